This is an optimization exercise on Yosys and OpenROAD, whose aim is small area, a short achievable clock period and few clock cycles per item, not a production implementation.
The RTL was checked by simulation tests, not by an equivalence proof against the original design.
The runs stand in the order in which they began. Some may have run side by side, so a run need not build on the results above it, and the first need not be the original design.
The series may have gaps, and a smaller design here may also do less where the tests do not look.
No activity file was given, so power comes from the tool's default toggle rates.

--- flow/config.mk ---
export PLATFORM = sky130hd
export DESIGN_NAME = best_fit_block_allocator_core
export DESIGN_NICKNAME = best_fit_block_allocator_core
export VERILOG_FILES = /design/flow/design.v
export SDC_FILE = /design/flow/constraint.sdc
export NUM_CORES = 4
export LEC_CHECK = 0
export CAP_MARGIN = 20
export CORE_MARGIN = 2
export CORE_UTILIZATION = 40
export SLEW_MARGIN = 20
--- flow/constraint.sdc ---
create_clock -name core_clock -period 10.0 [get_ports {clk}]
set_input_delay 2.0000 -clock core_clock [delete_from_list [all_inputs] [get_ports {clk}]]
set_output_delay 2.0000 -clock core_clock [all_outputs]
set_load 0.01 [all_outputs]
--- flow/design.v ---
`default_nettype none
package bfa_pkg;
  localparam int SLOTS_DEFAULT        = 16;
  localparam int ADDRESS_BITS_DEFAULT = 16;
  localparam int CFG_W    = 5;
  localparam int MODE_W   = 2;
  localparam int SLOT_F_W = 4;
  localparam int SIZE_W   = 16;
  localparam int ADDR_F_W = 16;
  localparam int STATUS_W = 2;
  localparam logic [MODE_W-1:0] MODE_LOAD  = 2'd0;
  localparam logic [MODE_W-1:0] MODE_ALLOC = 2'd1;
  localparam logic [MODE_W-1:0] MODE_READ  = 2'd2;
  localparam logic [STATUS_W-1:0] ST_DONE  = 2'd0;
  localparam logic [STATUS_W-1:0] ST_NOFIT = 2'd1;
  localparam logic [STATUS_W-1:0] ST_RANGE = 2'd2;
  typedef struct packed {
    logic [MODE_W-1:0]   mode;
    logic [SLOT_F_W-1:0] slot;
    logic [SIZE_W-1:0]   size;
    logic [ADDR_F_W-1:0] start_address;
  } bfa_in_t;
  typedef struct packed {
    logic [STATUS_W-1:0] status;
    logic [SLOT_F_W-1:0] chosen_slot;
    logic [ADDR_F_W-1:0] granted_address;
    logic [SIZE_W-1:0]   remaining_size;
  } bfa_out_t;
endpackage
`default_nettype wire
`default_nettype none
module bfa_ram #(
  parameter int WIDTH = 32,
  parameter int DEPTH = 16,
  parameter int AW    = (DEPTH > 1) ? $clog2(DEPTH) : 1
) (
  input  logic             clk,
  input  logic             we,
  input  logic [AW-1:0]    waddr,
  input  logic [WIDTH-1:0] wdata,
  input  logic [AW-1:0]    raddr,
  output logic [WIDTH-1:0] rdata
);
  logic [WIDTH-1:0] mem [DEPTH];
  always_ff @(posedge clk) begin
    if (we) begin
      mem[waddr] <= wdata;
    end
    rdata <= mem[raddr];
  end
endmodule
`default_nettype wire
`default_nettype none
import bfa_pkg::*;
module best_fit_block_allocator_core #(
  parameter int SLOTS        = bfa_pkg::SLOTS_DEFAULT,
  parameter int ADDRESS_BITS = bfa_pkg::ADDRESS_BITS_DEFAULT
) (
  input  logic                      clk,
  input  logic                      rst,
  input  logic                      cfg_valid,
  output logic                      cfg_ready,
  input  logic [bfa_pkg::CFG_W-1:0] cfg_data,
  input  logic                      in_valid,
  output logic                      in_ready,
  input  logic [37:0]               in_data,
  output logic                      out_valid,
  input  logic                      out_ready,
  output logic [37:0]               out_data
);
  bfa_pkg::bfa_in_t  in_word;
  bfa_pkg::bfa_out_t out_word;
  assign in_word  = in_data;
  assign out_data = out_word;
  localparam int SLOT_W  = (SLOTS > 1) ? $clog2(SLOTS) : 1;
  localparam int ENTRY_W = SIZE_W + ADDRESS_BITS;
  typedef enum logic [4:0] {
    S_IDLE   = 5'b00001,
    S_RDWAIT = 5'b00010,
    S_SCAN   = 5'b00100,
    S_WB     = 5'b01000,
    S_RESP   = 5'b10000
  } state_t;
  state_t state;
  logic [CFG_W-1:0]        blocks_in_use;
  logic [CFG_W-1:0]        scan_count;
  logic [CFG_W-1:0]        scan_last;
  logic [CFG_W-1:0]        cmp_idx;
  logic [SIZE_W-1:0]       req_size;
  logic                    best_found;
  logic [CFG_W-1:0]        best_slot;
  logic [SIZE_W-1:0]       best_left;
  logic [ADDRESS_BITS-1:0] best_start;
  bfa_pkg::bfa_out_t       res;
  logic                    ram_we;
  logic [SLOT_W-1:0]       ram_waddr;
  logic [ENTRY_W-1:0]      ram_wdata;
  logic [SLOT_W-1:0]       ram_raddr;
  logic [ENTRY_W-1:0]      ram_rdata;
  logic [SIZE_W-1:0]       e_size;
  logic [ADDRESS_BITS-1:0] e_start;
  logic [SIZE_W-1:0]       e_left;
  logic                    fits;
  logic                    take;
  logic                    in_range;
  assign cfg_ready = 1'b1;
  assign in_ready  = (state == S_IDLE);
  always_ff @(posedge clk) begin
    if (rst) begin
      blocks_in_use <= '0;
    end else if (cfg_valid && cfg_ready) begin
      blocks_in_use <= cfg_data;
    end
  end
  assign scan_count = (32'(blocks_in_use) > SLOTS) ? CFG_W'(SLOTS) : blocks_in_use;
  assign in_range   = (32'(in_word.slot) < SLOTS);
  assign e_size  = ram_rdata[ENTRY_W-1 -: SIZE_W];
  assign e_start = ram_rdata[ADDRESS_BITS-1:0];
  assign fits    = (e_size >= req_size);
  assign e_left  = e_size - req_size;
  assign take    = fits && (!best_found || (e_left < best_left) ||
                            ((e_left == best_left) && (e_start < best_start)));
  always_comb begin
    ram_we = ((state == S_IDLE) && in_valid && (in_word.mode == MODE_LOAD) && in_range) ||
             ((state == S_WB) && best_found);
    if (state == S_WB) begin
      ram_waddr = SLOT_W'(best_slot);
      ram_wdata = {best_left, best_start + ADDRESS_BITS'(req_size)};
    end else begin
      ram_waddr = SLOT_W'(in_word.slot);
      ram_wdata = {in_word.size, ADDRESS_BITS'(in_word.start_address)};
    end
    if (state == S_SCAN) begin
      ram_raddr = SLOT_W'(cmp_idx + CFG_W'(1));
    end else if (in_word.mode == MODE_ALLOC) begin
      ram_raddr = '0;
    end else begin
      ram_raddr = SLOT_W'(in_word.slot);
    end
  end
  bfa_ram #(
    .WIDTH (ENTRY_W),
    .DEPTH (SLOTS),
    .AW    (SLOT_W)
  ) u_free_list (
    .clk   (clk),
    .we    (ram_we),
    .waddr (ram_waddr),
    .wdata (ram_wdata),
    .raddr (ram_raddr),
    .rdata (ram_rdata)
  );
  always_ff @(posedge clk) begin
    if (rst) begin
      state     <= S_IDLE;
      out_valid <= 1'b0;
    end else begin
      if (out_valid && out_ready && (state != S_RESP)) begin
        out_valid <= 1'b0;
      end
      case (state)
        S_IDLE: begin
          if (in_valid) begin
            req_size   <= in_word.size;
            best_found <= 1'b0;
            cmp_idx    <= '0;
            scan_last  <= scan_count - CFG_W'(1);
            case (in_word.mode)
              MODE_LOAD: begin
                res.chosen_slot <= in_word.slot;
                if (in_range) begin
                  res.status          <= ST_DONE;
                  res.granted_address <=
                    ADDR_F_W'(ADDRESS_BITS'(in_word.start_address));
                  res.remaining_size  <= in_word.size;
                end else begin
                  res.status          <= ST_RANGE;
                  res.granted_address <= '0;
                  res.remaining_size  <= '0;
                end
                state <= S_RESP;
              end
              MODE_READ: begin
                res.status          <= ST_RANGE;
                res.chosen_slot     <= in_word.slot;
                res.granted_address <= '0;
                res.remaining_size  <= '0;
                if (in_range) begin
                  state <= S_RDWAIT;
                end else begin
                  state <= S_RESP;
                end
              end
              MODE_ALLOC: begin
                if (scan_count == '0) begin
                  res.status          <= ST_NOFIT;
                  res.chosen_slot     <= '0;
                  res.granted_address <= '0;
                  res.remaining_size  <= '0;
                  state               <= S_RESP;
                end else begin
                  state <= S_SCAN;
                end
              end
              default: begin
                res.status          <= ST_RANGE;
                res.chosen_slot     <= in_word.slot;
                res.granted_address <= '0;
                res.remaining_size  <= '0;
                state               <= S_RESP;
              end
            endcase
          end
        end
        S_RDWAIT: begin
          res.status          <= ST_DONE;
          res.granted_address <= ADDR_F_W'(e_start);
          res.remaining_size  <= e_size;
          state               <= S_RESP;
        end
        S_SCAN: begin
          if (take) begin
            best_found <= 1'b1;
            best_slot  <= cmp_idx;
            best_left  <= e_left;
            best_start <= e_start;
          end
          cmp_idx <= cmp_idx + CFG_W'(1);
          if (cmp_idx == scan_last) begin
            state <= S_WB;
          end
        end
        S_WB: begin
          if (best_found) begin
            res.status          <= ST_DONE;
            res.chosen_slot     <= SLOT_F_W'(best_slot);
            res.granted_address <= ADDR_F_W'(best_start);
            res.remaining_size  <= best_left;
          end else begin
            res.status          <= ST_NOFIT;
            res.chosen_slot     <= '0;
            res.granted_address <= '0;
            res.remaining_size  <= '0;
          end
          state <= S_RESP;
        end
        S_RESP: begin
          if (!out_valid || out_ready) begin
            out_valid <= 1'b1;
            out_word  <= res;
            state     <= S_IDLE;
          end
        end
        default: state <= S_IDLE;
      endcase
    end
  end
endmodule
`default_nettype wire
--- flow/run.sh ---
#!/bin/bash
# synth_recipe.tcl (not shown) runs the flow's synth.tcl, then flattens the netlist and writes it again
# the make line also repeats each setting of config.mk as NAME=value (left out here)
make -C /OpenROAD-flow-scripts/flow DESIGN_CONFIG=/design/flow/config.mk WORK_HOME=/design/flow/orfs CLKGATE_MAP_FILE= SYNTH_SCRIPT=/design/flow/synth_recipe.tcl finish
==> impl_metrics.ini, run 1 <==
[synthesis]
ys_warn_count = 2
synth_flop_cell = edfxtp_1
netlist_top_cells_area = edfxtp_1, mux2_2, o211ai_1, nand2_1, dfxtp_1
synth_comb_area_leader = compound AO/OA/AOI/OAI gates
synthAdderAreaFrac = 0.02847
netlist.area_leader.share = 0.6336
synth_seq_area_share = 0.6615
synth_compound_area_frac = 0.1034
synth_cells = 2315
yosys.area_share.simple = 0.09129
synth_xor_xnor_area_share = 0.008800
avgSynthCellArea_um2 = 13.33
muxShareOfSynthArea = 0.07247
synth_edf_count = 651
yosys.area.top_type = edfxtp_1
yosysUniqueCellTypes = 64
synthesis.area_um2 = 30850
synth-async-reset-ratio = 0
ys_seq_elements = 694

[floorplanning]
start_util = 0.4049
die_x_um = 281.7
die_h_um = 281.7
pin_count = 89
dieArea_um2 = 79370
coreArea_um2 = 76200
num_rows = 101

[clock_tree]
ctsHoldBuffers = 0
h-tree-depth = 3
clk_path_buf_depth = 3
cts_tree = done
clk_pin_slew_ps = 60
clk_latency_ps = 610
cts_buffers = 71
postCtsSetupBuffers = 0
cts.sinks = 694
cts_resized = 0
cts-root-buf = clkbuf_16

[hold_path]
hp-start = res[28]
min_path_type = reg2reg

[setup_path]
required_ps = 10450
crit_type = in2reg
slowest_delay_ps = 810
start_kind = primary input
r2r-start = req_size[8]
critPathLaunch = in_data[37]
crit_chain = clkdlybuf4s50_1 -> inv_1 -> ha_1 -> nor2b_4 -> buf_4 -> a21o_4 -> buf_4 -> mux2_2 -> o211ai_1 -> o2111ai_1
cpMaxStageDelayCell = a21o_4
crit_family = buffers and inverters
reg2reg_setup_slack_ps = 4720
critPathCaptureType = register
worst-path-buf-inv = 4
cp_max_fo = 68
cp_data_arrival_time_ps = 6150
path_common_cell = buf_4

[sta]
hold_ws_ps = 407.7
max_freq_mhz = 175.4
fin_setup_tns_ps = 0
drv_slew = 0
fin_skew_ps = 17.46
period_share = 0.5700
rsz0062_at_grt = false
min_period_ps = 5700
slew-limit-headroom = 0.2543
worst_pin_slew_ps = 1119
setup_viol = 0
hold_viol = 0

[detailed_routing]
routed_via_density = 5.720
remaining_drc_errors = 0
firstDrtPassIters = 8
vias = 20000
avgRoutedWirePerCell_um = 23.97
postRouteAntennaNets = 0
drt_iter0_markers = 2232
finalWirelength_um = 83820

[cells_and_area]
diodes = 0
multi_input_area_um2 = 9623
synthToLayoutAreaGrowth_pct = 14.92
drive_gt1_frac = 0.1415
fill_cells = 6649
nets = 2527
seq_area_um2 = 20410

[status]
status = finished clean

[global_routing]
grt_max_degree = 74
grt_pass1_vias = 19830
grt_pass1_wl_um = 123300
antenna_found_initial = 0
overflow = 0
track_usage = 0.2093

[power]
pwr_density_cell_nw_per_um2 = 184.1
max-vdd-ir-drop_uv = 106.3
finalPower_w = 0.006526
p_leak_nw = 12.57

[run]
maxCapViolations = 0

[placed_design]
hpwl_um = 48320
io_buffers = 87
gp_congestion = 0.8811
-- through the flow --
| stage | util | instances | setup WS [ps] | cell area, um2 |
|---|---|---|---|---|
| global route | 0.4653 | 3497 | 4126 | 35460 |
| finish | 0.4653 | 3497 | 4300 | 35460 |
| global placement | 0.4355 | 3367 | 3878 | 33190 |
| CTS | 0.4653 | 3497 | 4368 | 35450 |
| detailed placement | 0.4355 | 3367 | 3721 | 33190 |
| floorplan | - | 2315 | 3114 | 30850 |
-- final timing paths --
| check | end | cells past startpoint |
|---|---|---|
| max reg2reg | best_start[5] | 15 |
| max | u_free_list.rdata[6] | 10 |
| min reg2reg | out_word[28] | 0 |
| min | out_word[28] | 0 |
-- per-layer routing --
metal	routed length, um	up-vias	track usage
met1	34400	10000	0.2712
met5	0	-	0
li1	-	8941	-
met4	2798	0	0.08361
met2	40140	879	0.3514
met3	6485	182	0.03364
-- cells by family (layout without fill, tap and decap cells) --
group                    after synthesis  count (layout)
AO/OA/AOI/OAI                        472             472
XOR/XNOR                              31              31
buffers and inverters                262             414
adder cells (fa/ha/maj)               69              69
multiplexers                         203             203
other                                  1               1
AND/OR/NAND/NOR                      583             583
flip-flops                           694             694
-- cell type report --
| cell class | instances | area share |
|---|---|---|
| clock buffers | 96 | 0.05650 |
| clock inverters | 34 | 0.007411 |
| inverters | 128 | 0.01355 |
| multi-input cells | 1359 | 0.2714 |
| flip-flops and latches | 694 | 0.5756 |
| well taps | 1030 | 0.03635 |
| repair buffers | 156 | 0.03917 |
-- synth_stat cells (5+ instances only) --
master     count
a211oi_1       8
a21o_1        11
a21oi_1      164
a222oi_1      32
a31oi_1        5
and2_1         7
and3_1         6
buf_1          8
buf_2         11
buf_4          7
clkbuf_1     105
dfxtp_1       43
edfxtp_1     651
ha_1          67
inv_1        127
mux2_2       119
mux2_4        11
mux2i_1       73
nand2_1      265
nand2b_1      73
nand3_1       57
nand4_1        9
nor2_1        50
nor2b_1        9
nor3_1        13
nor3b_1        5
o2111ai_1     34
o211ai_1     134
o21a_1         5
o21ai_0       41
o31ai_1        5
or3_1         71
xnor2_1       18
xor2_1        13
-- sequential cells by signal (all words and copies together) (netlist names) --
register           flops
best_found             1
scan_last              5
state                  5
cmp_idx                5
res                   38
out_valid              1
req_size              16
best_slot              4
best_start            16
best_left             16
u_free_list.mem      512
blocks_in_use          5
u_free_list.rdata     32
out_word              38
-- worst register-to-register path, cell delays in order, from the launching register on --
cell and delay [ps]:
edfxtp_1 540, inv_1 80, ha_1 400, and3_1 210, and3_1 190, a211oi_1 510, nand2_1 210, xor2_1 200
ha_1 300, nand3_1 140, nor3_1 630, o2111ai_1 220, o211ai_1 370, a21oi_1 150, nor4_2 320, buf_4 420
-- placed cells by master (no fill, tap or decap), types with 34 or more instances in the layout --
master	n
a21oi_1	163
buf_4	69
clkbuf_16	73
clkdlybuf4s50_1	87
dfxtp_1	43
edfxtp_1	651
ha_1	66
inv_1	127
mux2_2	119
mux2i_1	73
nand2_1	263
nand2b_1	72
nand3_1	57
o2111ai_1	34
o211ai_1	134
o21ai_0	41
or3_1	71
-- where the power goes --
group | switching [W] | internal [W]
registers | 0.0000555 | 0.00324
clock network | 0.00111 | 0.00149
logic | 0.000385 | 0.000244
total | 0.00155 | 0.00498
Testbench counts, summed over its fixed seeds: cycles 61,999, items 6,528.
==> inputs of run 2 (changes only) <==
==> flow/design.v (replaced) <==
`default_nettype none
package bfa_pkg;
  localparam int SLOTS_DEFAULT        = 16;
  localparam int ADDRESS_BITS_DEFAULT = 16;
  localparam int CFG_W    = 5;
  localparam int MODE_W   = 2;
  localparam int SLOT_F_W = 4;
  localparam int SIZE_W   = 16;
  localparam int ADDR_F_W = 16;
  localparam int STATUS_W = 2;
  localparam logic [MODE_W-1:0] MODE_LOAD  = 2'd0;
  localparam logic [MODE_W-1:0] MODE_ALLOC = 2'd1;
  localparam logic [MODE_W-1:0] MODE_READ  = 2'd2;
  localparam logic [STATUS_W-1:0] ST_DONE  = 2'd0;
  localparam logic [STATUS_W-1:0] ST_NOFIT = 2'd1;
  localparam logic [STATUS_W-1:0] ST_RANGE = 2'd2;
  typedef struct packed {
    logic [MODE_W-1:0]   mode;
    logic [SLOT_F_W-1:0] slot;
    logic [SIZE_W-1:0]   size;
    logic [ADDR_F_W-1:0] start_address;
  } bfa_in_t;
  typedef struct packed {
    logic [STATUS_W-1:0] status;
    logic [SLOT_F_W-1:0] chosen_slot;
    logic [ADDR_F_W-1:0] granted_address;
    logic [SIZE_W-1:0]   remaining_size;
  } bfa_out_t;
endpackage
`default_nettype wire
`default_nettype none
module bfa_ram #(
  parameter int WIDTH = 32,
  parameter int DEPTH = 16,
  parameter int AW    = (DEPTH > 1) ? $clog2(DEPTH) : 1
) (
  input  logic             clk,
  input  logic             we,
  input  logic [AW-1:0]    waddr,
  input  logic [WIDTH-1:0] wdata,
  input  logic [AW-1:0]    raddr,
  output logic [WIDTH-1:0] rdata
);
  logic [WIDTH-1:0] mem [DEPTH];
  always_ff @(posedge clk) begin
    if (we) begin
      mem[waddr] <= wdata;
    end
    rdata <= mem[raddr];
  end
endmodule
`default_nettype wire
`default_nettype none
import bfa_pkg::*;
module best_fit_block_allocator_core #(
  parameter int SLOTS        = bfa_pkg::SLOTS_DEFAULT,
  parameter int ADDRESS_BITS = bfa_pkg::ADDRESS_BITS_DEFAULT
) (
  input  logic                      clk,
  input  logic                      rst,
  input  logic                      cfg_valid,
  output logic                      cfg_ready,
  input  logic [bfa_pkg::CFG_W-1:0] cfg_data,
  input  logic                      in_valid,
  output logic                      in_ready,
  input  logic [37:0]               in_data,
  output logic                      out_valid,
  input  logic                      out_ready,
  output logic [37:0]               out_data
);
  localparam int N = 16;
  logic [15:0] t_size  [N];
  logic [15:0] t_start [N];
  logic [N-1:0] mask;
  logic         w_valid;
  logic         w_load, w_alloc, w_read, w_bad;
  logic [3:0]   w_slot;
  logic [15:0]  w_size;    
  logic [15:0]  w_start;
  logic [N-1:0] w_amask;   
  logic [N-1:0] w_dec;     
  logic [N-1:0] w_ldec;    
  logic [N-1:0] b [N];
  logic [N-1:0] bt [N];    
  logic [N-1:0] l_oh;
  logic [15:0]  l_size;
  logic [15:0]  l_start;
  logic advance;
  assign advance   = !out_valid || out_ready;
  assign in_ready  = !w_valid || advance;
  assign cfg_ready = 1'b1;
  wire [1:0]  i_mode  = in_data[37:36];
  wire [3:0]  i_slot  = in_data[35:32];
  wire [15:0] i_size  = in_data[31:16];
  wire [15:0] i_start = in_data[15:0];
  always_ff @(posedge clk) begin
    if (rst) begin
      mask <= '0;
    end else if (cfg_valid) begin
      for (int k = 0; k < N; k++) mask[k] <= (5'(k) < cfg_data);
    end
  end
  always_ff @(posedge clk) begin
    if (rst) begin
      w_valid <= 1'b0;
    end else if (in_ready) begin
      w_valid <= in_valid;
    end
  end
  always_ff @(posedge clk) begin
    if (in_ready) begin
      w_load  <= in_valid && (i_mode == MODE_LOAD);
      w_alloc <= in_valid && (i_mode == MODE_ALLOC);
      w_read  <= in_valid && (i_mode == MODE_READ);
      w_bad   <= in_valid && (i_mode == 2'd3);
      w_slot  <= i_slot;
      w_size  <= ((i_mode == MODE_LOAD) || (i_mode == MODE_ALLOC)) ? i_size : 16'd0;
      w_start <= i_start;
      for (int k = 0; k < N; k++) begin
        w_amask[k] <= in_valid && (i_mode == MODE_ALLOC) && mask[k];
        w_dec[k]   <= in_valid && ((i_mode == MODE_LOAD) || (i_mode == MODE_READ)) &&
                      (i_slot == 4'(k));
        w_ldec[k]  <= in_valid && (i_mode == MODE_LOAD) && (i_slot == 4'(k));
      end
    end
  end
  logic [N-1:0] fits;
  logic [N-1:0] wb;        
  logic [N-1:0] below;     
  logic [N-1:0] win;
  logic         found;
  always_comb begin
    for (int j = 0; j < N; j++) begin
      fits[j] = w_amask[j] && (t_size[j] >= w_size);
    end
    below[0] = 1'b0;
    for (int j = 1; j < N; j++) below[j] = below[j-1] | l_oh[j-1];
    for (int j = 0; j < N; j++) begin
      wb[j] = (l_size < t_size[j]) ||
              ((l_size == t_size[j]) && ((l_start < t_start[j]) ||
                                         ((l_start == t_start[j]) && below[j])));
    end
    for (int i = 0; i < N; i++) begin
      for (int j = 0; j < N; j++) begin
        if (j > i) begin
          bt[i][j] = l_oh[i] ? wb[j] : (l_oh[j] ? !wb[i] : b[i][j]);
        end else begin
          bt[i][j] = 1'b0;
        end
      end
    end
    for (int i = 0; i < N; i++) begin
      win[i] = fits[i];
      for (int j = 0; j < N; j++) begin
        if (j > i) win[i] = win[i] && (!fits[j] || bt[i][j]);
        if (j < i) win[i] = win[i] && (!fits[j] || !bt[j][i]);
      end
    end
    found = |fits;
  end
  always_ff @(posedge clk) begin
    for (int i = 0; i < N; i++) b[i] <= bt[i];
  end
  logic [N-1:0] sel;
  logic [N-1:0] wen;
  logic [15:0]  s_sel, a_sel;
  logic [3:0]   win_idx;
  logic [15:0]  diff;
  logic [15:0]  nstart;
  logic [15:0]  bus_size, bus_start;
  logic         go;
  assign go = w_valid && advance;
  always_comb begin
    sel = win | w_dec;
    wen = (win | w_ldec) & {N{go}};
    s_sel = '0;
    a_sel = '0;
    win_idx = '0;
    for (int i = 0; i < N; i++) begin
      s_sel   = s_sel | (t_size[i]  & {16{sel[i]}});
      a_sel   = a_sel | (t_start[i] & {16{sel[i]}});
      win_idx = win_idx | (4'(i) & {4{win[i]}});
    end
    diff      = s_sel - w_size;
    nstart    = a_sel + w_size;
    bus_size  = w_load ? w_size  : diff;
    bus_start = w_load ? w_start : nstart;
  end
  always_ff @(posedge clk) begin
    for (int i = 0; i < N; i++) begin
      if (wen[i]) begin
        t_size[i]  <= bus_size;
        t_start[i] <= bus_start;
      end
    end
    l_oh    <= wen;
    l_size  <= bus_size;
    l_start <= bus_start;
  end
  logic [37:0] res;
  always_comb begin
    if (w_load) begin
      res = {ST_DONE, w_slot, w_start, w_size};
    end else if (w_read) begin
      res = {ST_DONE, w_slot, a_sel, s_sel};
    end else if (w_alloc) begin
      if (found) res = {ST_DONE, win_idx, a_sel, diff};
      else       res = {ST_NOFIT, 4'd0, 16'd0, 16'd0};
    end else begin
      res = {ST_RANGE, w_slot, 16'd0, 16'd0};
    end
  end
  always_ff @(posedge clk) begin
    if (rst) begin
      out_valid <= 1'b0;
    end else if (advance) begin
      out_valid <= w_valid;
    end
  end
  always_ff @(posedge clk) begin
    if (go) out_data <= res;
  end
endmodule
`default_nettype wire
==> impl_metrics.ini, run 2 <==
[sta]
hold_viol = 0
max_freq_mhz = 103.1
drv_slew = 0
min_period_ps = 9698
period_share = 0.9698
slew-limit-headroom = 0.1927
fin_skew_ps = 64.98
fin_setup_tns_ps = 0
worst_pin_slew_ps = 1206
setup_viol = 0
worst_slack_ps = 301.9
rsz0062_at_grt = false

[detailed_routing]
avgRoutedWirePerCell_um = 38.01
remaining_drc_errors = 0
routed_via_density = 6.637
firstDrtPassIters = 10
finalWirelength_um = 283300
vias = 49480
drt_iter0_markers = 7870
postRouteAntennaNets = 0

[clock_tree]
cts_tree = done
clk_latency_ps = 780
cts.sinks = 823
cts_buffers = 97
h-tree-depth = 3
clk_path_buf_depth = 3
clk_pin_slew_ps = 60
postCtsSetupBuffers = 0
cts-root-buf = clkbuf_16

[power]
p_leak_nw = 26.75
pwr_density_cell_nw_per_um2 = 228.5
max-vdd-ir-drop_uv = 161.3

[floorplanning]
coreArea_um2 = 132000
pin_count = 89
start_util = 0.4041
die_h_um = 369.1
dieArea_um2 = 136300
num_rows = 133
die_x_um = 369.1

[synthesis]
netlist.area_leader.share = 0.3587
ys_top_cells_by_count = ha_1, edfxtp_1, inv_1, a21oi_1, nor2_1
synth_flop_cell = edfxtp_1
ys_seq_elements = 823
synth_xor_xnor_area_share = 0.004434
synth_comb_area_leader = compound AO/OA/AOI/OAI gates
synthAdderAreaFrac = 0.1877
avgSynthCellArea_um2 = 10.31
synth_compound_area_frac = 0.1989
synth_cells = 5171
synth_seq_area_share = 0.4285
synth-async-reset-ratio = 0
yosysMostFrequentCell = ha_1
synth_edf_count = 637
netlist_top_cells_area = edfxtp_1, ha_1, dfxtp_1, inv_1, a21oi_1
yosys.area.top_type = edfxtp_1
yosysUniqueCellTypes = 103
yosys.area_share.simple = 0.1196
ys_warn_count = 5
synthesis.area_um2 = 53330
muxShareOfSynthArea = 0.004293

[placed_design]
post-place-ws_ps = 667.3
io_buffers = 87
hpwl_um = 221100
gp_congestion = 1.077

[global_routing]
track_usage = 0.4071
antenna_found_initial = 11
grt_pass1_wl_um = 382500
grt_pass1_vias = 46400
grt_max_degree = 61
overflow = 0

[hold_path]
hp-start = mask[2]
min_path_type = reg2reg

[setup_path]
r2r-start = t_size[11][15]
cp_max_fo = 17
critPathLaunch = t_size[11][15]
required_ps = 10490
crit_type = reg2reg
critPathCaptureType = register
path_common_cell = a21oi_1
start_kind = register
slowest_delay_ps = 880
cpMaxStageDelayCell = a2111oi_0
cp_data_arrival_time_ps = 10190

[cells_and_area]
nets = 6457
drive_gt1_frac = 0.1238
layout_common_cells = ha_1, edfxtp_1, inv_1
layout_commonest_cell = ha_1
largestRegisters = t_size (256), t_start (256), b (120)
fill_cells = 12240
synthToLayoutAreaGrowth_pct = 18.56

[run]
maxCapViolations = 0

[status]
status = finished clean
## run 2: timing repair
item                       CTS  global route
resized for setup            0             3
hold buffers                 0             0
setup endpoints to repair    0            16
## run 2: per-layer routing
metal / up-vias / track usage / wire length [um] / part of all wire
met5: - / 0 / 36 / 0.00013
met1: 24320 / 0.5273 / 109500 / 0.39
met4: 6 / 0.2782 / 23770 / 0.084
met3: 836 / 0.1318 / 35970 / 0.13
li1: 20810 / - / - / -
met2: 3501 / 0.5737 / 114000 / 0.40
## run 2: cell families (layout without fill, tap and decap cells)
group	count (synthesis)	after routing
other	1	7
xor gates and xnor gates	27	27
AOI/OAI and AO/OA	1493	1493
DFF	823	823
and+or+nand+nor	1230	1230
muxes	21	21
adders and majority gates	799	799
buffers and inverters	777	1299
## run 2: path summary, 6_finish.rpt
path / end / slack, ps / cells past startpoint
hold reg to reg: mask[2] / 480 / 2
hold / removal: mask[2] / 480 / 2
setup / recovery: t_start[15][14] / 300 / 36
setup reg to reg: t_start[15][14] / 300 / 36
## run 2: power by group
group | total, W | switching [W] | internal [W]
Combinational | 0.00580 | 0.00379 | 0.00200
Clock | 0.00396 | 0.00165 | 0.00231
Sequential | 0.00469 | 0.000328 | 0.00437
## run 2: layout make-up
cell class	count	area [um2]	area share
repair buffers	526	4564	0.07218
well taps	1755	2196	0.03473
diodes	6	15.01	0.0002374
inverters	591	2218	0.03508
clock inverters	60	892.1	0.01411
multi-input cells	3571	27880	0.4409
flip-flops and latches	823	22850	0.3614
clock buffers	122	2611	0.04130
## run 2: stage by stage
step                utilization  instances  cell area [um2]  hold slack (ps)  total power, W
detailed placement       0.4522       7264            59670            468.5         0.01030
finish                   0.4792       7454            63230            480.2         0.01445
global route             0.4791       7448            63220            498.8         0.01498
floorplan                     -       5171            53330            449.1        0.007649
global placement         0.4519       7262            59630            462.1         0.01026
CTS                      0.4788       7446            63180            478.4         0.01425
## run 2: critical path: cells and delay by family (launching register included)
family	cells	cell delay, ps
compound gates	19	4540
simple gates	6	1560
buf+inv	7	1530
fa+ha+maj	3	1040
flops	1	550
xor+xnor	1	160
Testbench counts for the RTL of run 2, summed over its fixed seeds: cycles 6,640, items 6,528.
==> inputs of run 3 (changes only) <==
==> flow/design.v (replaced) <==
`default_nettype none
package bfa_pkg;
  localparam int SLOTS_DEFAULT        = 16;
  localparam int ADDRESS_BITS_DEFAULT = 16;
  localparam int CFG_W    = 5;
  localparam int MODE_W   = 2;
  localparam int SLOT_F_W = 4;
  localparam int SIZE_W   = 16;
  localparam int ADDR_F_W = 16;
  localparam int STATUS_W = 2;
  localparam logic [MODE_W-1:0] MODE_LOAD  = 2'd0;
  localparam logic [MODE_W-1:0] MODE_ALLOC = 2'd1;
  localparam logic [MODE_W-1:0] MODE_READ  = 2'd2;
  localparam logic [STATUS_W-1:0] ST_DONE  = 2'd0;
  localparam logic [STATUS_W-1:0] ST_NOFIT = 2'd1;
  localparam logic [STATUS_W-1:0] ST_RANGE = 2'd2;
  typedef struct packed {
    logic [MODE_W-1:0]   mode;
    logic [SLOT_F_W-1:0] slot;
    logic [SIZE_W-1:0]   size;
    logic [ADDR_F_W-1:0] start_address;
  } bfa_in_t;
  typedef struct packed {
    logic [STATUS_W-1:0] status;
    logic [SLOT_F_W-1:0] chosen_slot;
    logic [ADDR_F_W-1:0] granted_address;
    logic [SIZE_W-1:0]   remaining_size;
  } bfa_out_t;
endpackage
`default_nettype wire
`default_nettype none
module bfa_ram #(
  parameter int WIDTH = 32,
  parameter int DEPTH = 16,
  parameter int AW    = (DEPTH > 1) ? $clog2(DEPTH) : 1
) (
  input  logic             clk,
  input  logic             we,
  input  logic [AW-1:0]    waddr,
  input  logic [WIDTH-1:0] wdata,
  input  logic [AW-1:0]    raddr,
  output logic [WIDTH-1:0] rdata
);
  logic [WIDTH-1:0] mem [DEPTH];
  always_ff @(posedge clk) begin
    if (we) begin
      mem[waddr] <= wdata;
    end
    rdata <= mem[raddr];
  end
endmodule
`default_nettype wire
`default_nettype none
import bfa_pkg::*;
module best_fit_block_allocator_core #(
  parameter int SLOTS        = bfa_pkg::SLOTS_DEFAULT,
  parameter int ADDRESS_BITS = bfa_pkg::ADDRESS_BITS_DEFAULT
) (
  input  logic                      clk,
  input  logic                      rst,
  input  logic                      cfg_valid,
  output logic                      cfg_ready,
  input  logic [bfa_pkg::CFG_W-1:0] cfg_data,
  input  logic                      in_valid,
  output logic                      in_ready,
  input  logic [37:0]               in_data,
  output logic                      out_valid,
  input  logic                      out_ready,
  output logic [37:0]               out_data
);
  localparam int N = 16;
  logic [16*N-1:0] t_size;
  logic [16*N-1:0] t_start;
  logic [N-1:0] mask;
  logic         w_valid;
  logic         w_load, w_alloc, w_read;
  logic [3:0]   w_slot;
  logic [15:0]  w_ops;
  logic [15:0]  w_opa;
  logic         w_cin;
  logic [N*N-1:0] b;
  logic [N*N-1:0] bt;
  logic [N-1:0] l_oh;
  logic [N-1:0] l_below;
  logic [15:0]  l_size;
  logic [15:0]  l_start;
  logic advance;
  logic go;
  assign advance   = !out_valid || out_ready;
  assign go        = w_valid && advance;
  assign in_ready  = !w_valid || advance;
  assign cfg_ready = 1'b1;
  wire [1:0]  i_mode  = in_data[37:36];
  wire [3:0]  i_slot  = in_data[35:32];
  wire [15:0] i_size  = in_data[31:16];
  wire [15:0] i_start = in_data[15:0];
  always_ff @(posedge clk) begin
    if (rst) begin
      mask <= '0;
    end else if (cfg_valid) begin
      for (int k = 0; k < N; k++) mask[k] <= (5'(k) < cfg_data);
    end
  end
  always_ff @(posedge clk) begin
    if (rst) begin
      w_valid <= 1'b0;
    end else if (in_ready) begin
      w_valid <= in_valid;
    end
  end
  always_ff @(posedge clk) begin
    if (in_ready) begin
      w_load  <= in_valid && (i_mode == MODE_LOAD);
      w_alloc <= in_valid && (i_mode == MODE_ALLOC);
      w_read  <= in_valid && (i_mode == MODE_READ);
      w_slot  <= i_slot;
      w_ops   <= (i_mode == MODE_ALLOC) ? ~i_size :
                 (i_mode == MODE_LOAD)  ? i_size  : 16'd0;
      w_opa   <= (i_mode == MODE_ALLOC) ? i_size  :
                 (i_mode == MODE_LOAD)  ? i_start : 16'd0;
      w_cin   <= (i_mode == MODE_ALLOC);
    end
  end
  logic [N-1:0] amask, dec, ldec;
  always_comb begin
    for (int k = 0; k < N; k++) begin
      amask[k] = w_alloc && mask[k];
      dec[k]   = w_read && (w_slot == 4'(k));
      ldec[k]  = w_load && (w_slot == 4'(k));
    end
  end
  logic [N-1:0] win;
  logic         found;
  bfa_pick u_pick (
    .t_size  (t_size),
    .t_start (t_start),
    .req_n   (w_ops),
    .amask   (amask),
    .l_size  (l_size),
    .l_start (l_start),
    .l_oh    (l_oh),
    .l_below (l_below),
    .b       (b),
    .bt      (bt),
    .win     (win),
    .found   (found)
  );
  for (genvar i = 0; i < N; i++) begin : g_b
    for (genvar j = 0; j < N; j++) begin : g_bj
      if (j > i) begin : g_keep
        always_ff @(posedge clk) b[N*i + j] <= bt[N*i + j];
      end else begin : g_zero
        assign b[N*i + j] = 1'b0;
      end
    end
  end
  logic [N-1:0] sel;
  logic [N-1:0] wen;
  logic [15:0]  s_sel, a_sel;
  logic [15:0]  bus_size, bus_start;
  assign sel = win | dec;
  assign wen = (win | ldec) & {N{go}};
  logic [N-1:0] wen_below;
  always_comb begin
    wen_below[0] = 1'b0;
    for (int i = 1; i < N; i++) wen_below[i] = wen_below[i-1] | wen[i-1];
  end
  bfa_upd u_upd (
    .t_size    (t_size),
    .t_start   (t_start),
    .sel       (sel),
    .ops       (w_ops),
    .opa       (w_opa),
    .cin       (w_cin),
    .s_sel     (s_sel),
    .a_sel     (a_sel),
    .bus_size  (bus_size),
    .bus_start (bus_start)
  );
  always_ff @(posedge clk) begin
    for (int i = 0; i < N; i++) begin
      if (wen[i]) begin
        t_size[16*i +: 16]  <= bus_size;
        t_start[16*i +: 16] <= bus_start;
      end
    end
    l_oh    <= wen;
    l_below <= wen_below;
    l_size  <= bus_size;
    l_start <= bus_start;
  end
  logic [3:0]  win_idx;
  logic [37:0] res;
  always_comb begin
    win_idx = '0;
    for (int i = 0; i < N; i++) win_idx = win_idx | (4'(i) & {4{win[i]}});
    if (w_load) begin
      res = {ST_DONE, w_slot, bus_start, bus_size};
    end else if (w_read) begin
      res = {ST_DONE, w_slot, bus_start, bus_size};
    end else if (w_alloc) begin
      if (found) res = {ST_DONE, win_idx, a_sel, bus_size};
      else       res = {ST_NOFIT, 4'd0, 16'd0, 16'd0};
    end else begin
      res = {ST_RANGE, w_slot, 16'd0, 16'd0};
    end
  end
  always_ff @(posedge clk) begin
    if (rst) begin
      out_valid <= 1'b0;
    end else if (advance) begin
      out_valid <= w_valid;
    end
  end
  always_ff @(posedge clk) begin
    if (go) out_data <= res;
  end
endmodule
module bfa_pick #(
  parameter int N = 16
) (
  input  logic [16*N-1:0] t_size,
  input  logic [16*N-1:0] t_start,
  input  logic [15:0]     req_n,     
  input  logic [N-1:0]    amask,
  input  logic [15:0]     l_size,
  input  logic [15:0]     l_start,
  input  logic [N-1:0]    l_oh,
  input  logic [N-1:0]    l_below,
  input  logic [N*N-1:0]  b,
  output logic [N*N-1:0]  bt,
  output logic [N-1:0]    win,
  output logic            found
);
  logic [N-1:0] ge, wb, fits, x;
  logic         fw, y;
  for (genvar j = 0; j < N; j++) begin : g_cmp
    bfa_cmp #(.W(16)) u_ge (.a(t_size[16*j +: 16]), .b(~req_n), .lt(), .ge(ge[j]));
    bfa_cmp #(.W(33)) u_wb (.a({l_size, l_start, 1'b0}),
                            .b({t_size[16*j +: 16], t_start[16*j +: 16], l_below[j]}),
                            .lt(wb[j]), .ge());
  end
  always_comb begin
    fits = amask & ge;
    bt = '0;
    for (int i = 0; i < N; i++) begin
      for (int j = i + 1; j < N; j++) begin
        bt[N*i + j] = l_oh[i] ? wb[j] : (l_oh[j] ? !wb[i] : b[N*i + j]);
      end
    end
    fw = |(fits & l_oh);
    y = 1'b1;
    for (int j = 0; j < N; j++) y = y && (!fits[j] || wb[j] || l_oh[j]);
    for (int i = 0; i < N; i++) begin
      x[i] = fits[i];
      for (int j = 0; j < N; j++) begin
        if (j > i) x[i] = x[i] && (!fits[j] || b[N*i + j] || l_oh[j]);
        if (j < i) x[i] = x[i] && (!fits[j] || !b[N*j + i] || l_oh[j]);
      end
      win[i] = l_oh[i] ? (fits[i] && y) : (x[i] && (!fw || !wb[i]));
    end
    found = |fits;
  end
endmodule
module bfa_upd #(
  parameter int N = 16
) (
  input  logic [16*N-1:0] t_size,
  input  logic [16*N-1:0] t_start,
  input  logic [N-1:0]    sel,
  input  logic [15:0]     ops,
  input  logic [15:0]     opa,
  input  logic            cin,
  output logic [15:0]     s_sel,
  output logic [15:0]     a_sel,
  output logic [15:0]     bus_size,
  output logic [15:0]     bus_start
);
  always_comb begin
    s_sel = '0;
    a_sel = '0;
    for (int i = 0; i < N; i++) begin
      s_sel = s_sel | (t_size[16*i +: 16]  & {16{sel[i]}});
      a_sel = a_sel | (t_start[16*i +: 16] & {16{sel[i]}});
    end
  end
  bfa_add16 u_sub (.a(s_sel), .b(ops), .cin(cin),  .s(bus_size));
  bfa_add16 u_add (.a(a_sel), .b(opa), .cin(1'b0), .s(bus_start));
endmodule
module bfa_add16 (
  input  logic [15:0] a,
  input  logic [15:0] b,
  input  logic        cin,
  output logic [15:0] s
);
  logic [15:0] p, g, t, c;
  assign p = a ^ b;
  assign g = a & b;
  assign t = a | b;
  bfa_carry16 u_c (.g(g), .t(t), .cin(cin), .c(c));
  assign s = p ^ {c[14:0], cin};
endmodule
module bfa_carry16 (
  input  logic [15:0] g,
  input  logic [15:0] t,
  input  logic        cin,
  output logic [15:0] c
);
  logic [15:0] gg [5];
  logic [15:0] pp [5];
  always_comb begin
    gg[0] = g;
    gg[0][0] = g[0] | (t[0] & cin);
    pp[0] = t;
    for (int l = 0; l < 4; l++) begin
      gg[l+1] = gg[l];
      pp[l+1] = pp[l];
      for (int k = (1 << l); k < 16; k++) begin
        gg[l+1][k] = gg[l][k] | (pp[l][k] & gg[l][k - (1 << l)]);
        pp[l+1][k] = pp[l][k] & pp[l][k - (1 << l)];
      end
    end
    c = gg[4];
  end
endmodule
module bfa_cmp #(
  parameter int W = 16
) (
  input  logic [W-1:0] a,
  input  logic [W-1:0] b,
  output logic         lt,
  output logic         ge
);
  logic [W-1:0] l, e;
  assign l = ~a & b;
  assign e = ~a | b;
  bfa_cmp_tree #(.W(W)) u_t (.l(l), .e(e), .lt(lt));
  assign ge = !lt;
endmodule
module bfa_cmp_tree #(
  parameter int W = 16
) (
  input  logic [W-1:0] l,
  input  logic [W-1:0] e,
  output logic         lt
);
  localparam int L = $clog2(W);
  localparam int P = 1 << L;
  logic [P-1:0] ll [L+1];
  logic [P-1:0] ee [L+1];
  always_comb begin
    ll[0] = '0;
    ee[0] = '1;
    ll[0][W-1:0] = l;
    ee[0][W-1:0] = e;
    for (int s = 0; s < L; s++) begin
      ll[s+1] = '0;
      ee[s+1] = '1;
      for (int k = 0; k < (P >> (s + 1)); k++) begin
        ll[s+1][k] = ll[s][2*k+1] || (ee[s][2*k+1] && ll[s][2*k]);
        ee[s+1][k] = ll[s][2*k+1] || (ee[s][2*k+1] && ee[s][2*k]);
      end
    end
    lt = ll[L][0];
  end
endmodule
`default_nettype wire
--- a/flow/config.mk
+++ b/flow/config.mk
@@ -7,5 +7,9 @@
 export LEC_CHECK = 0
 export CAP_MARGIN = 20
 export CORE_MARGIN = 2
-export CORE_UTILIZATION = 40
+export CORE_UTILIZATION = 55
+export SETUP_SLACK_MARGIN = 4.5
 export SLEW_MARGIN = 20
+export SYNTH_HIERARCHICAL = 1
+export SYNTH_MINIMUM_KEEP_SIZE = 0
+export TNS_END_PERCENT = 5
==> impl_metrics.ini, run 3 <==
[synthesis]
avgSynthCellArea_um2 = 9.692
synthesis.area_um2 = 52350
synth_cells = 5401
ys_warn_count = 153

[setup_path]
critPathLaunch = w_ops[0]
r2r-start = w_ops[0]
r2r_cells = 29
cpMaxStageDelayCell = edfxtp_1
crit_type = reg2reg
slowest_delay_ps = 440
critPathCapture = out_data[11]
required_ps = 10440
path_common_cell = buf_12
cp_data_arrival_time_ps = 6950
critPathCaptureType = register
cp_max_fo = 12
start_kind = register
r2r-end = out_data[11]
reg2reg_setup_slack_ps = 3490

[detailed_routing]
vias = 48210
postRouteAntennaNets = 0
finalWirelength_um = 223600
routed_via_density = 6.621
firstDrtPassIters = 10
remaining_drc_errors = 0
drt_iter0_markers = 6822
avgRoutedWirePerCell_um = 30.72

[clock_tree]
ctsHoldBuffers = 0
cts.sinks = 790
cts_buffers = 88
clk_pin_slew_ps = 60
cts-root-buf = clkbuf_16
clk_latency_ps = 710
clk_path_buf_depth = 3
h-tree-depth = 3
cts_tree = done

[sta]
hold_viol = 0
fin_skew_ps = 28.63
setup_viol = 0
max_freq_mhz = 153.6
fin_setup_tns_ps = 0
rsz0062_at_grt = true
drv_slew = 0
min_period_ps = 6509
slew-limit-headroom = 0.3124
period_share = 0.6509
worst_slack_ps = 3491
worst_pin_slew_ps = 1028

[floorplanning]
dieArea_um2 = 97660
die_h_um = 312.5
die_x_um = 312.5
num_rows = 113
pin_count = 89
coreArea_um2 = 94730
start_util = 0.5526

[cells_and_area]
largestRegisters = t_size (256), t_start (256), b (120)
synthToLayoutAreaGrowth_pct = 24.57
layout_commonest_cell = nor2b_2
multi_input_area_um2 = 32120
utilization = 0.6884
fill_cells = 7339
seq_area_um2 = 21830
layout_common_cells = nor2b_2, nand2b_1, edfxtp_1
nets = 6047
drive_gt1_frac = 0.3369

[global_routing]
top_usage_layer = met2
grt_pass1_wl_um = 312600
track_usage = 0.4399
grt_util_met3 = 0.1065
grt_pass1_vias = 44630
use_met1 = 0.5708
antenna_found_initial = 11
overflow = 0
grt_max_degree = 41
met2_usage = 0.6532

[hold_path]
min_path_cells = 2
min_path_type = reg2reg

[power]
max-vdd-ir-drop_uv = 150.4
pwr_density_cell_nw_per_um2 = 159.7
p_leak_nw = 24.51

[run]
maxCapViolations = 0

[placed_design]
io_buffers = 87
hpwl_um = 150500
post-place-ws_ps = 1664
gp_congestion = 1.033

[status]
status = finished clean
## run 3: cell types whose count changed in the layout (fill, tap and decap cells not counted), sizes merged, moves of 197 or more
cell / delta
nand2b: +722
inv: -446
ha: -735
o21ai: +202
nand2: +197
nor2b: +678
## run 3: worst max-delay path: cells and delay by family, from the launching register on
kind | cells | cell delay [ps]
AO/OA/AOI/OAI | 13 | 3100
XOR/XNOR | 1 | 180
adder cells (fa/ha/maj) | 1 | 220
buffers and inverters | 9 | 1450
flip-flops | 1 | 440
AND/OR/NAND/NOR | 5 | 820
## run 3: area by class of cell
| cell class | instances | share of cell area |
|---|---|---|
| tap | 1265 | 0.02427 |
| multi-input combinational | 4319 | 0.4926 |
| inverter | 153 | 0.009805 |
| timing repair inverter | 9 | 0.001036 |
| clock buffer | 124 | 0.03874 |
| antenna | 6 | 0.0002303 |
| timing repair buffer | 576 | 0.09159 |
| sequential | 790 | 0.3348 |
| clock inverter | 39 | 0.006927 |
## run 3: repair_timing
action | CTS | global route
setup buffers | 286 | 49
resized for setup | 520 | 225
gates cloned | 26 | 5
setup endpoints to repair | 1094 | 575
pin swaps | 108 | 102
## run 3: per-stage QoR
step,total power (W),hold slack [ps],cell area [um2],cells
after floorplan,0.005458,449.1,52530,5417
after global placement,0.006402,462.2,55430,6744
after detailed placement,0.006441,465.3,55430,6744
after CTS,0.01018,477.8,63700,7219
after global routing,0.01068,504.5,65190,7275
final,0.01041,475.6,65210,7281
## run 3: metal layers
layer,vias to the layer above,wire [um]
li1,20700,-
met1,23340,83110
met2,3332,94280
met3,831,27440
met4,6,18780
met5,-,38
## run 3: report_power, final
| group | total [W] | leakage [nW] | internal [W] | switching [W] |
|---|---|---|---|---|
| logic | 0.00283 | 15.9 | 0.00104 | 0.00178 |
| registers | 0.00417 | 7.14 | 0.00380 | 0.000369 |
| clock network | 0.00341 | 1.45 | 0.00197 | 0.00144 |
## run 3: worst min-delay path by stage
stage	startpoint	slack, ps	to
after global routing	mask[14]	500	mask[14]
final	mask[7]	480	mask[7]
after global placement	mask[7]	460	mask[7]
after CTS	mask[10]	480	mask[10]
after detailed placement	mask[3]	470	mask[3]
after floorplan	mask[10]	450	mask[10]
Testbench counts for the RTL of run 3, summed over its fixed seeds: cycles 6,640, items 6,528.
==> inputs of run 4 (changes only) <==
--- a/flow/config.mk
+++ b/flow/config.mk
@@ -7,7 +7,7 @@
 export LEC_CHECK = 0
 export CAP_MARGIN = 20
 export CORE_MARGIN = 2
-export CORE_UTILIZATION = 55
+export CORE_UTILIZATION = 40
 export SETUP_SLACK_MARGIN = 4.5
 export SLEW_MARGIN = 20
 export SYNTH_HIERARCHICAL = 1
==> impl_metrics.ini, run 4 <==
[floorplanning]
num_rows = 132
coreArea_um2 = 129600
die_h_um = 365.8
pin_count = 89
die_x_um = 365.8
dieArea_um2 = 133800
start_util = 0.4037

[sta]
period_share = 0.6596
worst_pin_slew_ps = 1193
rsz0062_at_grt = true
hold_viol = 0
fin_setup_tns_ps = 0
setup_viol = 0
worst_slack_ps = 3404
hold_ws_ps = 472.7
min_period_ps = 6596
fin_skew_ps = 32.36
drv_slew = 0
max_freq_mhz = 151.6
slew-limit-headroom = 0.2018

[global_routing]
overflow = 0
grt_pass1_wl_um = 312000
track_usage = 0.3189
antenna_found_initial = 10
grt_max_degree = 36
grt_pass1_vias = 44970

[setup_path]
cp_max_fo = 7
crit_type = reg2reg
cp_data_arrival_time_ps = 7040
r2r-start = w_ops[9]
critPathCaptureType = register
critPathLaunch = w_ops[9]
cpMaxStageDelayCell = or4_4
required_ps = 10450
start_kind = register
slowest_delay_ps = 550

[placed_design]
io_buffers = 87
hpwl_um = 148800
post-place-ws_ps = 1358
gp_congestion = 0.9926
placedCellCount = 7216
dpl-instance-area_um2 = 56040

[cells_and_area]
final_area_um2 = 66220
synthToLayoutAreaGrowth_pct = 26.50
layout_common_cells = nor2b_2, nand2b_1, edfxtp_1
largestRegisters = t_size (256), t_start (256), b (120)
nets = 6113
layout_commonest_cell = nor2b_2
drive_gt1_frac = 0.3399
final_cells = 7825

[clock_tree]
clk_path_buf_depth = 3
clk_latency_ps = 720
clk_pin_slew_ps = 60
h-tree-depth = 3
cts.sinks = 790
cts_tree = done
cts_buffers = 91
cts-root-buf = clkbuf_16

[detailed_routing]
avgRoutedWirePerCell_um = 28.46
routed_via_density = 6.004
vias = 46980
drt_iter0_markers = 5286
finalWirelength_um = 222700
postRouteAntennaNets = 0
firstDrtPassIters = 6
remaining_drc_errors = 0

[status]
status = finished clean

[synthesis]
avgSynthCellArea_um2 = 9.692
synthesis.area_um2 = 52350
synth_cells = 5401
ys_warn_count = 153

[power]
pwr_density_cell_nw_per_um2 = 157.9
p_leak_nw = 24.64
max-vdd-ir-drop_uv = 137.5

[hold_path]
hp-start = mask[1]
min_path_type = reg2reg

[run]
maxCapViolations = 0
-- run 4: where the power goes --
| part | internal (W) | leakage (nW) | switching (W) | total (W) |
|---|---|---|---|---|
| clock | 0.00202 | 1.46 | 0.00148 | 0.00350 |
| sequential | 0.00380 | 7.14 | 0.000343 | 0.00415 |
| combinational | 0.00105 | 16.0 | 0.00176 | 0.00281 |
-- run 4: worst max-delay path, delay by kind of cell, from the launching register on --
kind | cells | cell delay (ps)
AO/OA/AOI/OAI | 11 | 2100
XOR/XNOR | 1 | 170
adder cells (fa/ha/maj) | 1 | 180
buffers and inverters | 12 | 1760
flip-flops | 1 | 460
AND/OR/NAND/NOR | 7 | 1660
-- run 4: final timing paths --
kind	end	slack, ps	cells past startpoint
worst max-delay path	t_size[95]	3400	32
worst min-delay path	mask[1]	470	2
worst max register to register	t_size[95]	3400	32
worst min register to register	mask[1]	470	2
-- run 4: cell type report --
type | count | area (um2)
timing repair inverter | 23 | 172.7
inverter | 153 | 649.4
tap | 1742 | 2180
antenna | 4 | 10.01
clock buffer | 109 | 2385
fill | 11510 | 63430
sequential | 790 | 21840
clock inverter | 60 | 665.6
timing repair buffer | 623 | 6306
multi-input combinational | 4321 | 32010
-- run 4: timing repair --
| action | 4_1_cts | 5_1_grt |
|---|---|---|
| pin swaps | 137 | 76 |
| resized for setup | 542 | 149 |
| endpoints found under the setup margin | 1083 | 577 |
| gates cloned | 38 | 2 |
| hold buffers | 0 | 0 |
| setup buffers | 335 | 60 |
-- run 4: per-stage QoR --
stage | power (W) | utilization
6_report | 0.01046 | 0.5107
4_1_cts | 0.01034 | 0.5005
3_5_place_dp | 0.006434 | 0.4323
5_1_grt | 0.01079 | 0.5107
3_3_place_gp | 0.006392 | 0.4323
2_1_floorplan | 0.005458 | -
-- run 4: metal layers --
metal  track usage  vias to the layer above  share of wire
met3       0.06073                      581          0.087
met1        0.3926                    23170           0.39
met5             0                        -        0.00018
met4        0.1951                        6          0.068
met2        0.5166                     2387           0.46
li1              -                    20840              -
==> inputs of run 5 (changes only) <==
--- a/flow/design.v
+++ b/flow/design.v
@@ -78,6 +78,7 @@
   logic [15:0]  w_ops;
   logic [15:0]  w_opa;
   logic         w_cin;
+  logic [15:0]  w_req;     
   logic [N*N-1:0] b;
   logic [N*N-1:0] bt;
   logic [N-1:0] l_oh;
@@ -119,6 +120,7 @@
       w_opa   <= (i_mode == MODE_ALLOC) ? i_size  :
                  (i_mode == MODE_LOAD)  ? i_start : 16'd0;
       w_cin   <= (i_mode == MODE_ALLOC);
+      w_req   <= i_size;
     end
   end
   logic [N-1:0] amask, dec, ldec;
@@ -134,7 +136,7 @@
   bfa_pick u_pick (
     .t_size  (t_size),
     .t_start (t_start),
-    .req_n   (w_ops),
+    .req     (w_req),
     .amask   (amask),
     .l_size  (l_size),
     .l_start (l_start),
@@ -221,7 +223,7 @@
 ) (
   input  logic [16*N-1:0] t_size,
   input  logic [16*N-1:0] t_start,
-  input  logic [15:0]     req_n,     
+  input  logic [15:0]     req,
   input  logic [N-1:0]    amask,
   input  logic [15:0]     l_size,
   input  logic [15:0]     l_start,
@@ -235,7 +237,7 @@
   logic [N-1:0] ge, wb, fits, x;
   logic         fw, y;
   for (genvar j = 0; j < N; j++) begin : g_cmp
-    bfa_cmp #(.W(16)) u_ge (.a(t_size[16*j +: 16]), .b(~req_n), .lt(), .ge(ge[j]));
+    bfa_cmp #(.W(16)) u_ge (.a(t_size[16*j +: 16]), .b(req), .lt(), .ge(ge[j]));
     bfa_cmp #(.W(33)) u_wb (.a({l_size, l_start, 1'b0}),
                             .b({t_size[16*j +: 16], t_start[16*j +: 16], l_below[j]}),
                             .lt(wb[j]), .ge());
--- a/flow/config.mk
+++ b/flow/config.mk
@@ -7,7 +7,7 @@
 export LEC_CHECK = 0
 export CAP_MARGIN = 20
 export CORE_MARGIN = 2
-export CORE_UTILIZATION = 40
+export CORE_UTILIZATION = 55
 export SETUP_SLACK_MARGIN = 4.5
 export SLEW_MARGIN = 20
 export SYNTH_HIERARCHICAL = 1
==> impl_metrics.ini, run 5 <==
[global_routing]
met2_usage = 0.6563
track_usage = 0.4388
antenna_found_initial = 4
top_usage_layer = met2
grt_max_degree = 36
overflow = 0
use_met1 = 0.5720
grt_pass1_wl_um = 312900
grt_pass1_vias = 45290
grt_util_met3 = 0.1013

[setup_path]
cp_max_fo = 7
cp_data_arrival_time_ps = 6950
start_kind = register
required_ps = 10440
crit_type = reg2reg
path_common_cell = buf_6
critPathCaptureType = register
cpMaxStageDelayCell = or4_4
slowest_delay_ps = 560

[power]
seq_power_share = 0.376
p_comb_frac = 0.325
p_leak_nw = 25.03
pwr-share-clk = 0.298
max-vdd-ir-drop_uv = 214.2
p_sw_frac = 0.3636
p_int_w = 0.007619
pwr_density_cell_nw_per_um2 = 179.8
power_switching_w = 0.004354

[cells_and_area]
nets = 6130
utilization = 0.7011
largestRegisters = t_size (256), t_start (256), b (120)
final_area_um2 = 66610
drive_gt1_frac = 0.3460
layout_common_cells = nor2b_2, nand2b_1, edfxtp_1
synthToLayoutAreaGrowth_pct = 26.37
layout_commonest_cell = nor2b_2

[sta]
worst_pin_slew_ps = 1148
setup_viol = 0
max_freq_mhz = 153.7
hold_viol = 0
hold_ws_ps = 474.8
slew-limit-headroom = 0.2349
rsz0062_at_grt = true
drv_slew = 0
period_share = 0.6505
fin_setup_tns_ps = 0
min_period_ps = 6505
fin_skew_ps = 30.11

[clock_tree]
ctsHoldBuffers = 0
clk_path_buf_depth = 3
clk_pin_slew_ps = 60
cts_buffers = 90
cts_tree = done
cts-root-buf = clkbuf_16
cts.sinks = 806
h-tree-depth = 3
clk_latency_ps = 700

[detailed_routing]
postRouteAntennaNets = 0
avgRoutedWirePerCell_um = 30.35
vias = 48760
drt_iter0_markers = 7496
firstDrtPassIters = 6
remaining_drc_errors = 0
routed_via_density = 6.624
finalWirelength_um = 223400

[synthesis]
ys_warn_count = 153
avgSynthCellArea_um2 = 9.747
synthesis.area_um2 = 52710
synth_cells = 5408

[floorplanning]
pin_count = 89
num_rows = 113
coreArea_um2 = 95010
die_x_um = 313.6
die_h_um = 313.6
dieArea_um2 = 98330
start_util = 0.5548

[placed_design]
dpl-instance-area_um2 = 55800
io_buffers = 87
gp_congestion = 1.051
hpwl_um = 146800

[run]
maxCapViolations = 0

[hold_path]
min_path_type = reg2reg

[status]
status = finished clean
-- run 5: through the flow --
stage | std cells | total power, W | setup WS, ps
3_5_place_dp | 6743 | 0.007394 | 1930
2_1_floorplan | 5424 | 0.006169 | 4443
3_3_place_gp | 6743 | 0.007343 | 1806
4_1_cts | 7257 | 0.01165 | 3746
5_1_grt | 7361 | 0.01230 | 3422
6_report | 7361 | 0.01197 | 3495
-- run 5: timing repair --
| item | in CTS | in global routing |
|---|---|---|
| pin swaps | 121 | 117 |
| cloned | 25 | 5 |
| setup buffers | 322 | 97 |
| resized for setup | 530 | 189 |
| setup endpoints to repair | 1020 | 577 |
-- run 5: path summary, 6_finish.rpt --
check / startpoint / endpoint / slack [ps] / cells past startpoint
setup reg to reg: w_req[11] / out_data[29] / 3490 / 32
hold / removal: mask[6] / mask[6] / 470 / 2
hold reg to reg: mask[6] / mask[6] / 470 / 2
setup / recovery: w_req[11] / out_data[29] / 3490 / 32
-- run 5: final cells by class --
cell class,count,area (um2)
Antenna cell,1,2.502
Clock buffer,125,2599
Clock inverter,42,545.5
Fill cell,7109,28400
Inverter,139,530.5
Multi-Input combinational cell,4329,32160
Sequential cell,806,22310
Tap cell,1265,1583
Timing Repair Buffer,654,6877
-- run 5: critical path: cells and delay by family, from the launching register on --
family	cells	cell delay (ps)
buffers and inverters	10	1300
adder cells (fa/ha/maj)	1	210
XOR/XNOR	1	140
AND/OR/NAND/NOR	10	2160
flip-flops	1	410
AO/OA/AOI/OAI	10	2020
-- run 5: power groups by stage --
stage / logic [W] / clock network [W] / registers, W
final: 0.00389 / 0.00357 / 0.00451
after global routing: 0.00408 / 0.00371 / 0.00452
after CTS: 0.00361 / 0.00357 / 0.00447
after detailed placement: 0.00263 / 0 / 0.00476
after global placement: 0.00258 / 0 / 0.00476
after floorplan: 0.00164 / 0 / 0.00453
-- run 5: metal layers --
layer	vias to the layer above	share of wire
li1	20880	-
met1	23770	0.38
met2	3321	0.43
met3	782	0.12
met4	2	0.080
met5	-	0.000076
Testbench counts for the RTL of run 5, summed over its fixed seeds: cycles 6,640, items 6,528.
==> inputs of run 6 (changes only) <==
--- a/flow/config.mk
+++ b/flow/config.mk
@@ -8,7 +8,7 @@
 export CAP_MARGIN = 20
 export CORE_MARGIN = 2
 export CORE_UTILIZATION = 55
-export SETUP_SLACK_MARGIN = 4.5
+export SETUP_SLACK_MARGIN = 3.5
 export SLEW_MARGIN = 20
 export SYNTH_HIERARCHICAL = 1
 export SYNTH_MINIMUM_KEEP_SIZE = 0
==> impl_metrics.ini, run 6 <==
[status]
status = finished clean

[power]
p_sw_frac = 0.3604
seq_power_share = 0.391
max-vdd-ir-drop_uv = 173.4
p_int_w = 0.007289
pwr-share-clk = 0.311
p_comb_frac = 0.298
pwr_density_cell_nw_per_um2 = 182.1
power_switching_w = 0.004107
p_leak_nw = 23.18
finalPower_w = 0.01140

[cells_and_area]
layout_commonest_cell = nor2b_2
multi_input_area_um2 = 30950
synthToLayoutAreaGrowth_pct = 18.72
final_cells = 7126
largestRegisters = t_size (256), t_start (256), b (120)
layout_common_cells = nor2b_2, nand2b_1, edfxtp_1
fill_cells = 7570
seq_area_um2 = 22300
drive_gt1_frac = 0.2795
nets = 5887

[placed_design]
post-place-ws_ps = 1610
gp_congestion = 1.027
io_buffers = 87
hpwl_um = 142400
placedCellCount = 6758

[setup_path]
r2r-start = w_req[8]
slowest_delay_ps = 510
critPathCaptureType = register
crit_type = reg2reg
start_kind = register
critPathLaunch = w_req[8]
cpMaxStageDelayCell = a221oi_1
cp_data_arrival_time_ps = 7060
required_ps = 10410
cp_max_fo = 17
path_common_cell = buf_4

[clock_tree]
ctsHoldBuffers = 0
clk_pin_slew_ps = 60
h-tree-depth = 3
clk_latency_ps = 710
cts.sinks = 806
cts_tree = done
cts_buffers = 92
cts-root-buf = clkbuf_16
clk_path_buf_depth = 3

[global_routing]
grt_pass1_vias = 42490
grt_max_degree = 36
grt_pass1_wl_um = 284900
overflow = 0
antenna_found_initial = 9
track_usage = 0.3959

[floorplanning]
start_util = 0.5548
dieArea_um2 = 98330
num_rows = 113
die_h_um = 313.6
coreArea_um2 = 95010
pin_count = 89
die_x_um = 313.6

[sta]
fin_setup_tns_ps = 0
slew-limit-headroom = 0.2505
rsz0062_at_grt = true
max_freq_mhz = 150.4
period_share = 0.6650
worst_pin_slew_ps = 1124
min_period_ps = 6650
fin_skew_ps = 35.76
setup_viol = 0
drv_slew = 0
worst_slack_ps = 3350
hold_ws_ps = 475.1
hold_viol = 0

[detailed_routing]
wl_met2_um = 91600
drt_iter0_markers = 5814
remaining_drc_errors = 0
wl_met3_um = 18560
postRouteAntennaNets = 0
dr.max_layer_used = met5
vias = 45860
avgRoutedWirePerCell_um = 28.53
routed_via_density = 6.435
m1WireLength_um = 78510
finalWirelength_um = 203300
firstDrtPassIters = 7

[synthesis]
synthesis.area_um2 = 52710
avgSynthCellArea_um2 = 9.747
ys_warn_count = 153
synth_cells = 5408

[hold_path]
hp-start = mask[0]
min_path_type = reg2reg

[run]
maxCapViolations = 0
[run 6: repair_timing]
action                                  in CTS  in global routing
hold endpoints to repair                     0                  0
endpoints found under the setup margin     576                432
pin swaps                                   20                 41
cloned                                       9                  5
setup buffers                              114                 61
gates resized for setup                    237                182
[run 6: layout make-up]
| class | count | share of cell area |
|---|---|---|
| Inverter | 139 | 0.008397 |
| Antenna cell | 5 | 0.0001999 |
| Multi-Input combinational cell | 4327 | 0.4945 |
| Tap cell | 1265 | 0.02529 |
| Clock inverter | 44 | 0.008497 |
| Timing Repair Buffer | 411 | 0.06530 |
| Sequential cell | 806 | 0.3563 |
| Clock buffer | 129 | 0.04153 |
[run 6: worst max-delay path, delay by kind of cell (launching register included)]
family	cells	cell delay, ps
buffers and inverters	10	1530
flip-flops	1	410
AND/OR/NAND/NOR	6	1040
XOR/XNOR	1	160
adder cells (fa/ha/maj)	1	150
AO/OA/AOI/OAI	13	3030
[run 6: power groups by stage]
stage	Clock [W]	Combinational, W	Sequential, W
CTS	0.00357	0.00313	0.00444
global route	0.00369	0.00360	0.00447
detailed placement	0	0.00289	0.00453
finish	0.00354	0.00340	0.00446
floorplan	0	0.00164	0.00452
global placement	0	0.00284	0.00453
[run 6: final timing paths]
kind              slack [ps]  depth (start not counted)            to
setup / recovery        3350                         31  out_data[11]
hold / removal           480                          2       mask[0]
setup reg to reg        3350                         31  out_data[11]
hold reg to reg          480                          2       mask[0]
[run 6: routing by layer]
metal | GRT usage | up-vias
li1 | - | 20430
met1 | 0.5067 | 22260
met2 | 0.6324 | 2501
met3 | 0.06874 | 665
met4 | 0.2314 | 8
met5 | 0 | -
[run 6: metrics by stage]
step	util	cell area, um2
floorplan	-	52770
global placement	0.5870	55770
detailed placement	0.5870	55770
CTS	0.6429	61090
global route	0.6586	62570
finish	0.6587	62580
==> inputs of run 7 (changes only) <==
--- a/flow/design.v
+++ b/flow/design.v
@@ -131,12 +131,21 @@
       ldec[k]  = w_load && (w_slot == 4'(k));
     end
   end
+  logic [15:0]  next_req;
+  logic [N-1:0] ge_pre;
+  logic [N-1:0] ge_r;
+  assign next_req = in_ready ? i_size : w_req;
+  for (genvar j = 0; j < N; j++) begin : g_ge
+    bfa_cmp #(.W(16)) u_ge (.a(t_size[16*j +: 16]), .b(next_req), .lt(), .ge(ge_pre[j]));
+  end
+  always_ff @(posedge clk) ge_r <= ge_pre;
   logic [N-1:0] win;
   logic         found;
   bfa_pick u_pick (
     .t_size  (t_size),
     .t_start (t_start),
     .req     (w_req),
+    .ge_r    (ge_r),
     .amask   (amask),
     .l_size  (l_size),
     .l_start (l_start),
@@ -224,6 +233,7 @@
   input  logic [16*N-1:0] t_size,
   input  logic [16*N-1:0] t_start,
   input  logic [15:0]     req,
+  input  logic [N-1:0]    ge_r,      
   input  logic [N-1:0]    amask,
   input  logic [15:0]     l_size,
   input  logic [15:0]     l_start,
@@ -234,34 +244,49 @@
   output logic [N-1:0]    win,
   output logic            found
 );
-  logic [N-1:0] ge, wb, fits, x;
-  logic         fw, y;
+  logic [N-1:0] wb, fe, x;
+  logic         gw, fw;
+  bfa_cmp #(.W(16)) u_gw (.a(l_size), .b(req), .lt(), .ge(gw));
   for (genvar j = 0; j < N; j++) begin : g_cmp
-    bfa_cmp #(.W(16)) u_ge (.a(t_size[16*j +: 16]), .b(req), .lt(), .ge(ge[j]));
     bfa_cmp #(.W(33)) u_wb (.a({l_size, l_start, 1'b0}),
                             .b({t_size[16*j +: 16], t_start[16*j +: 16], l_below[j]}),
                             .lt(wb[j]), .ge());
   end
   always_comb begin
-    fits = amask & ge;
+    fe = amask & ge_r & ~l_oh;
+    fw = |(amask & l_oh) && gw;
     bt = '0;
     for (int i = 0; i < N; i++) begin
       for (int j = i + 1; j < N; j++) begin
         bt[N*i + j] = l_oh[i] ? wb[j] : (l_oh[j] ? !wb[i] : b[N*i + j]);
       end
     end
-    fw = |(fits & l_oh);
-    y = 1'b1;
-    for (int j = 0; j < N; j++) y = y && (!fits[j] || wb[j] || l_oh[j]);
     for (int i = 0; i < N; i++) begin
-      x[i] = fits[i];
+      x[i] = fe[i];
       for (int j = 0; j < N; j++) begin
-        if (j > i) x[i] = x[i] && (!fits[j] || b[N*i + j] || l_oh[j]);
-        if (j < i) x[i] = x[i] && (!fits[j] || !b[N*j + i] || l_oh[j]);
+        if (j > i) x[i] = x[i] && (!fe[j] || b[N*i + j]);
+        if (j < i) x[i] = x[i] && (!fe[j] || !b[N*j + i]);
       end
-      win[i] = l_oh[i] ? (fits[i] && y) : (x[i] && (!fw || !wb[i]));
     end
-    found = |fits;
+  end
+  bfa_win u_win (.x(x), .fe(fe), .fw(fw), .wb(wb), .l_oh(l_oh), .win(win), .found(found));
+endmodule
+module bfa_win #(
+  parameter int N = 16
+) (
+  input  logic [N-1:0] x,
+  input  logic [N-1:0] fe,
+  input  logic         fw,
+  input  logic [N-1:0] wb,
+  input  logic [N-1:0] l_oh,
+  output logic [N-1:0] win,
+  output logic         found
+);
+  logic y;
+  always_comb begin
+    y = &(~fe | wb);
+    for (int i = 0; i < N; i++) win[i] = l_oh[i] ? (fw && y) : (x[i] && (!fw || !wb[i]));
+    found = (|fe) || fw;
   end
 endmodule
 module bfa_upd #(
--- a/flow/config.mk
+++ b/flow/config.mk
@@ -8,7 +8,7 @@
 export CAP_MARGIN = 20
 export CORE_MARGIN = 2
 export CORE_UTILIZATION = 55
-export SETUP_SLACK_MARGIN = 3.5
+export SETUP_SLACK_MARGIN = 4.5
 export SLEW_MARGIN = 20
 export SYNTH_HIERARCHICAL = 1
 export SYNTH_MINIMUM_KEEP_SIZE = 0
==> impl_metrics.ini, run 7 <==
[cells_and_area]
layout_common_cells = nor2b_2, nand2b_1, edfxtp_1
final_area_um2 = 66200
seq_area_um2 = 22480
synthToLayoutAreaGrowth_pct = 24.09
multi_input_area_um2 = 32460
fill_cells = 7473
layout_commonest_cell = nor2b_2
largestRegisters = t_size (256), t_start (256), b (120)
drive_gt1_frac = 0.3227
final_cells = 7506
nets = 6258

[clock_tree]
cts_tree = done
clk_pin_slew_ps = 70
clk_latency_ps = 710
h-tree-depth = 3
cts.sinks = 822
cts-root-buf = clkbuf_16
ctsHoldBuffers = 0
clk_path_buf_depth = 3
cts_buffers = 93

[detailed_routing]
routed_via_density = 6.446
drt_iter0_markers = 6532
avgRoutedWirePerCell_um = 28.34
vias = 48380
wl_met2_um = 94650
m1WireLength_um = 81860
firstDrtPassIters = 7
finalWirelength_um = 212800
dr.max_layer_used = met5
remaining_drc_errors = 0
postRouteAntennaNets = 0
wl_met3_um = 21180

[global_routing]
grt_pass1_vias = 44620
overflow = 0
track_usage = 0.4080
grt_pass1_wl_um = 298000
grt_max_degree = 37
antenna_found_initial = 6

[synthesis]
synthesis.area_um2 = 53350
avgSynthCellArea_um2 = 9.468
synth_cells = 5635
ys_warn_count = 154

[power]
power_switching_w = 0.004712
seq_power_share = 0.365
p_leak_nw = 24.64
pwr_density_cell_nw_per_um2 = 191.0
max-vdd-ir-drop_uv = 168.9
p_int_w = 0.007932
p_comb_frac = 0.349
pwr-share-clk = 0.286
p_sw_frac = 0.3727
finalPower_w = 0.01264

[sta]
fin_skew_ps = 44.96
slew-limit-headroom = 0.3548
period_share = 0.6262
setup_viol = 0
min_period_ps = 6262
fin_setup_tns_ps = 0
worst_slack_ps = 3738
hold_viol = 0
rsz0062_at_grt = true
max_freq_mhz = 159.7
drv_slew = 0
worst_pin_slew_ps = 967.7

[placed_design]
hpwl_um = 140500
dpl-instance-area_um2 = 56310
placedCellCount = 6974
io_buffers = 87
gp_congestion = 1.001
post-place-ws_ps = 1289

[floorplanning]
dieArea_um2 = 99510
die_h_um = 315.5
pin_count = 89
coreArea_um2 = 96420
num_rows = 114
die_x_um = 315.5
start_util = 0.5533

[setup_path]
reg2reg_setup_slack_ps = 3740
required_ps = 10450
crit_type = reg2reg
critPathCaptureType = register
cp_data_arrival_time_ps = 6710
r2r_cells = 22
cp_max_fo = 10
start_kind = register

[hold_path]
min_path_cells = 2
min_path_type = reg2reg

[status]
status = finished clean

[run]
maxCapViolations = 0
==> run 7: power groups by stage <==
| stage | Combinational (W) | Clock [W] | Sequential, W |
|---|---|---|---|
| floorplan | 0.00177 | 0 | 0.00468 |
| global placement | 0.00280 | 0 | 0.00492 |
| detailed placement | 0.00286 | 0 | 0.00493 |
| CTS | 0.00383 | 0.00363 | 0.00465 |
| global route | 0.00464 | 0.00376 | 0.00463 |
| finish | 0.00441 | 0.00362 | 0.00461 |
==> run 7: cell type report <==
type                    count  share of cell area
multi-input cells        4525              0.4904
flip-flops and latches    822              0.3396
repair buffers            561             0.08959
clock buffers             122             0.03833
well taps                1276             0.02412
clock inverters            53            0.009450
inverters                 145            0.008467
diodes                      2          0.00007560
==> run 7: timing repair <==
item / CTS / global route
setup buffers: 215 / 123
pin swaps: 112 / 73
resized for setup: 505 / 217
setup endpoints to repair: 1102 / 570
cloned: 8 / 9
==> run 7: worst max-delay path, stage by stage, from the launching register on <==
cell       delay, ps
edfxtp_1         460
nand2b_1         180
a21oi_1          230
nor2_2            80
a221oi_4         490
o21ai_2          170
a311o_1          440
buf_12           170
nand2b_4         140
o2111ai_4         90
or4_4            270
buf_12           130
o21ai_4           60
buf_4            190
o21bai_4         290
a22o_1           290
a221oi_1         750
nand4_1          540
inv_1            220
ha_1             280
xor2_2           160
buf_6            160
a22o_1           210
==> run 7: stage by stage <==
stage                 util  hold WS (ps)
global placement    0.5839         464.1
floorplan                -         449.1
global route        0.6865         502.7
detailed placement  0.5840         466.2
finish              0.6866         477.9
CTS                 0.6632         478.3
==> run 7: metal layers <==
metal | vias up | global-route usage
met5 | - | 0
met4 | 8 | 0.2359
met3 | 648 | 0.07779
met2 | 2807 | 0.6377
met1 | 23550 | 0.5309
li1 | 21370 | -
==> run 7: worst paths after layout <==
kind | startpoint | end
worst min register to register | mask[3] | mask[3]
worst max-delay path | t_start[99] | out_data[31]
worst min-delay path | mask[3] | mask[3]
worst max register to register | t_start[99] | out_data[31]
Testbench counts for the RTL of run 7, summed over its fixed seeds: cycles 6,640, items 6,528.
==> inputs of run 8 (changes only) <==
--- a/flow/config.mk
+++ b/flow/config.mk
@@ -8,7 +8,7 @@
 export CAP_MARGIN = 20
 export CORE_MARGIN = 2
 export CORE_UTILIZATION = 55
-export SETUP_SLACK_MARGIN = 4.5
+export SETUP_SLACK_MARGIN = 3.75
 export SLEW_MARGIN = 20
 export SYNTH_HIERARCHICAL = 1
 export SYNTH_MINIMUM_KEEP_SIZE = 0
==> impl_metrics.ini, run 8 <==
[clock_tree]
cts-root-buf = clkbuf_16
h-tree-depth = 3
clk_latency_ps = 690
cts_buffers = 93
clk_path_buf_depth = 3
cts_tree = done
clk_pin_slew_ps = 60
ctsHoldBuffers = 0
cts.sinks = 822

[placed_design]
hpwl_um = 141400
gp_congestion = 1.062
io_buffers = 87
post-place-ws_ps = 1717

[synthesis]
synthesis.area_um2 = 53350
avgSynthCellArea_um2 = 9.468
synth_cells = 5635
ys_warn_count = 154

[setup_path]
required_ps = 10450
critPathCaptureType = register
cpMaxStageDelayCell = a311o_2
reg2reg_setup_slack_ps = 3650
r2r_cells = 29
crit_type = reg2reg
cp_data_arrival_time_ps = 6800
cp_max_fo = 18
slowest_delay_ps = 550
start_kind = register
path_common_cell = buf_12
r2r-end = out_data[27]
r2r-start = l_start[2]

[floorplanning]
die_h_um = 315.5
coreArea_um2 = 96420
dieArea_um2 = 99510
num_rows = 114
pin_count = 89
start_util = 0.5533
die_x_um = 315.5

[sta]
slew-limit-headroom = 0.2464
fin_setup_tns_ps = 0
max_freq_mhz = 157.5
worst_slack_ps = 3651
rsz0062_at_grt = true
min_period_ps = 6349
hold_viol = 0
setup_viol = 0
fin_skew_ps = 25.80
drv_slew = 0
worst_pin_slew_ps = 1127
period_share = 0.6349

[hold_path]
min_path_type = reg2reg
holdPathEnd = mask[1]
min_path_cells = 2
hp-start = mask[1]

[power]
pwr_density_cell_nw_per_um2 = 190.7
p_leak_nw = 23.48
max-vdd-ir-drop_uv = 165.1

[global_routing]
antenna_found_initial = 5
grt_pass1_vias = 43010
overflow = 0
grt_pass1_wl_um = 285400
grt_max_degree = 37
track_usage = 0.3915

[cells_and_area]
fill_cells = 7778
drive_gt1_frac = 0.2830
utilization = 0.6582
diodes = 0
nets = 6118
multi_input_area_um2 = 31440
synthToLayoutAreaGrowth_pct = 18.97
layout_common_cells = nor2b_2, nand2b_1, edfxtp_1
seq_area_um2 = 22460
layout_commonest_cell = nor2b_2
largestRegisters = t_size (256), t_start (256), b (120)

[detailed_routing]
remaining_drc_errors = 0
avgRoutedWirePerCell_um = 27.40
vias = 46770
firstDrtPassIters = 7
drt_iter0_markers = 6036
finalWirelength_um = 201800
postRouteAntennaNets = 0
routed_via_density = 6.351

[status]
status = finished clean

[run]
maxCapViolations = 0
==> run 8: metal layers <==
metal	GRT usage	wire [um]
met5	0	12
met4	0.2170	13210
met3	0.07025	17340
met2	0.6304	92480
met1	0.4998	78750
==> run 8: power breakdown <==
group          internal (W)  switching (W)
registers           0.00414       0.000415
clock network       0.00223        0.00149
logic               0.00137        0.00246
==> run 8: critical path, delay by kind of cell, from the launching register on <==
family | cells | cell delay (ps)
AOI/OAI and AO/OA | 13 | 3190
xor gates and xnor gates | 1 | 130
adders and majority gates | 1 | 160
buffers and inverters | 9 | 1190
DFF | 1 | 400
and+or+nand+nor | 5 | 1000
==> run 8: worst max-delay path by stage <==
stage	depth (start not counted)	to	start	slack, ps
2_1_floorplan	28	out_data[30]	l_size[13]	3950
3_3_place_gp	26	out_data[28]	l_start[2]	1850
3_5_place_dp	22	out_data[28]	l_size[14]	1720
4_1_cts	28	out_data[30]	l_oh[0]	3760
5_1_grt	28	out_data[27]	t_start[240]	3580
6_report	29	out_data[27]	l_start[2]	3650
==> run 8: through the flow <==
step / cells / total power, W / area [um2] / hold WS [ps]
after floorplan: 5651 / 0.006451 / 53410 / 449.1
after global routing: 7364 / 0.01253 / 63470 / 488.9
final: 7364 / 0.01210 / 63470 / 475.0
after detailed placement: 7004 / 0.007811 / 56470 / 463.6
after CTS: 7270 / 0.01177 / 61670 / 477.1
after global placement: 7004 / 0.007750 / 56470 / 461.2
==> run 8: area by class of cell <==
type	count	area share
timing repair buffer	418	0.06539
clock buffer	119	0.04033
sequential	822	0.3538
tap	1276	0.02515
multi-input combinational	4528	0.4953
inverter	145	0.008694
clock inverter	56	0.01132
==> run 8: timing repair <==
action                                  in CTS  in global routing
setup buffers                               82                 90
gates cloned                                 9                  4
gates resized for setup                    279                217
hold endpoints to repair                     0                  0
endpoints found under the setup margin     626                372
pin swaps                                   33                 58
==> inputs of run 9 (changes only) <==
--- a/flow/config.mk
+++ b/flow/config.mk
@@ -8,7 +8,7 @@
 export CAP_MARGIN = 20
 export CORE_MARGIN = 2
 export CORE_UTILIZATION = 55
-export SETUP_SLACK_MARGIN = 3.75
+export SETUP_SLACK_MARGIN = 3.5
 export SLEW_MARGIN = 20
 export SYNTH_HIERARCHICAL = 1
 export SYNTH_MINIMUM_KEEP_SIZE = 0
==> impl_metrics.ini, run 9 <==
[status]
status = finished clean

[floorplanning]
num_rows = 114
die_x_um = 315.5
pin_count = 89
die_h_um = 315.5
dieArea_um2 = 99510
start_util = 0.5533
coreArea_um2 = 96420

[sta]
worst_pin_slew_ps = 1256
max_freq_mhz = 154.0
min_period_ps = 6493
fin_skew_ps = 27.50
period_share = 0.6493
slew-limit-headroom = 0.1620
setup_viol = 0
drv_slew = 0
hold_ws_ps = 471.9
hold_viol = 0
fin_setup_tns_ps = 0
rsz0062_at_grt = true

[synthesis]
ys_warn_count = 154
synthesis.area_um2 = 53350
avgSynthCellArea_um2 = 9.468
synth_cells = 5635

[detailed_routing]
routed_via_density = 6.314
postRouteAntennaNets = 0
remaining_drc_errors = 0
vias = 46130
drt_iter0_markers = 5643
finalWirelength_um = 199600
avgRoutedWirePerCell_um = 27.32
firstDrtPassIters = 6

[power]
seq_power_share = 0.384
p_leak_nw = 22.97
p_comb_frac = 0.303
max-vdd-ir-drop_uv = 195.9
pwr_density_cell_nw_per_um2 = 191.5
p_sw_frac = 0.3609
p_int_w = 0.007609
power_switching_w = 0.004297
pwr-share-clk = 0.313

[cells_and_area]
final_area_um2 = 62170
seq_area_um2 = 22450
layout_common_cells = nor2b_2, nand2b_1, edfxtp_1
multi_input_area_um2 = 30850
largestRegisters = t_size (256), t_start (256), b (120)
layout_commonest_cell = nor2b_2
drive_gt1_frac = 0.2602
nets = 6057
fill_cells = 7949
utilization = 0.6447
synthToLayoutAreaGrowth_pct = 16.52

[hold_path]
min_path_type = reg2reg
holdPathEnd = mask[7]
min_path_cells = 2
hp-start = mask[7]

[clock_tree]
cts-root-buf = clkbuf_16
clk_path_buf_depth = 3
ctsHoldBuffers = 0
cts.sinks = 822
clk_latency_ps = 700
cts_tree = done
h-tree-depth = 3
cts_buffers = 93
clk_pin_slew_ps = 60

[run]
maxCapViolations = 0

[setup_path]
crit_type = reg2reg
critPathCaptureType = register
r2r-end = out_data[30]
cp_max_fo = 14
reg2reg_setup_slack_ps = 3510
r2r_cells = 27
cp_data_arrival_time_ps = 6940
required_ps = 10440
r2r-start = l_start[12]
start_kind = register

[global_routing]
grt_pass1_wl_um = 283700
grt_max_degree = 37
overflow = 0
antenna_found_initial = 7
track_usage = 0.3892
grt_pass1_vias = 42620

[placed_design]
io_buffers = 87
gp_congestion = 1.062
hpwl_um = 141400
dpl-instance-area_um2 = 56470
[run 9: how the worst max path moves through the flow]
stage                      from  cells after the start      endpoint
finish              l_start[12]                     27  out_data[30]
global route         l_start[0]                     29  out_data[27]
CTS                 l_start[10]                     24  out_data[28]
detailed placement   l_size[14]                     22  out_data[28]
global placement     l_start[2]                     26  out_data[28]
floorplan            l_size[13]                     28  out_data[30]
[run 9: final cells by class]
class,instances,area share
multi-input combinational,4528,0.4962
clock inverter,56,0.01155
clock buffer,119,0.04118
antenna,2,0.00008051
inverter,145,0.008755
timing repair buffer,357,0.05547
tap,1276,0.02568
sequential,822,0.3611
[run 9: power by group through the flow]
stage	Clock (W)	Combinational [W]	Sequential, W
after floorplan	0	0.00178	0.00467
after detailed placement	0	0.00318	0.00463
final	0.00372	0.00361	0.00457
after CTS	0.00373	0.00334	0.00457
after global placement	0	0.00312	0.00463
after global routing	0.00387	0.00385	0.00459
[run 9: worst max-delay path, cell delays in order (launching register included)]
cell      delay [ps]
dfxtp_4          410
buf_6            180
nor2b_2          130
a21oi_1           70
o21ai_1          360
nand2_1          100
o21ai_1          540
a311o_1          420
o21ai_2          130
or4_4            590
buf_4            170
o21ai_4          310
o21bai_4         360
buf_4            270
a22o_1           140
a221oi_1          50
nand4_1          170
inv_1             70
ha_1             200
inv_1            180
nor3_2            90
a311oi_4         260
a21oi_4           60
buf_12           150
o311ai_2         280
xor2_1           120
buf_4            190
a22o_1           220
[run 9: what timing repair did]
item	4_1_cts	5_1_grt
resized for setup	187	135
setup endpoints to repair	593	389
setup buffers	55	59
gates cloned	8	2
pin swaps	18	28
[run 9: per-layer routing]
metal  global-route usage  vias up  wire, um
met4               0.2148        4     12920
li1                     -    20960         -
met3              0.07176      520     16680
met5                    0        -        28
met1               0.4961    22410     78540
met2               0.6267     2233     91400
[run 9: per-stage QoR]
stage / std cells / power, W / worst slack, ps
6_report: 7305 / 0.01191 / 3507
5_1_grt: 7303 / 0.01232 / 3387
4_1_cts: 7242 / 0.01164 / 3498
3_5_place_dp: 7004 / 0.007811 / 1717
3_3_place_gp: 7004 / 0.007750 / 1851
2_1_floorplan: 5651 / 0.006451 / 3953
==> inputs of run 10 (changes only) <==
--- a/flow/config.mk
+++ b/flow/config.mk
@@ -8,7 +8,7 @@
 export CAP_MARGIN = 20
 export CORE_MARGIN = 2
 export CORE_UTILIZATION = 55
-export SETUP_SLACK_MARGIN = 3.5
+export SETUP_SLACK_MARGIN = 4.0
 export SLEW_MARGIN = 20
 export SYNTH_HIERARCHICAL = 1
 export SYNTH_MINIMUM_KEEP_SIZE = 0
==> impl_metrics.ini, run 10 <==
[clock_tree]
clk_pin_slew_ps = 60
cts.sinks = 822
clk_path_buf_depth = 3
h-tree-depth = 3
cts-root-buf = clkbuf_16
cts_tree = done
ctsHoldBuffers = 0
clk_latency_ps = 720
cts_buffers = 95

[setup_path]
critPathCaptureType = register
cp_max_fo = 7
required_ps = 10460
start_kind = register
critPathLaunch = t_start[162]
crit_type = reg2reg
worst-path-buf-inv = 9
path_common_cell = o21ai_4
cpMaxStageDelayCell = a221oi_4
slowest_delay_ps = 520
crit_family = compound AO/OA/AOI/OAI gates
cp_data_arrival_time_ps = 6640
r2r-start = t_start[162]

[placed_design]
gp_congestion = 1.011
io_buffers = 87
hpwl_um = 143700

[floorplanning]
num_rows = 114
die_x_um = 315.5
coreArea_um2 = 96420
start_util = 0.5533
pin_count = 89
die_h_um = 315.5
dieArea_um2 = 99510

[run]
maxCapViolations = 0

[status]
status = finished clean

[hold_path]
hp-start = mask[14]
min_path_type = reg2reg

[detailed_routing]
finalWirelength_um = 210600
avgRoutedWirePerCell_um = 28.12
remaining_drc_errors = 0
routed_via_density = 6.411
drt_iter0_markers = 5960
postRouteAntennaNets = 0
vias = 48020
firstDrtPassIters = 9

[synthesis]
avgSynthCellArea_um2 = 9.468
ys_warn_count = 154
synth_cells = 5635
synthesis.area_um2 = 53350

[sta]
min_period_ps = 6181
worst_pin_slew_ps = 1254
drv_slew = 0
rsz0062_at_grt = true
setup_viol = 0
period_share = 0.6181
max_freq_mhz = 161.8
fin_skew_ps = 32.13
slew-limit-headroom = 0.1523
fin_setup_tns_ps = 0
hold_viol = 0

[power]
pwr-share-clk = 0.295
p_int_w = 0.007889
pwr_density_cell_nw_per_um2 = 190.7
p_leak_nw = 24.55
p_comb_frac = 0.340
max-vdd-ir-drop_uv = 225.8
seq_power_share = 0.365
p_sw_frac = 0.3711
power_switching_w = 0.004655

[cells_and_area]
drive_gt1_frac = 0.3202
layout_commonest_cell = nor2b_2
utilization = 0.6823
synthToLayoutAreaGrowth_pct = 23.32
largestRegisters = t_size (256), t_start (256), b (120)
nets = 6239
multi_input_area_um2 = 32340
layout_common_cells = nor2b_2, nand2b_1, edfxtp_1
seq_area_um2 = 22470
fill_cells = 7418

[global_routing]
grt_pass1_vias = 44790
grt_pass1_wl_um = 295900
grt_max_degree = 42
track_usage = 0.4054
antenna_found_initial = 8
overflow = 0
[run 10: changes by cell type in the layout (fill, tap and decap cells not counted), moves of 16 or more]
cell	previous run	this run
nor2_2	6	24
nand2b_4	1	18
a221oi_1	118	65
a21oi_2	41	84
a21oi_1	516	467
nor2_1	195	177
o21ai_0	398	354
buf_6	26	56
buf_12	29	57
o21ai_4	18	34
buf_4	204	306
a221oi_2	39	88
nand2b_1	780	763
[run 10: path summary, 6_finish.rpt]
| kind | endpoint | cells past startpoint | slack, ps |
|---|---|---|---|
| max reg2reg | out_data[29] | 29 | 3820 |
| min | mask[14] | 2 | 480 |
| max | out_data[29] | 29 | 3820 |
| min reg2reg | mask[14] | 2 | 480 |
[run 10: cell type report]
| cell class | instances | share of cell area |
|---|---|---|
| diodes | 2 | 0.00007607 |
| clock buffers | 119 | 0.03937 |
| clock inverters | 61 | 0.01021 |
| inverters | 145 | 0.008425 |
| multi-input cells | 4527 | 0.4915 |
| flip-flops and latches | 822 | 0.3415 |
| well taps | 1276 | 0.02427 |
| repair buffers | 538 | 0.08463 |
[run 10: stage by stage]
step | total power (W) | cells | hold WS (ps) | worst slack, ps | instance area (um2)
finish | 0.01254 | 7490 | 476.9 | 3819 | 65790
global route | 0.01293 | 7488 | 489.0 | 3743 | 65790
CTS | 0.01209 | 7383 | 475.7 | 3991 | 63360
detailed placement | 0.007848 | 7015 | 464.2 | 1608 | 56530
global placement | 0.007781 | 7015 | 461.5 | 1641 | 56530
floorplan | 0.006450 | 5651 | 449.1 | 4006 | 53410
[run 10: repair_timing]
action,in CTS,in global routing
pin swaps,80,132
gates resized for setup,471,299
setup buffers,174,94
setup endpoints to repair,623,391
cloned,14,11
[run 10: power groups by stage]
stage | logic [W] | registers [W] | clock network, W
2_1_floorplan | 0.00178 | 0.00467 | 0
5_1_grt | 0.00450 | 0.00458 | 0.00384
6_report | 0.00427 | 0.00458 | 0.00370
3_3_place_gp | 0.00311 | 0.00467 | 0
4_1_cts | 0.00384 | 0.00455 | 0.00371
3_5_place_dp | 0.00317 | 0.00468 | 0
[run 10: metal layers]
metal	vias to the layer above	GRT usage	routed length [um]
li1	21350	-	-
met1	23470	0.5185	81010
met2	2544	0.6417	95490
met3	657	0.06723	18460
met4	4	0.2556	15630
met5	-	0	27
[run 10: worst reg2reg max path: cells and delay by family, from the launching register on]
kind / cells / cell delay, ps
compound gates: 14 / 3190
xor+xnor: 1 / 190
fa+ha+maj: 1 / 170
buf+inv: 9 / 1240
flops: 1 / 430
simple gates: 4 / 710
==> inputs of run 11 (changes only) <==
--- a/flow/config.mk
+++ b/flow/config.mk
@@ -7,8 +7,8 @@
 export LEC_CHECK = 0
 export CAP_MARGIN = 20
 export CORE_MARGIN = 2
-export CORE_UTILIZATION = 55
-export SETUP_SLACK_MARGIN = 4.0
+export CORE_UTILIZATION = 50
+export SETUP_SLACK_MARGIN = 3.75
 export SLEW_MARGIN = 20
 export SYNTH_HIERARCHICAL = 1
 export SYNTH_MINIMUM_KEEP_SIZE = 0
==> impl_metrics.ini, run 11 <==
[cells_and_area]
final_cells = 7556
nets = 6192
largestRegisters = t_size (256), t_start (256), b (120)
layout_commonest_cell = nor2b_2
fill_cells = 8909
drive_gt1_frac = 0.2951
synthToLayoutAreaGrowth_pct = 20.63
final_area_um2 = 64360
layout_common_cells = nor2b_2, nand2b_1, edfxtp_1

[setup_path]
cpMaxStageDelayCell = dfxtp_4
r2r_cells = 29
crit_type = reg2reg
r2r-end = out_data[23]
start_kind = register
path_common_cell = buf_12
cp_data_arrival_time_ps = 6760
slowest_delay_ps = 430
cp_max_fo = 18
required_ps = 10440
critPathCaptureType = register
reg2reg_setup_slack_ps = 3680
r2r-start = l_size[12]

[synthesis]
ys_warn_count = 154
synthesis.area_um2 = 53350
avgSynthCellArea_um2 = 9.468
synth_cells = 5635

[sta]
worst_slack_ps = 3677
slew-limit-headroom = 0.1084
min_period_ps = 6323
worst_pin_slew_ps = 1334
setup_viol = 0
period_share = 0.6323
drv_slew = 0
fin_setup_tns_ps = 0
max_freq_mhz = 158.1
rsz0062_at_grt = true
hold_viol = 0
fin_skew_ps = 36.16

[hold_path]
hp-start = mask[3]
holdPathEnd = mask[3]
min_path_cells = 2
min_path_type = reg2reg

[global_routing]
grt_max_degree = 39
antenna_found_initial = 3
grt_pass1_vias = 43230
grt_pass1_wl_um = 283500
overflow = 0
track_usage = 0.3515

[clock_tree]
ctsHoldBuffers = 0
clk_latency_ps = 700
clk_pin_slew_ps = 60
cts-root-buf = clkbuf_16
cts.sinks = 822
clk_path_buf_depth = 3
cts_tree = done
h-tree-depth = 3
cts_buffers = 97

[floorplanning]
die_h_um = 330.7
die_x_um = 330.7
coreArea_um2 = 105600
start_util = 0.5054
pin_count = 89
dieArea_um2 = 109300
num_rows = 119

[detailed_routing]
remaining_drc_errors = 0
finalWirelength_um = 199600
avgRoutedWirePerCell_um = 26.42
drt_iter0_markers = 5916
postRouteAntennaNets = 0
routed_via_density = 6.230
vias = 47070
firstDrtPassIters = 6

[placed_design]
hpwl_um = 139200
gp_congestion = 0.9546
dpl-instance-area_um2 = 56540
placedCellCount = 7110
io_buffers = 87
post-place-ws_ps = 1573

[run]
maxCapViolations = 0

[power]
p_leak_nw = 23.98
pwr_density_cell_nw_per_um2 = 190.7
finalPower_w = 0.01227
max-vdd-ir-drop_uv = 162.4

[status]
status = finished clean
run 11: metal layers:
| metal | global-route usage | wire, um |
|---|---|---|
| met1 | 0.4921 | 84260 |
| met3 | 0.05929 | 17980 |
| met5 | 0 | 11 |
| met2 | 0.5303 | 86430 |
| met4 | 0.1640 | 10950 |
run 11: timing repair:
item / CTS / global route
setup endpoints to repair: 576 / 384
cloned: 9 / 6
setup buffers: 105 / 144
gates resized for setup: 243 / 257
pin swaps: 57 / 82
run 11: power breakdown:
group          total, W  switching [W]  internal [W]
clock           0.00378        0.00154       0.00224
combinational   0.00394        0.00246       0.00148
sequential      0.00456       0.000412       0.00414
total            0.0123        0.00441       0.00786
run 11: final cells by class:
class,instances,area (um2),share of cell area
diodes,1,2.502,0.00003888
clock buffers,130,2798,0.04347
clock inverters,51,556.8,0.008652
inverters,145,550.5,0.008554
multi-input cells,4528,31580,0.4907
flip-flops and latches,822,22460,0.3491
well taps,1391,1740,0.02704
repair buffers,488,4666,0.07250
run 11: critical path, delay by kind of cell, from the launching register on:
| family | cells | cell delay [ps] |
|---|---|---|
| fa+ha+maj | 1 | 270 |
| compound gates | 14 | 2970 |
| xor+xnor | 1 | 140 |
| simple gates | 6 | 1000 |
| buf+inv | 7 | 1200 |
| flops | 1 | 430 |
run 11: through the flow:
| step | utilization | hold WS (ps) |
|---|---|---|
| after floorplan | - | 449.1 |
| after global placement | 0.5356 | 463.9 |
| after detailed placement | 0.5356 | 466.7 |
| after CTS | 0.5865 | 479.2 |
| after global routing | 0.6096 | 493.1 |
| final | 0.6096 | 474.5 |
run 11: how the worst max path moves through the flow:
stage | startpoint | end | slack (ps) | cells after the start
floorplan | l_size[13] | out_data[30] | 3950 | 28
global placement | l_size[12] | out_data[29] | 1490 | 24
detailed placement | l_size[12] | out_data[29] | 1570 | 23
CTS | l_start[2] | out_data[23] | 3730 | 27
global route | l_size[12] | out_data[27] | 3610 | 31
finish | l_size[12] | out_data[23] | 3680 | 29
==> inputs of run 12 (changes only) <==
--- a/flow/config.mk
+++ b/flow/config.mk
@@ -7,7 +7,7 @@
 export LEC_CHECK = 0
 export CAP_MARGIN = 20
 export CORE_MARGIN = 2
-export CORE_UTILIZATION = 50
+export CORE_UTILIZATION = 62
 export SETUP_SLACK_MARGIN = 3.75
 export SLEW_MARGIN = 20
 export SYNTH_HIERARCHICAL = 1
==> impl_metrics.ini, run 12 <==
[clock_tree]
cts.sinks = 822
cts_buffers = 91
cts-root-buf = clkbuf_16
cts_tree = done
ctsHoldBuffers = 0
clk_latency_ps = 720
clk_pin_slew_ps = 60
clk_path_buf_depth = 3
h-tree-depth = 3

[detailed_routing]
remaining_drc_errors = 0
finalWirelength_um = 208800
drt_iter0_markers = 6846
postRouteAntennaNets = 0
vias = 48850
routed_via_density = 6.703
avgRoutedWirePerCell_um = 28.66
firstDrtPassIters = 9

[sta]
fin_skew_ps = 32.00
hold_ws_ps = 476.5
rsz0062_at_grt = true
setup_viol = 0
worst_slack_ps = 3553
max_freq_mhz = 155.1
worst_pin_slew_ps = 1233
fin_setup_tns_ps = 0
min_period_ps = 6447
slew-limit-headroom = 0.1781
drv_slew = 0
period_share = 0.6447
hold_viol = 0

[floorplanning]
start_util = 0.6256
die_x_um = 297.3
dieArea_um2 = 88410
coreArea_um2 = 85280
die_h_um = 297.3
pin_count = 89
num_rows = 107

[synthesis]
synth_cells = 5635
avgSynthCellArea_um2 = 9.468
ys_warn_count = 154
synthesis.area_um2 = 53350

[setup_path]
critPathCaptureType = register
slowest_delay_ps = 480
critPathLaunch = l_start[3]
r2r_cells = 26
cp_data_arrival_time_ps = 6890
cp_max_fo = 18
path_common_cell = buf_4
r2r-start = l_start[3]
crit_type = reg2reg
cpMaxStageDelayCell = a311o_2
required_ps = 10450
start_kind = register

[cells_and_area]
layout_commonest_cell = nor2b_2
layout_common_cells = nor2b_2, nand2b_1, edfxtp_1
largestRegisters = t_size (256), t_start (256), b (120)
final_area_um2 = 64020
drive_gt1_frac = 0.2917
synthToLayoutAreaGrowth_pct = 19.99
nets = 6170

[hold_path]
hp-start = mask[6]
min_path_type = reg2reg
min_path_cells = 2

[placed_design]
hpwl_um = 139500
io_buffers = 87
dpl-instance-area_um2 = 56310
post-place-ws_ps = 1499
gp_congestion = 1.075

[power]
max-vdd-ir-drop_uv = 188.0
pwr_density_cell_nw_per_um2 = 190.6
p_leak_nw = 23.83
finalPower_w = 0.01220

[global_routing]
grt_max_degree = 37
grt_pass1_vias = 45240
antenna_found_initial = 8
grt_pass1_wl_um = 292900
overflow = 0
track_usage = 0.4453

[run]
maxCapViolations = 0

[status]
status = finished clean
run 12: cell type report:
cell class,instances,area [um2]
antenna,4,10.01
clock buffer,134,2693
clock inverter,38,561.8
fill,6053,21260
inverter,145,548.0
multi-input combinational,4531,31620
sequential,822,22470
tap,1144,1431
timing repair buffer,469,4682
run 12: power breakdown:
group / internal (W) / switching [W]
registers: 0.00414 / 0.000441
logic: 0.00144 / 0.00251
clock network: 0.00217 / 0.00150
total: 0.00775 / 0.00445
run 12: worst max-delay path: cells and delay by family, from the launching register on:
| kind | cells | cell delay (ps) |
|---|---|---|
| AND/OR/NAND/NOR | 5 | 820 |
| XOR/XNOR | 1 | 140 |
| flip-flops | 1 | 380 |
| AO/OA/AOI/OAI | 13 | 3370 |
| buffers and inverters | 6 | 1210 |
| adder cells (fa/ha/maj) | 1 | 230 |
run 12: what timing repair did:
item	in CTS	in global routing
setup buffers	69	147
endpoints found under the setup margin	688	488
resized for setup	261	251
gates cloned	12	10
pin swaps	21	75
run 12: path summary, 6_finish.rpt:
kind,to,slack [ps]
worst max-delay path,out_data[23],3550
worst min-delay path,mask[6],480
worst max register to register,out_data[23],3550
worst min register to register,mask[6],480
run 12: layer usage:
| layer | part of all wire | global-route usage | wire length (um) |
|---|---|---|---|
| met1 | 0.36 | 0.5508 | 74490 |
| met2 | 0.43 | 0.6799 | 89990 |
| met3 | 0.12 | 0.1201 | 25680 |
| met4 | 0.089 | 0.3077 | 18600 |
| met5 | 0.00032 | 0 | 66 |
run 12: stage by stage:
step / utilization / std cells
6_report: 0.7507 / 7287
5_1_grt: 0.7505 / 7283
4_1_cts: 0.7207 / 7125
3_5_place_dp: 0.6603 / 6872
3_3_place_gp: 0.6603 / 6872
2_1_floorplan: - / 5651

-- what the ideal ports hide --
No port has a modelled driver above. Below, the same layouts with a new extraction and two added sets of constraints. Step 1 (the two cells are an assumption about what drives the block):
set clk [get_ports {clk}]
set_driving_cell -lib_cell sky130_fd_sc_hd__clkbuf_16 $clk
set_driving_cell -lib_cell sky130_fd_sc_hd__buf_2 [delete_from_list [all_inputs] $clk]
Step 2, shift: input delay + t, output delay - t, t = (earliest + latest rising clock arrival at the registers) / 2. This alone moves slack from input paths to output paths. Three values: ideal ports, drivers, drivers and shift; two values: the first two.
| run | t, ns | slack for setup (ns) | cell pins on the clock port's net |
|---|---|---|---|
| run 1 | 0.667 | 4.300 / 4.343 / 3.676 | 1 |
| run 2 | 0.834 | 0.302 / 0.302 / 0.302 | 1 |
| run 3 | 0.764 | 3.491 / 3.491 / 3.491 | 1 |
| run 4 | 0.784 | 3.404 / 3.404 / 3.404 | 1 |
| run 5 | 0.768 | 3.495 / 3.495 / 3.495 | 1 |
| run 6 | 0.773 | 3.350 / 3.350 / 3.350 | 1 |
| run 7 | 0.766 | 3.738 / 3.738 / 3.738 | 1 |
| run 8 | 0.754 | 3.651 / 3.651 / 3.651 | 1 |
| run 9 | 0.757 | 3.507 / 3.507 / 3.507 | 1 |
| run 10 | 0.772 | 3.819 / 3.819 / 3.819 | 1 |
| run 11 | 0.757 | 3.677 / 3.677 / 3.677 | 1 |
| run 12 | 0.774 | 3.553 / 3.553 / 3.553 | 1 |
After both steps every run listed still meets setup and hold. The setup slack of run 1, which loses most, moves by +0.043 ns with the drivers and by -0.624 ns with both steps.
